From an optimization exercise on the open Yosys and OpenROAD flow, aimed at a short achievable clock period and few clock cycles; shortcuts taken in it are not production practice. Where RTL was checked, it was by simulation tests only, not by an equivalence proof against the original. Runs are listed by start time; runs that overlapped did not see each other's results, and the first one shown may already differ from the original design. The series may have gaps, and a smaller design here may also do less where the tests do not look. No functional check of the RTL was part of runs 2 and 4. Power figures rest on the tool's default switching activity, not on a simulated workload.

==> design/flow/run.sh <==
#!/bin/bash
# synth_recipe.tcl (not shown) runs the flow's synth.tcl, then flattens the netlist and writes it again
# the make line also repeats each setting of config.mk as NAME=value (left out here)
make -C /OpenROAD-flow-scripts/flow DESIGN_CONFIG=/design/flow/config.mk WORK_HOME=/design/flow/orfs CLKGATE_MAP_FILE= SYNTH_SCRIPT=/design/flow/synth_recipe.tcl finish
==> design/flow/config.mk <==
export PLATFORM = sky130hd
export DESIGN_NAME = rv_pipeline
export DESIGN_NICKNAME = rv_pipeline
export VERILOG_FILES = /design/flow/design.v
export SDC_FILE = /design/flow/constraint.sdc
export NUM_CORES = 4
export LEC_CHECK = 0
export CAP_MARGIN = 20
export CORE_MARGIN = 2
export CORE_UTILIZATION = 40
export SETUP_SLACK_MARGIN = 3.0
export SLEW_MARGIN = 20
==> design/flow/constraint.sdc <==
create_clock -name core_clock -period 6.0 [get_ports {clock}]
set_input_delay 1.2000 -clock core_clock [delete_from_list [all_inputs] [get_ports {clock}]]
set_output_delay 1.2000 -clock core_clock [all_outputs]
set_load 0.01 [all_outputs]
==> design/flow/design.v <==
`default_nettype none
package rv_pipeline_pkg;
    typedef enum logic [6:0] {
        OPC_OP     = 7'b0110011,
        OPC_OP_IMM = 7'b0010011,
        OPC_LOAD   = 7'b0000011,
        OPC_STORE  = 7'b0100011,
        OPC_BRANCH = 7'b1100011,
        OPC_SYSTEM = 7'b1110011
    } opcode_e;
    typedef enum logic [2:0] {
        ALU_ADD, ALU_SUB, ALU_AND, ALU_OR, ALU_XOR, ALU_SLT
    } alu_op_e;
    typedef enum logic [1:0] {
        BUS_NONE  = 2'd0,
        BUS_LOAD  = 2'd1,
        BUS_STORE = 2'd2
    } bus_cmd_e;
    typedef struct packed {
        logic [31:0]       inst;
        logic [32-1:0]  pc;
        logic              valid;
    } fetch_pkt_t;
    typedef struct packed {
        logic [32-1:0]      pc;
        logic [32-1:0]      rs1_val;   
        logic [32-1:0]      rs2_val;
        logic [32-1:0]      imm;
        logic [5-1:0] rd;
        alu_op_e               alu_op;
        logic                  use_imm;   
        logic                  is_load;
        logic                  is_store;
        logic                  br_eq;
        logic                  br_ne;
        logic                  halt;      
        logic                  wr_reg;    
        logic                  valid;
    } decode_pkt_t;
    typedef struct packed {
        logic [32-1:0]      pc;
        logic [32-1:0]      result;      
        logic [32-1:0]      store_data;
        logic [5-1:0] rd;
        logic                  is_load;
        logic                  is_store;
        logic                  halt;
        logic                  wr_reg;
        logic                  valid;
        logic                  br_taken;
        logic [32-1:0]      br_target;
    } exec_pkt_t;
    typedef struct packed {
        logic                  valid;
        logic [5-1:0] rd;
        logic [32-1:0]      value;
        logic                  is_load;
    } fwd_t;
    typedef struct packed {
        logic             taken;
        logic [32-1:0] target;
    } redirect_t;
    typedef struct packed {
        logic                  valid;
        logic [32-1:0]      pc;
        logic                  wr_en;
        logic [5-1:0] wr_idx;
        logic [32-1:0]      wr_data;
    } commit_t;
endpackage
`default_nettype wire
`timescale 1ns/1ps
`default_nettype none
module register_file (
    input  logic                  clock,
    input  logic                  wr_en,
    input  logic [5-1:0] wr_idx,
    input  logic [32-1:0]      wr_data,
    input  logic [5-1:0] rs1_idx,
    input  logic [5-1:0] rs2_idx,
    output logic [32-1:0]      rs1_data,
    output logic [32-1:0]      rs2_data
);
    logic [32-1:0] regs [1:32-1];
    always_ff @(posedge clock) begin
        if (wr_en && (wr_idx != 5'd0)) regs[wr_idx] <= wr_data;
    end
    assign rs1_data = (rs1_idx == 5'd0) ? '0 : regs[rs1_idx];
    assign rs2_data = (rs2_idx == 5'd0) ? '0 : regs[rs2_idx];
endmodule
`default_nettype wire
`timescale 1ns/1ps
`default_nettype none
module rv_pipeline (
    input  logic             clock,
    input  logic             reset,
    input  logic [32-1:0] mem_rdata,
    output rv_pipeline_pkg::bus_cmd_e         mem_cmd,
    output logic [32-1:0] mem_addr,
    output logic [32-1:0] mem_wdata,
    output rv_pipeline_pkg::commit_t          commit,
    output logic             halted
);
    logic [31:0] fpc;
    logic        q0_v, q1_v;
    logic [31:0] q0_inst, q1_inst, q0_pc, q1_pc;
    logic        halting;    
    logic        e_v;
    logic [31:0] e_pc, e_a, e_b, e_sd, e_alt;
    logic [4:0]  e_rd;
    logic        e_wr, e_load, e_store, e_br, e_bne, e_pred, e_halt;
    logic        e_op_add, e_op_sub, e_op_slt, e_op_xor, e_op_or, e_op_and;
    logic        e_fa_m, e_fa_w, e_fb_m, e_fb_w, e_fs_m, e_fs_w;
    logic        m_v, m_dsel, m_store, m_load, m_wr, m_halt;
    logic [31:0] m_pc, m_res, m_sd;
    logic [4:0]  m_rd;
    logic        w_v, w_wr;
    logic [4:0]  w_rd;
    logic [31:0] w_pc, w_data;
    assign mem_addr  = m_dsel ? m_res : fpc;
    assign mem_cmd   = (m_dsel && m_store) ? rv_pipeline_pkg::BUS_STORE : rv_pipeline_pkg::BUS_LOAD;
    assign mem_wdata = m_sd;
    assign commit.valid   = w_v;
    assign commit.pc      = w_pc;
    assign commit.wr_en   = w_wr;
    assign commit.wr_idx  = w_rd;
    assign commit.wr_data = w_data;
    logic [31:0] inst;
    logic [6:0]  opc;
    logic [2:0]  f3;
    logic [4:0]  rs1, rs2, rd;
    logic        d_opr, d_opi, d_load, d_store, d_br, d_sys;
    logic        use1, use2, d_wr, d_pred;
    logic [31:0] imm_i, imm_s, imm_b;
    logic [31:0] d_target, d_next;
    logic [31:0] rf1, rf2, v1, v2;
    logic        stall, issue, flush, redirect_d;
    assign inst = q0_inst;
    assign opc  = inst[6:0];
    assign f3   = inst[14:12];
    assign rs1  = inst[19:15];
    assign rs2  = inst[24:20];
    assign rd   = inst[11:7];
    assign d_opr   = (opc == 7'b0110011);
    assign d_opi   = (opc == 7'b0010011);
    assign d_load  = (opc == 7'b0000011);
    assign d_store = (opc == 7'b0100011);
    assign d_br    = (opc == 7'b1100011);
    assign d_sys   = (opc == 7'b1110011);
    assign use1 = d_opr | d_opi | d_load | d_store | d_br;
    assign use2 = d_opr | d_store | d_br;
    assign d_wr = (d_opr | d_opi | d_load) && (rd != 5'd0);
    assign imm_i = {{20{inst[31]}}, inst[31:20]};
    assign imm_s = {{20{inst[31]}}, inst[31:25], inst[11:7]};
    assign imm_b = {{19{inst[31]}}, inst[31], inst[7], inst[30:25], inst[11:8], 1'b0};
    assign d_pred   = d_br && ((f3[0] == 1'b0) == (rs1 == rs2));
    assign d_target = q0_pc + imm_b;
    assign d_next   = q0_pc + 32'd4;
    register_file u_rf (
        .clock    (clock),
        .wr_en    (w_v && w_wr),
        .wr_idx   (w_rd),
        .wr_data  (w_data),
        .rs1_idx  (rs1),
        .rs2_idx  (rs2),
        .rs1_data (rf1),
        .rs2_data (rf2)
    );
    assign v1 = (w_v && w_wr && (w_rd == rs1)) ? w_data : rf1;
    assign v2 = (w_v && w_wr && (w_rd == rs2)) ? w_data : rf2;
    logic m1, m2, w1, w2;
    assign m1 = e_v && e_wr && (e_rd == rs1);
    assign m2 = e_v && e_wr && (e_rd == rs2);
    assign w1 = m_v && m_wr && (m_rd == rs1);
    assign w2 = m_v && m_wr && (m_rd == rs2);
    assign stall = e_load && ((use1 && m1) || (use2 && m2));
    logic [31:0] a, b, sd, sum, diff, res;
    logic        lt, eq, taken, mispredict;
    assign a  = e_fa_m ? m_res : e_fa_w ? w_data : e_a;
    assign b  = e_fb_m ? m_res : e_fb_w ? w_data : e_b;
    assign sd = e_fs_m ? m_res : e_fs_w ? w_data : e_sd;
    assign sum  = a + b;
    assign diff = a - b;
    assign lt   = (a[31] != b[31]) ? a[31] : diff[31];
    assign eq   = (a == b);
    always_comb begin
        res = ({32{e_op_add}} & sum)  |
              ({32{e_op_sub}} & diff) |
              ({32{e_op_xor}} & (a ^ b)) |
              ({32{e_op_or}}  & (a | b)) |
              ({32{e_op_and}} & (a & b)) |
              {31'd0, e_op_slt & lt};
    end
    assign taken      = eq ^ e_bne;
    assign mispredict = e_v && e_br && (taken != e_pred);
    assign flush      = mispredict;
    logic fetch_ok, keep_fetch;
    assign issue      = q0_v && !stall && !halting && !flush;
    assign redirect_d = issue && d_pred;
    assign fetch_ok   = !m_dsel && (issue ? 1'b1 : !q1_v);
    assign keep_fetch = fetch_ok && !flush && !redirect_d;
    always_ff @(posedge clock) begin
        if (reset) begin
            fpc     <= 32'h0000_0000;
            q0_v    <= 1'b0;
            q1_v    <= 1'b0;
            halting <= 1'b0;
        end else begin
            if (flush)           fpc <= e_alt;
            else if (redirect_d) fpc <= d_target;
            else if (fetch_ok)   fpc <= fpc + 32'd4;
            if (flush || redirect_d) begin
                q0_v <= 1'b0;
                q1_v <= 1'b0;
            end else begin
                if (issue) begin
                    if (q1_v) begin
                        q0_v <= 1'b1;
                        q1_v <= keep_fetch;
                    end else begin
                        q0_v <= keep_fetch;
                        q1_v <= 1'b0;
                    end
                end else begin
                    if (!q0_v)      q0_v <= keep_fetch;
                    else if (!q1_v) q1_v <= keep_fetch;
                end
            end
            if (issue && d_sys) halting <= 1'b1;
        end
    end
    always_ff @(posedge clock) begin
        if (issue) begin
            if (q1_v) begin
                q0_inst <= q1_inst;
                q0_pc   <= q1_pc;
                q1_inst <= mem_rdata;
                q1_pc   <= fpc;
            end else begin
                q0_inst <= mem_rdata;
                q0_pc   <= fpc;
            end
        end else if (!q0_v) begin
            q0_inst <= mem_rdata;
            q0_pc   <= fpc;
        end else if (!q1_v) begin
            q1_inst <= mem_rdata;
            q1_pc   <= fpc;
        end
    end
    always_ff @(posedge clock) begin
        if (reset) begin
            e_v <= 1'b0;
            m_v <= 1'b0;
            m_dsel <= 1'b0;
            w_v <= 1'b0;
            halted <= 1'b0;
        end else begin
            e_v    <= issue;
            m_v    <= e_v;
            m_dsel <= e_v && (e_load || e_store);
            w_v    <= m_v;
            if (m_v && m_halt) halted <= 1'b1;
        end
    end
    always_ff @(posedge clock) begin
        e_pc     <= q0_pc;
        e_a      <= v1;
        e_b      <= (d_opi || d_load || d_store) ? (d_store ? imm_s : imm_i) : v2;
        e_sd     <= v2;
        e_rd     <= rd;
        e_wr     <= d_wr;
        e_load   <= d_load;
        e_store  <= d_store;
        e_br     <= d_br;
        e_bne    <= f3[0];
        e_pred   <= d_pred;
        e_alt    <= d_pred ? d_next : d_target;
        e_halt   <= d_sys;
        e_op_sub <= d_opr && (f3 == 3'b000) && inst[30];
        e_op_add <= !(d_opr && (f3 != 3'b000 || inst[30]));
        e_op_slt <= d_opr && (f3 == 3'b010);
        e_op_xor <= d_opr && (f3 == 3'b100);
        e_op_or  <= d_opr && (f3 == 3'b110);
        e_op_and <= d_opr && (f3 == 3'b111);
        e_fa_m   <= m1;
        e_fa_w   <= w1;
        e_fb_m   <= m2 && use2 && !d_store;
        e_fb_w   <= w2 && use2 && !d_store;
        e_fs_m   <= m2;
        e_fs_w   <= w2;
        m_pc    <= e_pc;
        m_res   <= res;
        m_sd    <= sd;
        m_rd    <= e_rd;
        m_wr    <= e_wr;
        m_load  <= e_load;
        m_store <= e_store;
        m_halt  <= e_halt;
        w_pc   <= m_pc;
        w_wr   <= m_v && m_wr;
        w_rd   <= m_rd;
        w_data <= m_load ? mem_rdata : m_res;
    end
endmodule
`default_nettype wire
==> flow_summary_export.csv, run 1 <==
group,metric,value,unit
run_status,status,"complete, no violations",
synthesis,synth_top_cell_area_share,0.463,
synthesis,seq_area_frac_synth,0.575,
routing,avgRoutedWirePerCell,33.7,um
sta,worstMarginPinSlew,1130,ps
layout,nets,5529,
routing,drt_iter0_drc,6685,
power,p_seq_frac,0.406,
routing,vias_per_cell,6.27,
global_routing,grt_use_total,0.279,
worst_setup_path,cpPeakStageDelay,420,ps
sta,setup_viol,0,
worst_setup_path,arrival,4650,ps
synthesis,synth.most_common_cell,"edfxtp_1",
global_routing,grt_pass1_wl,366,mm
power,pwr-share-comb,0.309,
sta,post-route-period-util,0.656,
power,p_per_area,396,nW/um^2
worst_setup_path,critPathMaxFanout,7,
placed_design,gp_congestion,0.935,
synthesis,syn_area_per_cell,14.9,sq um
worst_setup_path,worstSetupPathType,"register to register",
cts,cts_inserted_buffers,167,
cts,path_clk_slew,60,ps
routing,drt_first_pass_iters,6,
power,power_switching,12.1,mW
worst_setup_path,endpoint_kind,"register",
worst_setup_path,path_buf_inv,2,
cts,cts_tree,"built",
worst_setup_path,cpMaxStageDelayCell,"dfxtp_4",
job,max-cap-violations,0,
synthesis,synth-async-reset-ratio,0,
placed_design,placed_cell_area,77900,sq um
sta,fin_worst_skew,88.8,ps
synthesis,synth_ff_type,"edfxtp_1",
sta,period_needed,3930,ps
cts,clock_sinks,1528,
global_routing,grt_max_degree,90,
power,irDropWorstVdd,0.000280,V
floorplanning,initial_core_util,0.402,
placed_design,port_buffers,171,
synthesis,netlist_area,72700,sq um
routing,drc,0,
floorplanning,io-pin-count,172,
layout,stdcell_area,90100,sq um
floorplanning,core_area,181000,sq um
floorplanning,die_y,430,um
worst_setup_path,cp-start-kind,"register",
synthesis,yosys_warnings,2,
floorplanning,fp.dieArea,185000,sq um
sta,fmax,0.254,GHz
power,leakage,31.1,nW
routing,vias,49300,
global_routing,grt_pass1_vias,47600,
cts,h-tree-depth,4,
global_routing,antenna_found_initial,18,
layout,final_layout_size_suffix_gt1_frac,0.354,
layout,n_fill_cell,15000,
floorplanning,die_x,430,um
cts,cts-root-buf,"clkbuf_16",
worst_setup_path,path_cells,"buf_4 > mux2i_1 > o21a_1 > ha_4 > nor4_4 > nand4_1 > nor3_4 > mux2_4 > nor2_4 > nand2_8 > buf_12 > mux2_4 > mux2_4",
synthesis,synth_edf_count,1120,
power,p_int,23.6,mW
synthesis,synth_area_leader_cell,"edfxtp_1",
floorplanning,rows,156,
placed_design,dp.final_hpwl,153,mm
synthesis,ys_types,93,
sta,maxSlewHeadroom,0.236,
routing,wl,265,mm
power,clockPowerShare,0.285,
power,p_sw_frac,0.339,
hold_path,hold_path_class,"register to register",
global_routing,grt-ovfl-total,0,
synthesis,synth_top_cells_by_count,"edfxtp_1 (1120), mux4_2 (550), dfxtp_1 (408)",
cts,insertion_delay,870,ps
sta,finalSetupTns,0,ps
sta,rsz0062_at_grt,"yes",
worst_setup_path,crit_required,6710,ps
synthesis,ys_top_cells_by_area,"edfxtp_1 (46%), mux4_2 (17%), dfxtp_1 (11%)",
worst_setup_path,r2r_slack,2070,ps
layout,area_growth,23.9,%
synthesis,syn_nets,5038,
worst_setup_path,cp_common_cell,"mux2_4",
synthesis,synthCells,4870,
cts,cts_buffer_depth,3,
worst_setup_path,cp_top_family,"simple AND/OR/NAND/NOR gates",
sta,finalMaxSlewViolations,0,
synthesis,ys_ff_latch,1528,
routing,detail-route-antenna-nets,0,
power,power,35.7,mW
sta,hold_violations,0,
path summary, 6_finish.rpt:
kind / start / to / cells after the start
setup / recovery: e_fb_w$_DFF_P_ / register / 13
hold / removal: e_pc[4]$_DFF_P_ / m_pc[4]$_DFF_P_ / 0
setup reg to reg: e_fb_w$_DFF_P_ / register / 13
hold reg to reg: e_pc[4]$_DFF_P_ / m_pc[4]$_DFF_P_ / 0
state kept, by name (all words and copies together) (netlist names), 5 cells and up, named ones only:
| register | cells |
|---|---|
| e_alt | 32 |
| q0_pc | 32 |
| w_rd | 5 |
| q0_inst | 32 |
| fpc | 32 |
| m_pc | 32 |
| q1_pc | 32 |
| w_data | 32 |
| e_rd | 5 |
| e_b | 32 |
| w_pc | 32 |
| e_sd | 32 |
| u_rf.regs | 992 |
| m_res | 32 |
| e_pc | 31 |
| e_a | 32 |
| q1_inst | 32 |
| m_rd | 5 |
| m_sd | 32 |
cell type report:
class | count | area (sq um) | share of cell area
Antenna cell | 5 | 12.5 | 0.000139
Clock inverter | 89 | 860 | 0.00954
Timing Repair Buffer | 648 | 7750 | 0.0860
Multi-Input combinational cell | 2895 | 31500 | 0.350
Sequential cell | 1528 | 42000 | 0.466
Inverter | 121 | 467 | 0.00518
Clock buffer | 217 | 4520 | 0.0502
Tap cell | 2370 | 2970 | 0.0329
cells in the final DEF, fill, tap and decap left out, types with 46 or more instances in the layout:
master              n
mux2_4             46
o21a_1             66
inv_1             109
a21oi_1           147
mux2_2            164
mux2i_1           206
a21o_1             47
nand3_1            49
clkdlybuf4s50_1    99
xnor2_1            63
dfxtp_1           341
edfxtp_1         1120
nor2_1            206
clkbuf_16         182
mux4_2            550
nand2_1           320
buf_6             108
ha_1               81
a211oi_1           85
buf_4             251
buf_12             63
o21ai_0           151
logic make-up after synthesis:
kind of cell	after synthesis	share of synthesized area
flip-flops	1528	0.575
AND/OR/NAND/NOR	829	0.0514
XOR/XNOR	109	0.0131
AO/OA/AOI/OAI	821	0.0759
buffers and inverters	454	0.0259
adder cells (fa/ha/maj)	134	0.0235
multiplexers	995	0.235
repair_timing:
item / 4_1_cts / 5_1_grt
pin swaps: 85 / 96
setup buffers: 188 / 96
endpoints found under the setup margin: 689 / 452
gates cloned: 32 / 15
hold buffers: 0 / 0
resized for setup: 742 / 217
per-stage QoR:
step	hold WS [ps]	worst slack, ps	util	std cells
3_5_place_dp	312	1110	0.431	7231
5_1_grt	317	1990	0.498	7871
4_1_cts	301	2180	0.487	7757
6_report	303	2070	0.498	7873
3_3_place_gp	310	1140	0.431	7229
2_1_floorplan	310	2530	-	4870
metal layers:
| metal | vias up | GRT usage | wire length [um] |
|---|---|---|---|
| li1 | 20300 | - | - |
| met1 | 25700 | 0.380 | 104000 |
| met2 | 2864 | 0.427 | 121000 |
| met3 | 538 | 0.0602 | 26100 |
| met4 | 4 | 0.133 | 14200 |
| met5 | - | 0 | 26 |
power groups by stage:
stage                     Sequential, mW  Clock (mW)  Combinational [mW]
final                               14.5        10.2                11.0
after global routing                14.5        10.7                11.6
after CTS                           14.4        10.3                10.3
after detailed placement            14.9           0                7.93
after global placement              14.9           0                7.88
after floorplan                     14.4           0                4.70
Testbench counts, summed over its fixed seeds: cycles 109,987.
==> inputs of run 2 (changes only) <==
--- a/design/flow/design.v
+++ b/design/flow/design.v
@@ -103,14 +103,16 @@
 );
     logic [31:0] fpc;
     logic        q0_v, q1_v;
+    logic        q0_new, q1_new;   
     logic [31:0] q0_inst, q1_inst, q0_pc, q1_pc;
+    logic [31:0] q0_tgt, q1_tgt;      
     logic        halting;    
     logic        e_v;
     logic [31:0] e_pc, e_a, e_b, e_sd, e_alt;
     logic [4:0]  e_rd;
     logic        e_wr, e_load, e_store, e_br, e_bne, e_pred, e_halt;
     logic        e_op_add, e_op_sub, e_op_slt, e_op_xor, e_op_or, e_op_and;
-    logic        e_fa_m, e_fa_w, e_fb_m, e_fb_w, e_fs_m, e_fs_w;
+    logic        e_fa, e_fb, e_fs;
     logic        m_v, m_dsel, m_store, m_load, m_wr, m_halt;
     logic [31:0] m_pc, m_res, m_sd;
     logic [4:0]  m_rd;
@@ -134,7 +136,7 @@
     logic [31:0] imm_i, imm_s, imm_b;
     logic [31:0] d_target, d_next;
     logic [31:0] rf1, rf2, v1, v2;
-    logic        stall, issue, flush, redirect_d;
+    logic        stall, issue, flush;
     assign inst = q0_inst;
     assign opc  = inst[6:0];
     assign f3   = inst[14:12];
@@ -153,9 +155,24 @@
     assign imm_i = {{20{inst[31]}}, inst[31:20]};
     assign imm_s = {{20{inst[31]}}, inst[31:25], inst[11:7]};
     assign imm_b = {{19{inst[31]}}, inst[31], inst[7], inst[30:25], inst[11:8], 1'b0};
-    assign d_pred   = d_br && ((f3[0] == 1'b0) == (rs1 == rs2));
-    assign d_target = q0_pc + imm_b;
+    function automatic logic pred_taken(input logic [31:0] w);
+        pred_taken = (w[6:0] == 7'b1100011) && ((w[12] == 1'b0) == (w[19:15] == w[24:20]));
+    endfunction
+    function automatic logic [31:0] br_imm(input logic [31:0] w);
+        br_imm = {{19{w[31]}}, w[31], w[7], w[30:25], w[11:8], 1'b0};
+    endfunction
+    assign d_pred   = pred_taken(inst);
+    assign d_target = q0_tgt;
     assign d_next   = q0_pc + 32'd4;
+    logic        redirect_f;
+    logic [31:0] f_target;
+    logic        pr0, pr1;
+    logic [31:0] t1;
+    assign pr0 = q0_v && q0_new && d_pred;
+    assign pr1 = q1_v && q1_new && pred_taken(q1_inst);
+    assign t1  = q1_tgt;
+    assign redirect_f = pr0 || pr1;
+    assign f_target   = pr1 ? t1 : d_target;
     register_file u_rf (
         .clock    (clock),
         .wr_en    (w_v && w_wr),
@@ -166,23 +183,41 @@
         .rs1_data (rf1),
         .rs2_data (rf2)
     );
-    assign v1 = (w_v && w_wr && (w_rd == rs1)) ? w_data : rf1;
-    assign v2 = (w_v && w_wr && (w_rd == rs2)) ? w_data : rf2;
-    logic m1, m2, w1, w2;
+    logic [31:0] m_val;
+    assign m_val = m_load ? mem_rdata : m_res;
+    assign v1 = (m_v && m_wr && (m_rd == rs1)) ? m_val :
+                (w_v && w_wr && (w_rd == rs1)) ? w_data : rf1;
+    assign v2 = (m_v && m_wr && (m_rd == rs2)) ? m_val :
+                (w_v && w_wr && (w_rd == rs2)) ? w_data : rf2;
+    logic m1, m2;
     assign m1 = e_v && e_wr && (e_rd == rs1);
     assign m2 = e_v && e_wr && (e_rd == rs2);
-    assign w1 = m_v && m_wr && (m_rd == rs1);
-    assign w2 = m_v && m_wr && (m_rd == rs2);
     assign stall = e_load && ((use1 && m1) || (use2 && m2));
-    logic [31:0] a, b, sd, sum, diff, res;
-    logic        lt, eq, taken, mispredict;
-    assign a  = e_fa_m ? m_res : e_fa_w ? w_data : e_a;
-    assign b  = e_fb_m ? m_res : e_fb_w ? w_data : e_b;
-    assign sd = e_fs_m ? m_res : e_fs_w ? w_data : e_sd;
-    assign sum  = a + b;
-    assign diff = a - b;
-    assign lt   = (a[31] != b[31]) ? a[31] : diff[31];
-    assign eq   = (a == b);
+    logic [31:0] a, b, sd, res;
+    logic [31:0] s00, s10, s01, s11, d00, d10, d01, sum, diff;
+    logic        e00, e10, e01, eq, lt, taken, mispredict;
+    assign a  = e_fa ? m_res : e_a;
+    assign b  = e_fb ? m_res : e_b;
+    assign sd = e_fs ? m_res : e_sd;
+    assign s00 = e_a + e_b;
+    assign s10 = m_res + e_b;
+    assign s01 = e_a + m_res;
+    assign s11 = {m_res[30:0], 1'b0};
+    assign d00 = e_a - e_b;
+    assign d10 = m_res - e_b;
+    assign d01 = e_a - m_res;
+    assign e00 = (e_a == e_b);
+    assign e10 = (m_res == e_b);
+    assign e01 = (e_a == m_res);
+    always_comb begin
+        case ({e_fa, e_fb})
+            2'b00:   begin sum = s00; diff = d00; eq = e00; end
+            2'b10:   begin sum = s10; diff = d10; eq = e10; end
+            2'b01:   begin sum = s01; diff = d01; eq = e01; end
+            default: begin sum = s11; diff = '0;  eq = 1'b1; end
+        endcase
+    end
+    assign lt = (a[31] != b[31]) ? a[31] : diff[31];
     always_comb begin
         res = ({32{e_op_add}} & sum)  |
               ({32{e_op_sub}} & diff) |
@@ -194,11 +229,68 @@
     assign taken      = eq ^ e_bne;
     assign mispredict = e_v && e_br && (taken != e_pred);
     assign flush      = mispredict;
+    localparam int NC = 16;
+    logic [NC-1:0] c_v, c_pred, hitv;
+    logic [29:0]   c_tag [NC];
+    logic [31:0]   c_inst [NC];
+    logic [31:0]   c_tgt [NC];
+    logic [$clog2(NC)-1:0] c_ptr;
+    logic          hit, h_pred;
+    logic [31:0]   h_inst, h_tgt;
+    always_comb begin
+        h_inst = '0;
+        h_tgt  = '0;
+        for (int i = 0; i < NC; i++) begin
+            hitv[i] = c_v[i] && (c_tag[i] == fpc[31:2]);
+            h_inst  = h_inst | ({32{hitv[i]}} & c_inst[i]);
+            h_tgt   = h_tgt  | ({32{hitv[i]}} & c_tgt[i]);
+        end
+        hit    = |hitv;
+        h_pred = |(hitv & c_pred);
+    end
+    logic        fill;
+    logic [31:0] fill_inst, fill_pc, fill_tgt;
+    logic        fill_pred;
+    assign fill      = (q0_v && q0_new) || (q1_v && q1_new);
+    assign fill_inst = q1_new ? q1_inst : q0_inst;
+    assign fill_pc   = q1_new ? q1_pc : q0_pc;
+    assign fill_pred = q1_new ? pr1 : pr0;
+    assign fill_tgt  = q1_new ? t1 : d_target;
+    logic        st_last;     
+    logic [29:0] st_word;
+    always_ff @(posedge clock) begin
+        if (reset) begin
+            c_v     <= '0;
+            c_ptr   <= '0;
+            st_last <= 1'b0;
+        end else begin
+            st_last <= m_dsel && m_store;
+            for (int i = 0; i < NC; i++)
+                if (st_last && (c_tag[i] == st_word)) c_v[i] <= 1'b0;
+            if (fill) begin
+                c_v[c_ptr] <= 1'b1;
+                c_ptr      <= c_ptr + 1'b1;
+            end
+        end
+    end
+    always_ff @(posedge clock) begin
+        st_word <= m_res[31:2];
+        if (fill) begin
+            c_tag[c_ptr]  <= fill_pc[31:2];
+            c_inst[c_ptr] <= fill_inst;
+            c_pred[c_ptr] <= fill_pred;
+            c_tgt[c_ptr]  <= fill_tgt;
+        end
+    end
     logic fetch_ok, keep_fetch;
-    assign issue      = q0_v && !stall && !halting && !flush;
-    assign redirect_d = issue && d_pred;
-    assign fetch_ok   = !m_dsel && (issue ? 1'b1 : !q1_v);
-    assign keep_fetch = fetch_ok && !flush && !redirect_d;
+    logic [31:0] f_word, f_tgt;
+    assign f_word = m_dsel ? h_inst : mem_rdata;
+    assign f_tgt  = m_dsel ? h_tgt : fpc + br_imm(mem_rdata);
+    logic adv;
+    assign adv        = q0_v && !stall && !halting;
+    assign issue      = adv && !flush;
+    assign fetch_ok   = (hit || !m_dsel) && (adv || !q1_v);
+    assign keep_fetch = fetch_ok && !flush && !redirect_f;
     always_ff @(posedge clock) begin
         if (reset) begin
             fpc     <= 32'h0000_0000;
@@ -207,13 +299,13 @@
             halting <= 1'b0;
         end else begin
             if (flush)           fpc <= e_alt;
-            else if (redirect_d) fpc <= d_target;
-            else if (fetch_ok)   fpc <= fpc + 32'd4;
-            if (flush || redirect_d) begin
+            else if (redirect_f) fpc <= f_target;
+            else if (fetch_ok)   fpc <= (hit && h_pred) ? h_tgt : fpc + 32'd4;
+            if (flush) begin
                 q0_v <= 1'b0;
                 q1_v <= 1'b0;
             end else begin
-                if (issue) begin
+                if (adv) begin
                     if (q1_v) begin
                         q0_v <= 1'b1;
                         q1_v <= keep_fetch;
@@ -227,25 +319,32 @@
                 end
             end
             if (issue && d_sys) halting <= 1'b1;
+            q0_new <= keep_fetch && !hit && (adv ? !q1_v : !q0_v);
+            q1_new <= keep_fetch && !hit && (adv ? q1_v : q0_v);
         end
     end
     always_ff @(posedge clock) begin
-        if (issue) begin
+        if (adv) begin
             if (q1_v) begin
                 q0_inst <= q1_inst;
                 q0_pc   <= q1_pc;
-                q1_inst <= mem_rdata;
+                q0_tgt  <= q1_tgt;
+                q1_inst <= f_word;
                 q1_pc   <= fpc;
+                q1_tgt  <= f_tgt;
             end else begin
-                q0_inst <= mem_rdata;
+                q0_inst <= f_word;
                 q0_pc   <= fpc;
+                q0_tgt  <= f_tgt;
             end
         end else if (!q0_v) begin
-            q0_inst <= mem_rdata;
+            q0_inst <= f_word;
             q0_pc   <= fpc;
+            q0_tgt  <= f_tgt;
         end else if (!q1_v) begin
-            q1_inst <= mem_rdata;
+            q1_inst <= f_word;
             q1_pc   <= fpc;
+            q1_tgt  <= f_tgt;
         end
     end
     always_ff @(posedge clock) begin
@@ -283,12 +382,9 @@
         e_op_xor <= d_opr && (f3 == 3'b100);
         e_op_or  <= d_opr && (f3 == 3'b110);
         e_op_and <= d_opr && (f3 == 3'b111);
-        e_fa_m   <= m1;
-        e_fa_w   <= w1;
-        e_fb_m   <= m2 && use2 && !d_store;
-        e_fb_w   <= w2 && use2 && !d_store;
-        e_fs_m   <= m2;
-        e_fs_w   <= w2;
+        e_fa     <= m1;
+        e_fb     <= m2 && use2 && !d_store;
+        e_fs     <= m2;
         m_pc    <= e_pc;
         m_res   <= res;
         m_sd    <= sd;
==> run 2 against run 1 <==
  * The layout now fails its checks (slew limit)
  * Combinational power rose by 140%
  * Global-route usage up 5.9 points
  * First-iteration DRC count increased to 2.9 times the previous value
  * Non-clock buffer count rose by 963
  * Die area up 100%
  * Cell area rose by 110%
  * Core utilization up 1.9 points
  * Cell count up 120%
  * Count of clock-buffer cells in the layout up 226
  * Worst hold slack gained 23 ps
  * Sequential power rose by 94%
  * Synthesized cell count increased by 120%
==> flow_summary_export.csv, run 2 <==
group,metric,value,unit
run_status,status,"failed layout checks",
worst_setup_path,cp-start-kind,"register",
sta,fmax,0.263,GHz
floorplanning,fp.dieArea,377000,sq um
routing,wl,665,mm
worst_setup_path,critPathMaxFanout,7,
synthesis,synth_comb_area_leader,"multiplexers",
synthesis,yosys.area_share.adder,0.0224,
power,power,76.8,mW
layout,nets,12200,
floorplanning,die_y,614,um
layout,regMostFlops,"u_rf.regs",
synthesis,synth_ff_type,"edfxtp_1",
synthesis,ys_types,85,
routing,drt_first_pass_iters,9,
placed_design,dp_slack,783,ps
power,irDropWorstVdd,0.000279,V
layout,area_growth,29.1,%
synthesis,ys_ff_latch,3163,
routing,detail-route-antenna-nets,0,
cts,cts-root-buf,"clkbuf_16",
synthesis,netlist_area,149000,sq um
cts,cts_hold_buf,0,
sta,fin_worst_skew,80.2,ps
layout,finalNonFillerCells,17100,
job,max-cap-violations,0,
synthesis,syn_area_per_cell,14.1,sq um
sta,maxSlewHeadroom,-0.0240,
global_routing,antenna_found_initial,56,
synthesis,synth.area.mux_share,0.116,
synthesis,yosys.area_share.simple,0.0723,
cts,clock_sinks,3163,
sta,finalWorstSetupSlack,2190,ps
layout,layout_common_cells,"edfxtp_1 (2706), xnor2_1 (843), buf_4 (737), nand2_1 (644), mux4_2 (547)",
sta,period_needed,3810,ps
synthesis,yosys_warnings,2,
cts,cts_inserted_buffers,347,
hold_path,hold_path_class,"register to register",
worst_setup_path,reg2reg_depth,16,
worst_setup_path,cpPeakStageDelay,1040,ps
global_routing,grt-ovfl-total,0,
power,p_per_area,399,nW/um^2
run_status,violations,"slew limit",
synthesis,synth_compound_area_frac,0.0865,
cts,insertion_delay,1020,ps
global_routing,grt_max_degree,95,
layout,largest_register_ffs,992,
sta,worstMarginPinSlew,1540,ps
layout,final_common_cell,"edfxtp_1",
layout,multi_input_area,62600,sq um
worst_setup_path,crit_required,6830,ps
routing,vias_per_cell,6.54,
worst_setup_path,arrival,4640,ps
placed_design,dp.cells,15500,
worst_setup_path,worstSetupPathType,"register to register",
worst_setup_path,cpMaxStageDelayCell,"o211ai_1",
sta,rsz0062_at_grt,"yes",
cts,cts_buffer_depth,4,
cts,h-tree-depth,5,
synthesis,seq_area_frac_synth,0.607,
floorplanning,die_x,614,um
layout,fin_util,0.518,
synthesis,ys_top_cells_by_area,"edfxtp_1 (55%), mux4_2 (8.3%), dfxtp_1 (6.1%)",
power,leakage,66.4,nW
placed_design,dp.final_hpwl,377,mm
layout,final_layout_size_suffix_gt1_frac,0.329,
global_routing,grt_pass1_wl,890,mm
cts,path_clk_slew,60,ps
hold_path,whs_endpoint,"m_pc[2]$_DFF_P_",
hold_path,hold_depth,0,
floorplanning,initial_core_util,0.401,
synthesis,synth.most_common_cell,"edfxtp_1",
routing,vias,112000,
routing,avgRoutedWirePerCell,38.8,um
worst_setup_path,path_cells,"ha_4 > nand4_1 > nor3_4 > buf_6 > nand3_2 > o211ai_1 > xnor2_2 > buf_4 > nor2_4 > nor2_2 > buf_6 > buf_8 > buf_12 > buf_4 > nand2_8 > nor3_2",
floorplanning,io-pin-count,172,
synthesis,synth-xor-area-share,0.0714,
routing,drt_iter0_drc,19400,
layout,reg.largest.list,"u_rf.regs (992), c_inst (512), c_tgt (512)",
floorplanning,rows,224,
synthesis,synth_area_leader_cell,"edfxtp_1",
placed_design,placed_cell_area,159000,sq um
global_routing,grt_pass1_vias,105000,
synthesis,synthCells,10600,
worst_setup_path,r2r_slack,2190,ps
placed_design,gp_congestion,0.966,
synthesis,synth_top_cells_by_count,"edfxtp_1 (2706), xnor2_1 (924), nand2_1 (690)",
worst_setup_path,r2r-end,"q0_new$_DFFE_PN_",
floorplanning,core_area,372000,sq um
sta,finalMaxSlewViolations,30,
worst_setup_path,endpoint_kind,"register",
hold_path,hold_start,"e_pc[2]$_DFF_P_",
sta,post-route-period-util,0.635,
layout,stdcell_area,192000,sq um
sta,setup_viol,0,
layout,regArea,90800,sq um
global_routing,grt_use_total,0.338,
synthesis,synth-async-reset-ratio,0,
placed_design,port_buffers,171,
synthesis,synth_edf_count,2706,
sta,hold_slack,325,ps
worst_setup_path,r2r_start,"e_a[28]$_DFF_P_",
routing,drc,0,
synthesis,synth_top_cell_area_share,0.545,
synthesis,syn_nets,10900,
sta,finalSetupTns,0,ps
sta,hold_violations,0,
layout,n_fill_cell,30300,
cts,cts_tree,"built",
run 2: changes by cell type in the layout (fill, tap and decap cells not counted), moves of 187 or more:
cell,change
a22oi_1,+187
nand2_1,+324
buf_12,+212
buf_4,+486
xor2_1,+245
nand4_1,+359
clkbuf_16,+195
xnor2_1,+780
edfxtp_1,+1586
run 2: layer usage:
metal  share of wire  global-route usage
met5         0.00019                   0
met4           0.085               0.229
met3            0.13              0.0825
met2            0.43               0.501
met1            0.35               0.440
run 2: critical path, delay by kind of cell, from the launching register on:
kind	cells	cell delay, ps
AND/OR/NAND/NOR	7	850
flip-flops	1	390
buffers and inverters	6	910
XOR/XNOR	1	200
AO/OA/AOI/OAI	1	1040
adder cells (fa/ha/maj)	1	290
run 2: cells by family (layout without fill, tap and decap cells):
logic type	count (synthesis)	in the layout
AO/OA/AOI/OAI	1822	1823
XOR/XNOR	1215	1215
adder cells (fa/ha/maj)	263	263
buffers and inverters	937	2497
flip-flops	3163	3163
multiplexers	1002	1002
other	0	35
AND/OR/NAND/NOR	2174	2179
run 2: power breakdown:
part	internal [mW]	total, mW	switching, mW	leakage (nW)
sequential	26.6	28.2	1.68	28.5
combinational	10.5	26.6	16.1	32.4
clock	12.5	21.9	9.37	5.59
total	49.6	76.8	27.2	66.4
run 2: worst max path at each step:
stage / from / end / slack [ps] / depth (start not counted)
final: e_a[28]$_DFF_P_ / q0_new$_DFFE_PN_ / 2190 / 16
after global routing: e_b[30]$_DFF_P_ / fpc[12]$_SDFFE_PP0P_ / 2250 / 16
after CTS: m_dsel$_SDFF_PP0_ / mem_addr[6] / 2350 / 4
after detailed placement: mem_rdata[8] / q0_tgt[31]$_DFFE_PN_ / 780 / 14
after global placement: mem_rdata[8] / q0_tgt[23]$_DFFE_PN_ / 630 / 14
after floorplan: e_fa$_DFF_P_ / m_res[30]$_DFF_P_ / 2100 / 18
run 2: cell type report:
cell class              count  area share
flip-flops and latches   3163       0.472
clock buffers             443      0.0488
inverters                 248     0.00497
diodes                     35    0.000455
well taps                4972      0.0323
repair buffers           1611       0.105
multi-input cells        6482       0.325
clock inverters           195      0.0106
run 2: what timing repair did:
action | CTS | global route
pin swaps | 454 | 371
cloned | 98 | 24
gates resized for setup | 2097 | 601
setup buffers | 659 | 241
setup endpoints to repair | 2107 | 945
==> inputs of run 3 (changes only) <==
--- a/design/flow/design.v
+++ b/design/flow/design.v
@@ -105,7 +105,6 @@
     logic        q0_v, q1_v;
     logic        q0_new, q1_new;   
     logic [31:0] q0_inst, q1_inst, q0_pc, q1_pc;
-    logic [31:0] q0_tgt, q1_tgt;      
     logic        halting;    
     logic        e_v;
     logic [31:0] e_pc, e_a, e_b, e_sd, e_alt;
@@ -162,7 +161,7 @@
         br_imm = {{19{w[31]}}, w[31], w[7], w[30:25], w[11:8], 1'b0};
     endfunction
     assign d_pred   = pred_taken(inst);
-    assign d_target = q0_tgt;
+    assign d_target = q0_pc + imm_b;
     assign d_next   = q0_pc + 32'd4;
     logic        redirect_f;
     logic [31:0] f_target;
@@ -170,7 +169,7 @@
     logic [31:0] t1;
     assign pr0 = q0_v && q0_new && d_pred;
     assign pr1 = q1_v && q1_new && pred_taken(q1_inst);
-    assign t1  = q1_tgt;
+    assign t1  = q1_pc + br_imm(q1_inst);
     assign redirect_f = pr0 || pr1;
     assign f_target   = pr1 ? t1 : d_target;
     register_file u_rf (
@@ -229,67 +228,11 @@
     assign taken      = eq ^ e_bne;
     assign mispredict = e_v && e_br && (taken != e_pred);
     assign flush      = mispredict;
-    localparam int NC = 16;
-    logic [NC-1:0] c_v, c_pred, hitv;
-    logic [29:0]   c_tag [NC];
-    logic [31:0]   c_inst [NC];
-    logic [31:0]   c_tgt [NC];
-    logic [$clog2(NC)-1:0] c_ptr;
-    logic          hit, h_pred;
-    logic [31:0]   h_inst, h_tgt;
-    always_comb begin
-        h_inst = '0;
-        h_tgt  = '0;
-        for (int i = 0; i < NC; i++) begin
-            hitv[i] = c_v[i] && (c_tag[i] == fpc[31:2]);
-            h_inst  = h_inst | ({32{hitv[i]}} & c_inst[i]);
-            h_tgt   = h_tgt  | ({32{hitv[i]}} & c_tgt[i]);
-        end
-        hit    = |hitv;
-        h_pred = |(hitv & c_pred);
-    end
-    logic        fill;
-    logic [31:0] fill_inst, fill_pc, fill_tgt;
-    logic        fill_pred;
-    assign fill      = (q0_v && q0_new) || (q1_v && q1_new);
-    assign fill_inst = q1_new ? q1_inst : q0_inst;
-    assign fill_pc   = q1_new ? q1_pc : q0_pc;
-    assign fill_pred = q1_new ? pr1 : pr0;
-    assign fill_tgt  = q1_new ? t1 : d_target;
-    logic        st_last;     
-    logic [29:0] st_word;
-    always_ff @(posedge clock) begin
-        if (reset) begin
-            c_v     <= '0;
-            c_ptr   <= '0;
-            st_last <= 1'b0;
-        end else begin
-            st_last <= m_dsel && m_store;
-            for (int i = 0; i < NC; i++)
-                if (st_last && (c_tag[i] == st_word)) c_v[i] <= 1'b0;
-            if (fill) begin
-                c_v[c_ptr] <= 1'b1;
-                c_ptr      <= c_ptr + 1'b1;
-            end
-        end
-    end
-    always_ff @(posedge clock) begin
-        st_word <= m_res[31:2];
-        if (fill) begin
-            c_tag[c_ptr]  <= fill_pc[31:2];
-            c_inst[c_ptr] <= fill_inst;
-            c_pred[c_ptr] <= fill_pred;
-            c_tgt[c_ptr]  <= fill_tgt;
-        end
-    end
     logic fetch_ok, keep_fetch;
-    logic [31:0] f_word, f_tgt;
-    assign f_word = m_dsel ? h_inst : mem_rdata;
-    assign f_tgt  = m_dsel ? h_tgt : fpc + br_imm(mem_rdata);
     logic adv;
     assign adv        = q0_v && !stall && !halting;
     assign issue      = adv && !flush;
-    assign fetch_ok   = (hit || !m_dsel) && (adv || !q1_v);
+    assign fetch_ok   = !m_dsel && (adv || !q1_v);
     assign keep_fetch = fetch_ok && !flush && !redirect_f;
     always_ff @(posedge clock) begin
         if (reset) begin
@@ -300,7 +243,7 @@
         end else begin
             if (flush)           fpc <= e_alt;
             else if (redirect_f) fpc <= f_target;
-            else if (fetch_ok)   fpc <= (hit && h_pred) ? h_tgt : fpc + 32'd4;
+            else if (fetch_ok)   fpc <= fpc + 32'd4;
             if (flush) begin
                 q0_v <= 1'b0;
                 q1_v <= 1'b0;
@@ -319,8 +262,8 @@
                 end
             end
             if (issue && d_sys) halting <= 1'b1;
-            q0_new <= keep_fetch && !hit && (adv ? !q1_v : !q0_v);
-            q1_new <= keep_fetch && !hit && (adv ? q1_v : q0_v);
+            q0_new <= keep_fetch && (adv ? !q1_v : !q0_v);
+            q1_new <= keep_fetch && (adv ? q1_v : q0_v);
         end
     end
     always_ff @(posedge clock) begin
@@ -328,23 +271,18 @@
             if (q1_v) begin
                 q0_inst <= q1_inst;
                 q0_pc   <= q1_pc;
-                q0_tgt  <= q1_tgt;
-                q1_inst <= f_word;
+                q1_inst <= mem_rdata;
                 q1_pc   <= fpc;
-                q1_tgt  <= f_tgt;
             end else begin
-                q0_inst <= f_word;
+                q0_inst <= mem_rdata;
                 q0_pc   <= fpc;
-                q0_tgt  <= f_tgt;
             end
         end else if (!q0_v) begin
-            q0_inst <= f_word;
+            q0_inst <= mem_rdata;
             q0_pc   <= fpc;
-            q0_tgt  <= f_tgt;
         end else if (!q1_v) begin
-            q1_inst <= f_word;
+            q1_inst <= mem_rdata;
             q1_pc   <= fpc;
-            q1_tgt  <= f_tgt;
         end
     end
     always_ff @(posedge clock) begin
==> run 3 against run 2 <==
  * The run now finishes clean
  * Highest routed layer unchanged
  * Total power shrank 44%
  * Clock power shrank 51%
  * Area after synthesis shrank 46%
  * Core utilization shrank 2.1 points
  * First-iteration DRC count shrank 62%
  * Clock skew shrank 42 ps
  * Largest cell class unchanged
  * Count of clock-buffer cells in the layout shrank 231
==> flow_summary_export.csv, run 3 <==
group,metric,value,unit
worst_setup_path,crit_required,6730,ps
synthesis,synth_top_cell_area_share,0.417,
synthesis,ys_ff_latch,1527,
worst_setup_path,endpoint_kind,"register",
layout,multi_input_area,40000,sq um
cts,h-tree-depth,4,
global_routing,antenna_found_initial,11,
sta,hold_violations,0,
global_routing,grt_pass1_vias,57400,
sta,finalSetupTns,0,ps
run_status,status,"complete, no violations",
floorplanning,fp.dieArea,206000,sq um
routing,detail-route-antenna-nets,0,
sta,fin_worst_skew,37.9,ps
layout,n_fill_cell,17300,
layout,regArea,42000,sq um
job,max-cap-violations,0,
layout,layout_common_cells,"edfxtp_1 (1122), mux4_2 (551), nand2_1 (524), buf_4 (332), dfxtp_1 (311)",
power,leakage,36.6,nW
routing,avgRoutedWirePerCell,32.1,um
synthesis,synth.most_common_cell,"edfxtp_1",
global_routing,grt_pass1_wl,428,mm
worst_setup_path,arrival,4230,ps
power,p_sw_frac,0.376,
global_routing,grt-ovfl-total,0,
synthesis,synth-async-reset-ratio,0,
placed_design,port_buffers,171,
sta,setup_viol,0,
sta,maxSlewHeadroom,0.200,
worst_setup_path,critPathMaxFanout,5,
cts,cts_buffer_depth,3,
power,power_switching,16.2,mW
synthesis,netlist_area,80900,sq um
synthesis,synth_edf_count,1122,
layout,regMostFlops,"u_rf.regs",
layout,final_layout_size_suffix_gt1_frac,0.312,
global_routing,grt_max_degree,67,
synthesis,syn_nets,6545,
synthesis,synthCells,6216,
placed_design,dp.final_hpwl,193,mm
worst_setup_path,cp-start-kind,"register",
floorplanning,core_area,201000,sq um
power,irDropWorstVdd,0.000352,V
cts,cts_hold_buf,0,
global_routing,grt_use_total,0.290,
cts,cts_inserted_buffers,167,
routing,vias,59600,
cts,insertion_delay,850,ps
synthesis,ys_top_cells_by_area,"edfxtp_1 (42%), mux4_2 (15%), dfxtp_1 (10%)",
routing,wl,307,mm
power,pwr-share-comb,0.414,
routing,drt_first_pass_iters,9,
synthesis,ys_types,87,
sta,worstMarginPinSlew,1200,ps
layout,final_common_cell,"edfxtp_1",
layout,fin_util,0.497,
power,p_per_area,431,nW/um^2
synthesis,seq_area_frac_synth,0.517,
sta,post-route-period-util,0.582,
routing,vias_per_cell,6.24,
cts,cts_tree,"built",
layout,largest_register_ffs,992,
routing,drc,0,
synthesis,yosys_warnings,2,
synthesis,syn_area_per_cell,13.0,sq um
synthesis,synth_top_cells_by_count,"edfxtp_1 (1122), mux4_2 (551), nand2_1 (541)",
cts,clock_sinks,1527,
routing,drt_iter0_drc,7379,
power,p_seq_frac,0.339,
sta,finalMaxSlewViolations,0,
cts,cts-root-buf,"clkbuf_16",
hold_path,hold_path_class,"register to register",
floorplanning,die_x,454,um
layout,area_growth,23.8,%
placed_design,gp_congestion,0.988,
floorplanning,rows,165,
floorplanning,io-pin-count,172,
floorplanning,die_y,454,um
sta,rsz0062_at_grt,"yes",
sta,period_needed,3490,ps
power,clockPowerShare,0.248,
power,p_int,26.9,mW
layout,nets,7054,
sta,fmax,0.286,GHz
synthesis,synth_area_leader_cell,"edfxtp_1",
floorplanning,initial_core_util,0.401,
synthesis,synth_ff_type,"edfxtp_1",
worst_setup_path,worstSetupPathType,"register to register",
cts,path_clk_slew,70,ps
run 3: changes by cell type after synthesis, moves of 177 or more:
cell	change
clkbuf_1	-219
a22oi_1	-264
nand4_1	-336
xor2_1	-177
edfxtp_1	-1584
xnor2_1	-768
run 3: routing by layer:
layer,vias to the layer above,GRT usage,routed length [um]
li1,25100,-,-
met3,641,0.0479,27200
met4,2,0.162,19000
met2,3405,0.462,144000
met5,-,0,15
met1,30400,0.378,117000
run 3: path summary, 6_finish.rpt:
| kind | depth (start not counted) | from | endpoint | slack [ps] |
|---|---|---|---|---|
| setup / recovery | 17 | e_fa$_DFF_P_ | m_res[30]$_DFF_P_ | 2510 |
| hold / removal | 0 | m_pc[16]$_DFF_P_ | w_pc[16]$_DFF_P_ | 320 |
| setup reg to reg | 17 | e_fa$_DFF_P_ | m_res[30]$_DFF_P_ | 2510 |
| hold reg to reg | 0 | m_pc[16]$_DFF_P_ | w_pc[16]$_DFF_P_ | 320 |
run 3: timing repair:
action,CTS,global route
setup buffers,201,157
cloned,34,10
hold endpoints to repair,0,0
resized for setup,931,346
setup endpoints to repair,464,357
pin swaps,132,131
run 3: through the flow:
stage / area, sq um / std cells / total power, mW / hold slack [ps] / setup WS [ps]
final: 100000 / 9550 / 43.1 / 324 / 2510
after global routing: 100000 / 9546 / 44.7 / 328 / 2430
after CTS: 97400 / 9367 / 41.9 / 326 / 2550
after detailed placement: 86200 / 8826 / 28.5 / 312 / 1330
after global placement: 86200 / 8825 / 28.5 / 310 / 1330
after floorplan: 81000 / 6216 / 23.2 / 310 / 2600
run 3: logic make-up after synthesis:
group                    after synthesis  share of synthesized area
AO/OA/AOI/OAI                       1291                      0.106
XOR/XNOR                             270                     0.0292
adder cells (fa/ha/maj)              295                     0.0463
buffers and inverters                651                     0.0319
flip-flops                          1527                      0.517
multiplexers                         892                      0.198
AND/OR/NAND/NOR                     1290                     0.0710
run 3: critical path, cell delays in order (launching register included):
cell and delay [ps]:
dfxtp_4 370, nand2b_4 170, buf_6 150, nand2_2 70, o21ai_2 50, ha_2 200, fa_2 440, nand3_4 100
a21oi_4 80, o21ai_4 210, a21oi_4 110, o41ai_4 240, buf_6 180, o31ai_2 60, xor2_1 150, o221ai_1 210
a21oi_1 70, or4_1 520
run 3: power groups by stage:
stage | clock network [mW] | logic, mW | registers [mW]
2_1_floorplan | 0 | 8.67 | 14.5
3_3_place_gp | 0 | 13.6 | 14.9
3_5_place_dp | 0 | 13.6 | 14.9
4_1_cts | 10.8 | 16.5 | 14.6
5_1_grt | 11.2 | 18.8 | 14.7
6_report | 10.7 | 17.8 | 14.6
run 3: layout make-up:
| cell class | instances | share of cell area |
|---|---|---|
| multi-input cells | 4046 | 0.400 |
| clock inverters | 94 | 0.0106 |
| flip-flops and latches | 1527 | 0.420 |
| repair inverters | 1 | 0.0000750 |
| well taps | 2672 | 0.0334 |
| repair buffers | 717 | 0.0809 |
| inverters | 265 | 0.0101 |
| clock buffers | 212 | 0.0451 |
| diodes | 16 | 0.000400 |
Testbench counts for the RTL of run 3, summed over its fixed seeds: cycles 109,889.
==> inputs of run 4 (changes only) <==
--- a/design/flow/design.v
+++ b/design/flow/design.v
@@ -103,9 +103,9 @@
 );
     logic [31:0] fpc;
     logic        q0_v, q1_v;
-    logic        q0_new, q1_new;   
     logic [31:0] q0_inst, q1_inst, q0_pc, q1_pc;
-    logic        halting;    
+    logic [31:0] q0_tgt, q1_tgt;   
+    logic        halting;          
     logic        e_v;
     logic [31:0] e_pc, e_a, e_b, e_sd, e_alt;
     logic [4:0]  e_rd;
@@ -115,27 +115,34 @@
     logic        m_v, m_dsel, m_store, m_load, m_wr, m_halt;
     logic [31:0] m_pc, m_res, m_sd;
     logic [4:0]  m_rd;
+    logic [31:0] m_aq, f_aq;       
+    logic [1:0]  m_cmd;
     logic        w_v, w_wr;
     logic [4:0]  w_rd;
     logic [31:0] w_pc, w_data;
-    assign mem_addr  = m_dsel ? m_res : fpc;
-    assign mem_cmd   = (m_dsel && m_store) ? rv_pipeline_pkg::BUS_STORE : rv_pipeline_pkg::BUS_LOAD;
+    assign mem_addr  = m_aq | f_aq;
+    assign mem_cmd   = rv_pipeline_pkg::bus_cmd_e'(m_cmd);
     assign mem_wdata = m_sd;
     assign commit.valid   = w_v;
     assign commit.pc      = w_pc;
     assign commit.wr_en   = w_wr;
     assign commit.wr_idx  = w_rd;
     assign commit.wr_data = w_data;
+    function automatic logic pred_taken(input logic [31:0] w);
+        pred_taken = (w[6:0] == 7'b1100011) && ((w[12] == 1'b0) == (w[19:15] == w[24:20]));
+    endfunction
+    function automatic logic [31:0] br_imm(input logic [31:0] w);
+        br_imm = {{19{w[31]}}, w[31], w[7], w[30:25], w[11:8], 1'b0};
+    endfunction
     logic [31:0] inst;
     logic [6:0]  opc;
     logic [2:0]  f3;
     logic [4:0]  rs1, rs2, rd;
     logic        d_opr, d_opi, d_load, d_store, d_br, d_sys;
     logic        use1, use2, d_wr, d_pred;
-    logic [31:0] imm_i, imm_s, imm_b;
-    logic [31:0] d_target, d_next;
+    logic [31:0] imm_i, imm_s;
     logic [31:0] rf1, rf2, v1, v2;
-    logic        stall, issue, flush;
+    logic        stall, adv, issue, flush;
     assign inst = q0_inst;
     assign opc  = inst[6:0];
     assign f3   = inst[14:12];
@@ -153,25 +160,7 @@
     assign d_wr = (d_opr | d_opi | d_load) && (rd != 5'd0);
     assign imm_i = {{20{inst[31]}}, inst[31:20]};
     assign imm_s = {{20{inst[31]}}, inst[31:25], inst[11:7]};
-    assign imm_b = {{19{inst[31]}}, inst[31], inst[7], inst[30:25], inst[11:8], 1'b0};
-    function automatic logic pred_taken(input logic [31:0] w);
-        pred_taken = (w[6:0] == 7'b1100011) && ((w[12] == 1'b0) == (w[19:15] == w[24:20]));
-    endfunction
-    function automatic logic [31:0] br_imm(input logic [31:0] w);
-        br_imm = {{19{w[31]}}, w[31], w[7], w[30:25], w[11:8], 1'b0};
-    endfunction
-    assign d_pred   = pred_taken(inst);
-    assign d_target = q0_pc + imm_b;
-    assign d_next   = q0_pc + 32'd4;
-    logic        redirect_f;
-    logic [31:0] f_target;
-    logic        pr0, pr1;
-    logic [31:0] t1;
-    assign pr0 = q0_v && q0_new && d_pred;
-    assign pr1 = q1_v && q1_new && pred_taken(q1_inst);
-    assign t1  = q1_pc + br_imm(q1_inst);
-    assign redirect_f = pr0 || pr1;
-    assign f_target   = pr1 ? t1 : d_target;
+    assign d_pred = pred_taken(inst);
     register_file u_rf (
         .clock    (clock),
         .wr_en    (w_v && w_wr),
@@ -228,22 +217,35 @@
     assign taken      = eq ^ e_bne;
     assign mispredict = e_v && e_br && (taken != e_pred);
     assign flush      = mispredict;
-    logic fetch_ok, keep_fetch;
-    logic adv;
-    assign adv        = q0_v && !stall && !halting;
-    assign issue      = adv && !flush;
+    logic        fetch_ok, keep_fetch, f_pred, dsel_n;
+    logic [31:0] f_word, f_tgt, fpc_n;
+    assign f_word = mem_rdata;
+    assign f_tgt  = fpc + br_imm(mem_rdata);
+    assign f_pred = pred_taken(mem_rdata);
+    assign adv   = q0_v && !stall && !halting;
+    assign issue = adv && !flush;
     assign fetch_ok   = !m_dsel && (adv || !q1_v);
-    assign keep_fetch = fetch_ok && !flush && !redirect_f;
+    assign keep_fetch = fetch_ok && !flush;
+    always_comb begin
+        if (reset)         fpc_n = 32'h0000_0000;
+        else if (flush)    fpc_n = e_alt;
+        else if (fetch_ok) fpc_n = f_pred ? f_tgt : fpc + 32'd4;
+        else               fpc_n = fpc;
+    end
+    assign dsel_n = !reset && e_v && (e_load || e_store);
+    always_ff @(posedge clock) begin
+        fpc    <= fpc_n;
+        f_aq   <= dsel_n ? '0 : fpc_n;
+        m_aq   <= dsel_n ? (e_fa ? s10 : s00) : '0;  
+        m_cmd  <= (dsel_n && e_store) ? 2'd2 : 2'd1;
+        m_dsel <= dsel_n;
+    end
     always_ff @(posedge clock) begin
         if (reset) begin
-            fpc     <= 32'h0000_0000;
             q0_v    <= 1'b0;
             q1_v    <= 1'b0;
             halting <= 1'b0;
         end else begin
-            if (flush)           fpc <= e_alt;
-            else if (redirect_f) fpc <= f_target;
-            else if (fetch_ok)   fpc <= fpc + 32'd4;
             if (flush) begin
                 q0_v <= 1'b0;
                 q1_v <= 1'b0;
@@ -262,8 +264,6 @@
                 end
             end
             if (issue && d_sys) halting <= 1'b1;
-            q0_new <= keep_fetch && (adv ? !q1_v : !q0_v);
-            q1_new <= keep_fetch && (adv ? q1_v : q0_v);
         end
     end
     always_ff @(posedge clock) begin
@@ -271,31 +271,34 @@
             if (q1_v) begin
                 q0_inst <= q1_inst;
                 q0_pc   <= q1_pc;
-                q1_inst <= mem_rdata;
+                q0_tgt  <= q1_tgt;
+                q1_inst <= f_word;
                 q1_pc   <= fpc;
+                q1_tgt  <= f_tgt;
             end else begin
-                q0_inst <= mem_rdata;
+                q0_inst <= f_word;
                 q0_pc   <= fpc;
+                q0_tgt  <= f_tgt;
             end
         end else if (!q0_v) begin
-            q0_inst <= mem_rdata;
+            q0_inst <= f_word;
             q0_pc   <= fpc;
+            q0_tgt  <= f_tgt;
         end else if (!q1_v) begin
-            q1_inst <= mem_rdata;
+            q1_inst <= f_word;
             q1_pc   <= fpc;
+            q1_tgt  <= f_tgt;
         end
     end
     always_ff @(posedge clock) begin
         if (reset) begin
-            e_v <= 1'b0;
-            m_v <= 1'b0;
-            m_dsel <= 1'b0;
-            w_v <= 1'b0;
+            e_v    <= 1'b0;
+            m_v    <= 1'b0;
+            w_v    <= 1'b0;
             halted <= 1'b0;
         end else begin
             e_v    <= issue;
             m_v    <= e_v;
-            m_dsel <= e_v && (e_load || e_store);
             w_v    <= m_v;
             if (m_v && m_halt) halted <= 1'b1;
         end
@@ -312,7 +315,7 @@
         e_br     <= d_br;
         e_bne    <= f3[0];
         e_pred   <= d_pred;
-        e_alt    <= d_pred ? d_next : d_target;
+        e_alt    <= d_pred ? q0_pc + 32'd4 : q0_tgt;
         e_halt   <= d_sys;
         e_op_sub <= d_opr && (f3 == 3'b000) && inst[30];
         e_op_add <= !(d_opr && (f3 != 3'b000 || inst[30]));
--- a/design/flow/config.mk
+++ b/design/flow/config.mk
@@ -5,8 +5,8 @@
 export SDC_FILE = /design/flow/constraint.sdc
 export NUM_CORES = 4
 export LEC_CHECK = 0
-export CAP_MARGIN = 20
+export CAP_MARGIN = 35
 export CORE_MARGIN = 2
 export CORE_UTILIZATION = 40
 export SETUP_SLACK_MARGIN = 3.0
-export SLEW_MARGIN = 20
+export SLEW_MARGIN = 35
==> run 4 against run 3 <==
  * Core utilization up 1.0 points
  * Non-clock buffer count increased by 47
  * Die area increased by 5.2%
  * Critical path depth down 4
  * Clock power rose by 5%
  * Via count grew 6.4%
  * Area after synthesis is 5.3% higher
  * Synthesized cell count grew 9.8%
  * Worst setup slack worse by 89 ps
  * Critical endpoint is now m_res[31]$_DFF_P_
  * Largest cell class unchanged
  * Largest power group unchanged
==> flow_summary_export.csv, run 4 <==
group,metric,value,unit
cts,h-tree-depth,4,
global_routing,grt_pass1_wl,459,mm
routing,vias,63400,
sta,setup_viol,0,
layout,area_growth,26.2,%
worst_setup_path,arrival,4270,ps
synthesis,synth_ff_type,"edfxtp_1",
placed_design,port_buffers,171,
routing,vias_per_cell,6.13,
synthesis,syn_area_per_cell,12.5,sq um
global_routing,antenna_found_initial,19,
worst_setup_path,r2r_start,"e_b[1]$_DFF_P_",
synthesis,synth_area_leader_cell,"edfxtp_1",
worst_setup_path,cp-start-kind,"register",
worst_setup_path,startpoint,"e_b[1]$_DFF_P_",
synthesis,synth.most_common_cell,"edfxtp_1",
synthesis,synth-async-reset-ratio,0,
hold_path,hold_start,"e_pc[12]$_DFF_P_",
cts,insertion_delay,880,ps
synthesis,netlist_area,85100,sq um
power,leakage,38.6,nW
cts,cts_inserted_buffers,180,
cts,cts_buffer_depth,3,
floorplanning,initial_core_util,0.402,
placed_design,gp_congestion,0.973,
sta,period_needed,3580,ps
layout,regMostFlops,"u_rf.regs",
sta,fmax,0.279,GHz
worst_setup_path,worstSetupPathType,"register to register",
routing,detail-route-antenna-nets,0,
hold_path,hold_path_class,"register to register",
sta,maxSlewHeadroom,0.310,
synthesis,synth_edf_count,1184,
sta,worstMarginPinSlew,1010,ps
synthesis,yosys_warnings,2,
synthesis,ys_types,85,
cts,cts-root-buf,"clkbuf_16",
routing,drc,0,
worst_setup_path,crit_required,6680,ps
global_routing,grt_max_degree,72,
synthesis,synthCells,6825,
sta,post-route-period-util,0.597,
layout,final_common_cell,"edfxtp_1",
floorplanning,io-pin-count,172,
cts,path_clk_slew,60,ps
routing,wl,330,mm
synthesis,ys_top_cells_by_area,"edfxtp_1 (42%), mux4_2 (15%), dfxtp_1 (11%)",
worst_setup_path,endpoint_kind,"register",
sta,hold_violations,0,
floorplanning,die_y,465,um
routing,avgRoutedWirePerCell,31.9,um
cts,cts_hold_buf,0,
cts,clock_sinks,1655,
routing,drt_first_pass_iters,5,
synthesis,seq_area_frac_synth,0.528,
layout,fin_util,0.507,
layout,largest_register_ffs,992,
sta,rsz0062_at_grt,"yes",
floorplanning,rows,169,
routing,drt_iter0_drc,7665,
power,irDropWorstVdd,0.000347,V
layout,final_layout_size_suffix_gt1_frac,0.325,
synthesis,syn_nets,7150,
floorplanning,fp.dieArea,217000,sq um
global_routing,grt_pass1_vias,61700,
synthesis,synth_top_cells_by_count,"edfxtp_1 (1184), nand2_1 (811), mux4_2 (558)",
global_routing,grt_use_total,0.295,
sta,fin_worst_skew,76.0,ps
synthesis,ys_ff_latch,1655,
cts,cts_tree,"built",
global_routing,grt-ovfl-total,0,
sta,finalMaxSlewViolations,0,
placed_design,dp.final_hpwl,208,mm
synthesis,synth_top_cell_area_share,0.418,
worst_setup_path,critPathMaxFanout,3,
run_status,status,"complete, no violations",
layout,layout_common_cells,"edfxtp_1 (1184), nand2_1 (788), mux4_2 (558), nor2_1 (412), buf_4 (369)",
job,max-cap-violations,0,
floorplanning,core_area,212000,sq um
floorplanning,die_x,465,um
layout,nets,7667,
sta,finalSetupTns,0,ps
power,p_per_area,378,nW/um^2
-- run 4: cell count changes after synthesis, moves of 34 or more --
cell and delta:
nand2_1 +270, nor2_1 +145, a21oi_1 +56, xor2_1 -39
mux2_2 -92, clkbuf_1 +81, xnor2_1 +40, a21o_1 -34
dfxtp_1 +66, edfxtp_1 +62
-- run 4: worst paths after layout --
| kind | end | slack [ps] | cells past startpoint |
|---|---|---|---|
| setup / recovery | m_res[31]$_DFF_P_ | 2420 | 13 |
| hold / removal | m_pc[12]$_DFF_P_ | 300 | 0 |
| setup reg to reg | m_res[31]$_DFF_P_ | 2420 | 13 |
| hold reg to reg | m_pc[12]$_DFF_P_ | 300 | 0 |
-- run 4: final cells by class --
| class | count | area (sq um) |
|---|---|---|
| Fill cell | 18100 | 104000 |
| Multi-Input combinational cell | 4456 | 42800 |
| Timing Repair Buffer | 764 | 8720 |
| Tap cell | 2821 | 3530 |
| Clock inverter | 92 | 767 |
| Sequential cell | 1655 | 45300 |
| Antenna cell | 19 | 47.5 |
| Clock buffer | 245 | 5200 |
| Inverter | 285 | 1110 |
-- run 4: repair_timing --
| action | in CTS | in global routing |
|---|---|---|
| gates cloned | 34 | 15 |
| pin swaps | 186 | 233 |
| setup buffers | 191 | 172 |
| endpoints found under the setup margin | 774 | 438 |
| resized for setup | 1105 | 437 |
-- run 4: cell families after synthesis --
group | Yosys count | synth area share
adders and majority gates | 291 | 0.0434
buffers and inverters | 721 | 0.0327
muxes | 814 | 0.179
xor gates and xnor gates | 271 | 0.0279
DFF | 1655 | 0.528
AOI/OAI and AO/OA | 1287 | 0.0968
and+or+nand+nor | 1786 | 0.0920
-- run 4: power breakdown --
part	switching [mW]	leakage (nW)	internal, mW	total, mW
registers	0.691	14.8	13.7	14.4
clock network	4.83	2.92	6.40	11.2
logic	8.81	20.9	6.13	14.9
-- run 4: metal layers --
metal	track usage	share of wire
met1	0.378	0.38
met2	0.470	0.47
met3	0.0610	0.092
met4	0.158	0.062
met5	0	0.00015
-- run 4: per-stage QoR --
stage                     power (mW)  cells  hold slack (ps)  setup slack (ps)  cell area, sq um
after floorplan                 21.3   6825              310              2340             85700
after CTS                       39.1  10100              310              2520            104000
after global placement          25.5   9558              310              1040             91000
after global routing            41.9  10300              307              2410            107000
final                           40.6  10300              302              2420            107000
after detailed placement        25.5   9569              312               995             91300
-- run 4: worst max-delay path, cell delays in order, from the launching register on --
cell and delay [ps]:
dfxtp_4 380, inv_4 40, ha_4 230, nor2b_4 170
o311ai_4 160, a2111oi_4 520, o21ai_2 170, a311oi_2 280
buf_4 190, a31oi_4 130, or4_4 590, a21oi_4 170
mux2i_1 230, o211ai_1 110
==> inputs of run 5 (changes only) <==
--- a/design/flow/design.v
+++ b/design/flow/design.v
@@ -103,6 +103,7 @@
 );
     logic [31:0] fpc;
     logic        q0_v, q1_v;
+    logic        q0_new, q1_new;   
     logic [31:0] q0_inst, q1_inst, q0_pc, q1_pc;
     logic [31:0] q0_tgt, q1_tgt;   
     logic        halting;          
@@ -217,14 +218,65 @@
     assign taken      = eq ^ e_bne;
     assign mispredict = e_v && e_br && (taken != e_pred);
     assign flush      = mispredict;
+    localparam int NC = 8;
+    logic [NC-1:0] c_v, c_pred, hitv;
+    logic [29:0]   c_tag [NC];
+    logic [31:0]   c_inst [NC];
+    logic [31:0]   c_tgt [NC];
+    logic [2:0]    c_ptr;     
+    logic          hit, h_pred;
+    logic [31:0]   h_inst, h_tgt;
+    always_comb begin
+        h_inst = '0;
+        h_tgt  = '0;
+        for (int i = 0; i < NC; i++) begin
+            hitv[i] = c_v[i] && (c_tag[i] == fpc[31:2]);
+            h_inst  = h_inst | ({32{hitv[i]}} & c_inst[i]);
+            h_tgt   = h_tgt  | ({32{hitv[i]}} & c_tgt[i]);
+        end
+        hit    = |hitv;
+        h_pred = |(hitv & c_pred);
+    end
+    logic        fill;
+    logic [31:0] fill_inst, fill_pc, fill_tgt;
+    assign fill      = (q0_v && q0_new) || (q1_v && q1_new);
+    assign fill_inst = q1_new ? q1_inst : q0_inst;
+    assign fill_pc   = q1_new ? q1_pc : q0_pc;
+    assign fill_tgt  = q1_new ? q1_tgt : q0_tgt;
+    logic        st_last;     
+    logic [29:0] st_word;
+    always_ff @(posedge clock) begin
+        if (reset) begin
+            c_v     <= '0;
+            c_ptr   <= '0;
+            st_last <= 1'b0;
+        end else begin
+            st_last <= m_dsel && m_store;
+            for (int i = 0; i < NC; i++)
+                if (st_last && (c_tag[i] == st_word)) c_v[i] <= 1'b0;
+            if (fill) begin
+                c_v[c_ptr] <= 1'b1;
+                c_ptr      <= c_ptr + 1'b1;
+            end
+        end
+    end
+    always_ff @(posedge clock) begin
+        st_word <= m_res[31:2];
+        if (fill) begin
+            c_tag[c_ptr]  <= fill_pc[31:2];
+            c_inst[c_ptr] <= fill_inst;
+            c_pred[c_ptr] <= pred_taken(fill_inst);
+            c_tgt[c_ptr]  <= fill_tgt;
+        end
+    end
     logic        fetch_ok, keep_fetch, f_pred, dsel_n;
     logic [31:0] f_word, f_tgt, fpc_n;
-    assign f_word = mem_rdata;
-    assign f_tgt  = fpc + br_imm(mem_rdata);
-    assign f_pred = pred_taken(mem_rdata);
+    assign f_word = m_dsel ? h_inst : mem_rdata;
+    assign f_tgt  = m_dsel ? h_tgt : fpc + br_imm(mem_rdata);
+    assign f_pred = m_dsel ? h_pred : pred_taken(mem_rdata);
     assign adv   = q0_v && !stall && !halting;
     assign issue = adv && !flush;
-    assign fetch_ok   = !m_dsel && (adv || !q1_v);
+    assign fetch_ok   = (hit || !m_dsel) && (adv || !q1_v);
     assign keep_fetch = fetch_ok && !flush;
     always_comb begin
         if (reset)         fpc_n = 32'h0000_0000;
@@ -264,6 +316,8 @@
                 end
             end
             if (issue && d_sys) halting <= 1'b1;
+            q0_new <= keep_fetch && !hit && (adv ? !q1_v : !q0_v);
+            q1_new <= keep_fetch && !hit && (adv ? q1_v : q0_v);
         end
     end
     always_ff @(posedge clock) begin
==> run 5 against run 4 <==
  * First-iteration DRC count rose by 62%
  * Non-clock buffer count rose by 455
  * Cell count rose by 34%
  * Critical path type unchanged
  * Largest power group is now registers
==> flow_summary_export.csv, run 5 <==
group,metric,value,unit
worst_setup_path,endpoint_kind,"register",
layout,reg.largest.list,"u_rf.regs (992), c_inst (256), c_tgt (256)",
global_routing,grt_max_degree,73,
global_routing,grt_pass1_wl,661,mm
cts,path_clk_slew,60,ps
sta,fmax,0.280,GHz
power,p_sw_frac,0.334,
floorplanning,core_area,295000,sq um
power,p_seq_frac,0.379,
sta,post-route-period-util,0.596,
placed_design,placed_cell_area,127000,sq um
layout,stdcell_area,150000,sq um
power,p_int,37.6,mW
cts,cts_buffer_depth,4,
cts,cts_tree,"built",
worst_setup_path,cp_common_cell,"or4_4",
synthesis,ys_types,93,
synthesis,yosys.area_share.adder,0.0316,
routing,drt_iter0_drc,12400,
sta,finalMaxSlewViolations,0,
synthesis,ys_ff_latch,2460,
layout,regMostFlops,"u_rf.regs",
synthesis,ys_top_cells_by_area,"edfxtp_1 (49%), mux4_2 (11%), dfxtp_1 (8.7%)",
synthesis,synth-xor-area-share,0.0553,
synthesis,synth_top_cell_area_share,0.493,
job,max-cap-violations,0,
synthesis,synth-async-reset-ratio,0,
synthesis,synth_area_leader_cell,"edfxtp_1",
power,p_per_area,376,nW/um^2
power,power,56.5,mW
sta,hold_slack,319,ps
worst_setup_path,path_cells,"buf_6 > xnor2_1 > nand4_1 > or4_4 > nor4_4 > buf_4 > or4_4 > nor2_4 > a21oi_4 > buf_12 > nor3_1 > nor3_2 > o31ai_4 > a311oi_2",
sta,finalSetupTns,0,ps
worst_setup_path,cpMaxStageDelayCell,"or4_4",
routing,vias,86800,
power,pwr-share-comb,0.321,
worst_setup_path,arrival,4370,ps
global_routing,grt_pass1_vias,83900,
synthesis,synthCells,8747,
synthesis,netlist_area,119000,sq um
layout,final_common_cell,"edfxtp_1",
layout,area_growth,26.8,%
synthesis,synth_top_cells_by_count,"edfxtp_1 (1946), nand2_1 (565), xnor2_1 (562)",
worst_setup_path,cpPeakStageDelay,560,ps
power,clockPowerShare,0.300,
layout,finalNonFillerCells,13800,
synthesis,synth.area.mux_share,0.141,
worst_setup_path,worstSetupPathType,"register to register",
global_routing,grt-ovfl-total,0,
placed_design,gp_congestion,0.996,
placed_design,dp.cells,12600,
synthesis,synth_comb_area_leader,"multiplexers",
sta,rsz0062_at_grt,"yes",
power,leakage,52.4,nW
synthesis,syn_area_per_cell,13.6,sq um
layout,layout_common_cells,"edfxtp_1 (1946), buf_4 (626), mux4_2 (561), nand2_1 (539), xnor2_1 (514)",
layout,final_layout_size_suffix_gt1_frac,0.339,
power,irDropWorstVdd,0.000261,V
floorplanning,rows,199,
worst_setup_path,cp-start-kind,"register",
sta,setup_viol,0,
synthesis,seq_area_frac_synth,0.579,
floorplanning,initial_core_util,0.403,
synthesis,yosys_warnings,2,
run_status,status,"complete, no violations",
worst_setup_path,r2r_slack,2420,ps
sta,hold_violations,0,
sta,period_needed,3580,ps
worst_setup_path,critPathMaxFanout,6,
cts,h-tree-depth,5,
floorplanning,die_y,549,um
routing,drc,0,
routing,wl,485,mm
floorplanning,fp.dieArea,301000,sq um
cts,clock_sinks,2460,
worst_setup_path,crit_required,6800,ps
synthesis,synth_ff_type,"edfxtp_1",
placed_design,port_buffers,171,
cts,insertion_delay,940,ps
routing,vias_per_cell,6.28,
sta,maxSlewHeadroom,0.301,
layout,largest_register_ffs,992,
global_routing,grt_use_total,0.311,
cts,cts_hold_buf,0,
hold_path,hold_path_class,"register to register",
power,power_switching,18.9,mW
synthesis,synth.most_common_cell,"edfxtp_1",
routing,detail-route-antenna-nets,0,
synthesis,synth_edf_count,1946,
layout,nets,9984,
routing,drt_first_pass_iters,7,
sta,worstMarginPinSlew,1050,ps
floorplanning,die_x,549,um
synthesis,syn_nets,9076,
synthesis,synth_compound_area_frac,0.0939,
synthesis,yosys.area_share.simple,0.0684,
cts,cts-root-buf,"clkbuf_16",
sta,fin_worst_skew,86.2,ps
placed_design,dp.final_hpwl,299,mm
floorplanning,io-pin-count,172,
cts,cts_inserted_buffers,278,
global_routing,antenna_found_initial,33,
routing,avgRoutedWirePerCell,35.1,um
run 5: changes by cell type in the layout (fill, tap and decap cells not counted), sizes merged, moves of 77 or more:
cell	change
a222oi	+119
edfxtp	+762
nand2	-247
o21ai	+82
a22oi	+77
mux2	+152
clkbuf	+120
buf	+471
xnor2	+366
nand4	+110
xor2	+112
run 5: path summary, 6_finish.rpt:
kind / depth (start not counted) / end / from
worst max-delay path: 14 / f_aq[24]$_SDFF_PP0_ / fpc[5]$_DFF_P_
worst min-delay path: 0 / m_pc[0]$_DFF_P_ / e_pc[0]$_DFF_P_
worst max register to register: 14 / f_aq[24]$_SDFF_PP0_ / fpc[5]$_DFF_P_
worst min register to register: 0 / m_pc[0]$_DFF_P_ / e_pc[0]$_DFF_P_
run 5: stage by stage:
stage	utilization	setup slack [ps]
after floorplan	-	1970
after global placement	0.429	314
after detailed placement	0.430	854
after CTS	0.496	2470
after global routing	0.511	2400
final	0.511	2420
run 5: critical path: cells and delay by family (launching register included):
family | cells | cell delay (ps)
buffers and inverters | 3 | 550
AOI/OAI and AO/OA | 3 | 670
DFF | 1 | 460
xor gates and xnor gates | 1 | 110
and+or+nand+nor | 7 | 1640
run 5: timing repair:
action	in CTS	in global routing
setup endpoints to repair	1372	405
resized for setup	1715	478
gates cloned	66	14
setup buffers	389	236
pin swaps	384	337
run 5: per-layer routing:
| metal | GRT usage | vias up | routed length [um] |
|---|---|---|---|
| met5 | 0 | - | 85 |
| met4 | 0.202 | 12 | 38000 |
| met3 | 0.0608 | 1291 | 48700 |
| met2 | 0.485 | 5618 | 220000 |
| met1 | 0.397 | 44400 | 178000 |
| li1 | - | 35500 | - |
run 5: area by class of cell:
| cell class | instances | area (sq um) |
|---|---|---|
| clock buffers | 362 | 7560 |
| inverters | 295 | 1170 |
| multi-input cells | 5401 | 52300 |
| diodes | 27 | 67.6 |
| flip-flops and latches | 2460 | 69200 |
| repair buffers | 1219 | 13900 |
| clock inverters | 137 | 1350 |
| well taps | 3919 | 4900 |
| fillers | 24500 | 144000 |
run 5: logic make-up (layout without fill, tap and decap cells):
| logic type | after synthesis | after routing |
|---|---|---|
| other | 0 | 27 |
| buffers and inverters | 894 | 2013 |
| DFF | 2460 | 2460 |
| adders and majority gates | 295 | 295 |
| AOI/OAI and AO/OA | 1681 | 1683 |
| xor gates and xnor gates | 749 | 749 |
| muxes | 939 | 939 |
| and+or+nand+nor | 1729 | 1735 |
run 5: power by group through the flow:
stage / logic, mW / registers, mW / clock network [mW]
after CTS: 15.9 / 21.3 / 17.1
after detailed placement: 12.6 / 21.6 / 0
final: 18.2 / 21.4 / 16.9
after floorplan: 7.56 / 21.5 / 0
after global placement: 12.6 / 21.6 / 0
after global routing: 19.0 / 21.4 / 17.8
Testbench counts for the RTL of run 5, summed over its fixed seeds: cycles 100,653.
==> inputs of run 6 (changes only) <==
--- a/design/flow/config.mk
+++ b/design/flow/config.mk
@@ -7,6 +7,6 @@
 export LEC_CHECK = 0
 export CAP_MARGIN = 35
 export CORE_MARGIN = 2
-export CORE_UTILIZATION = 40
+export CORE_UTILIZATION = 55
 export SETUP_SLACK_MARGIN = 3.0
 export SLEW_MARGIN = 35
==> run 6 against run 5 <==
  * Global-route usage grew 13 points
  * Worst setup slack gained 20 ps
  * Worst hold slack gained 5.1 ps
  * Clock skew shrank 2.4 ps
  * Sequential power is essentially flat
  * Cell count shrank 7.4%
  * Largest power group unchanged
  * Highest routed layer unchanged
==> flow_summary_export.csv, run 6 <==
group,metric,value,unit
synthesis,synth_ff_type,"edfxtp_1",
global_routing,grt-ovfl-total,0,
synthesis,yosys_warnings,2,
cts,clock_sinks,2460,
placed_design,dp.final_hpwl,303,mm
synthesis,synth.most_common_cell,"edfxtp_1",
routing,detail-route-antenna-nets,0,
synthesis,ys_types,93,
global_routing,grt_use_total,0.439,
floorplanning,die_x,468,um
routing,drc,0,
synthesis,ys_ff_latch,2460,
synthesis,seq_area_frac_synth,0.579,
worst_setup_path,endpoint_kind,"register",
power,p_sw_frac,0.332,
cts,cts_inserted_buffers,281,
routing,dr_wl_met3,77.0,mm
floorplanning,initial_core_util,0.553,
layout,final_common_cell,"edfxtp_1",
sta,worstMarginPinSlew,1020,ps
worst_setup_path,cp-start-kind,"register",
cts,cts-root-buf,"clkbuf_16",
global_routing,grt_pass1_wl,665,mm
floorplanning,die_y,468,um
sta,hold_violations,0,
routing,wl_met1,176,mm
layout,n_fill_cell,14300,
synthesis,synth-async-reset-ratio,0,
routing,highest_layer,"met5",
power,leakage,53.5,nW
synthesis,synthCells,8747,
routing,wl_met2,210,mm
synthesis,netlist_area,119000,sq um
sta,period_needed,3560,ps
worst_setup_path,crit_required,6810,ps
power,pwr-share-comb,0.319,
synthesis,ys_top_cells_by_area,"edfxtp_1 (49%), mux4_2 (11%), dfxtp_1 (8.7%)",
sta,finalWorstSetupSlack,2440,ps
hold_path,hold_path_class,"register to register",
layout,nets,10100,
placed_design,dp_slack,1090,ps
layout,reg.largest.list,"u_rf.regs (992), c_inst (256), c_tgt (256)",
synthesis,synth_top_cell_area_share,0.493,
placed_design,gp_congestion,1.01,
sta,finalSetupTns,0,ps
sta,fin_worst_skew,83.8,ps
sta,post-route-period-util,0.593,
floorplanning,core_area,214000,sq um
power,clockPowerShare,0.300,
placed_design,placed_cell_area,126000,sq um
cts,cts_tree,"built",
layout,regMostFlops,"u_rf.regs",
routing,vias,90200,
sta,hold_slack,324,ps
sta,finalMaxSlewViolations,0,
sta,maxSlewHeadroom,0.299,
routing,drt_iter0_drc,15600,
sta,setup_viol,0,
layout,final_layout_size_suffix_gt1_frac,0.358,
synthesis,syn_nets,9076,
routing,drt_first_pass_iters,9,
cts,path_clk_slew,60,ps
synthesis,synth_area_leader_cell,"edfxtp_1",
run_status,status,"complete, no violations",
layout,stdcell_area,152000,sq um
power,p_int,37.7,mW
power,p_per_area,373,nW/um^2
floorplanning,rows,170,
synthesis,synth_edf_count,1946,
power,irDropWorstVdd,0.000357,V
worst_setup_path,critPathMaxFanout,5,
power,power_switching,18.8,mW
routing,wl,501,mm
global_routing,grt_pass1_vias,83100,
synthesis,synth_top_cells_by_count,"edfxtp_1 (1946), nand2_1 (565), xnor2_1 (562)",
global_routing,grt_max_degree,95,
layout,layout_common_cells,"edfxtp_1 (1946), buf_4 (642), mux4_2 (561), nand2_1 (534), xnor2_1 (519)",
synthesis,syn_area_per_cell,13.6,sq um
cts,cts_buffer_depth,4,
layout,area_growth,27.8,%
worst_setup_path,worstSetupPathType,"register to register",
placed_design,port_buffers,171,
floorplanning,fp.dieArea,219000,sq um
power,p_seq_frac,0.381,
floorplanning,io-pin-count,172,
power,power,56.5,mW
routing,vias_per_cell,7.04,
cts,h-tree-depth,5,
worst_setup_path,arrival,4370,ps
cts,insertion_delay,990,ps
global_routing,antenna_found_initial,58,
routing,avgRoutedWirePerCell,39.1,um
layout,largest_register_ffs,992,
job,max-cap-violations,0,
sta,rsz0062_at_grt,"yes",
sta,fmax,0.281,GHz
-- run 6: per-stage QoR --
| stage | std cells | util |
|---|---|---|
| 4_1_cts | 12500 | 0.682 |
| 5_1_grt | 12800 | 0.707 |
| 6_report | 12800 | 0.707 |
| 2_1_floorplan | 8747 | - |
| 3_5_place_dp | 11500 | 0.586 |
| 3_3_place_gp | 11500 | 0.583 |
-- run 6: repair_timing --
| action | 4_1_cts | 5_1_grt |
|---|---|---|
| hold buffers | 0 | 0 |
| gates cloned | 69 | 33 |
| pin swaps | 383 | 394 |
| setup endpoints to repair | 1427 | 474 |
| setup buffers | 451 | 233 |
| gates resized for setup | 1875 | 579 |
-- run 6: power groups by stage --
stage               registers [mW]  clock network (mW)  logic (mW)
floorplan                     21.5                   0        7.56
global placement              21.7                   0        12.5
detailed placement            21.8                   0        12.5
CTS                           21.4                16.9        16.2
global route                  21.5                17.6        18.7
finish                        21.5                16.9        18.0
-- run 6: worst paths after layout --
check                   from  depth (start not counted)  slack [ps]                  end
max           e_b[0]$_DFF_P_                         14        2440  m_aq[28]$_SDFF_PN0_
max reg2reg   e_b[0]$_DFF_P_                         14        2440  m_aq[28]$_SDFF_PN0_
min          m_pc[3]$_DFF_P_                          0         320      w_pc[3]$_DFF_P_
min reg2reg  m_pc[3]$_DFF_P_                          0         320      w_pc[3]$_DFF_P_
-- run 6: final cells by class --
cell class,count,area (sq um),area share
timing repair buffer,1297,15400,0.102
clock buffer,382,7980,0.0527
inverter,295,1170,0.00769
multi-input combinational,5407,53200,0.351
tap,2838,3550,0.0234
sequential,2460,69300,0.457
antenna,25,62.6,0.000413
clock inverter,100,906,0.00598
-- run 6: kinds of logic after synthesis --
group | share of synthesized area
AO/OA/AOI/OAI | 0.0939
buffers and inverters | 0.0306
flip-flops | 0.579
XOR/XNOR | 0.0553
multiplexers | 0.141
AND/OR/NAND/NOR | 0.0684
adder cells (fa/ha/maj) | 0.0316
-- run 6: per-layer routing --
layer  track usage  vias to the layer above
li1              -                    35600
met1         0.591                    45300
met2         0.621                     7589
met3         0.152                     1620
met4         0.253                       52
met5             0                        -
-- run 6: worst max-delay path: stages (launching register included) --
cell and delay, ps:
dfxtp_4 360, ha_4 160, fa_2 370, nor2b_4 150
o211ai_1 160, buf_4 170, a31oi_4 120, a221oi_4 320
o31a_1 260, o31ai_1 90, buf_4 180, or2_4 250
a311oi_4 260, mux2i_2 310, o21a_2 290
==> inputs of run 7 (changes only) <==
--- a/design/flow/design.v
+++ b/design/flow/design.v
@@ -111,6 +111,8 @@
     logic [31:0] e_pc, e_a, e_b, e_sd, e_alt;
     logic [4:0]  e_rd;
     logic        e_wr, e_load, e_store, e_br, e_bne, e_pred, e_halt;
+    logic        e_vbr, e_wrong;   
+    logic [31:0] e_nb;             
     logic        e_op_add, e_op_sub, e_op_slt, e_op_xor, e_op_or, e_op_and;
     logic        e_fa, e_fb, e_fs;
     logic        m_v, m_dsel, m_store, m_load, m_wr, m_halt;
@@ -192,8 +194,8 @@
     assign s10 = m_res + e_b;
     assign s01 = e_a + m_res;
     assign s11 = {m_res[30:0], 1'b0};
-    assign d00 = e_a - e_b;
-    assign d10 = m_res - e_b;
+    assign d00 = e_a + e_nb + 32'd1;
+    assign d10 = m_res + e_nb + 32'd1;
     assign d01 = e_a - m_res;
     assign e00 = (e_a == e_b);
     assign e10 = (m_res == e_b);
@@ -216,7 +218,7 @@
               {31'd0, e_op_slt & lt};
     end
     assign taken      = eq ^ e_bne;
-    assign mispredict = e_v && e_br && (taken != e_pred);
+    assign mispredict = e_vbr && (eq == e_wrong);
     assign flush      = mispredict;
     localparam int NC = 8;
     logic [NC-1:0] c_v, c_pred, hitv;
@@ -347,11 +349,13 @@
     always_ff @(posedge clock) begin
         if (reset) begin
             e_v    <= 1'b0;
+            e_vbr  <= 1'b0;
             m_v    <= 1'b0;
             w_v    <= 1'b0;
             halted <= 1'b0;
         end else begin
             e_v    <= issue;
+            e_vbr  <= issue && d_br;
             m_v    <= e_v;
             w_v    <= m_v;
             if (m_v && m_halt) halted <= 1'b1;
@@ -361,6 +365,7 @@
         e_pc     <= q0_pc;
         e_a      <= v1;
         e_b      <= (d_opi || d_load || d_store) ? (d_store ? imm_s : imm_i) : v2;
+        e_nb     <= ~v2;
         e_sd     <= v2;
         e_rd     <= rd;
         e_wr     <= d_wr;
@@ -369,6 +374,7 @@
         e_br     <= d_br;
         e_bne    <= f3[0];
         e_pred   <= d_pred;
+        e_wrong  <= f3[0] ^ !d_pred;    
         e_alt    <= d_pred ? q0_pc + 32'd4 : q0_tgt;
         e_halt   <= d_sys;
         e_op_sub <= d_opr && (f3 == 3'b000) && inst[30];
==> run 7 against run 6 <==
  * Via count down 0.45%
  * Sequential power up 7%
  * Die area up 0.82%
  * Highest routed layer unchanged
  * Sequential cell count up 31
  * Area after synthesis up 0.83%
  * Count of clock-buffer cells in the layout down 4
  * Maximum frequency down 6.1%
  * Sequential share of layout area up 1.1 points
  * Cell area down 1.5%
  * Synthesized cell count up 0.27%
==> flow_summary_export.csv, run 7 <==
group,metric,value,unit
sta,hold_violations,0,
routing,vias,89800,
layout,area_growth,24.8,%
floorplanning,fp.dieArea,221000,sq um
layout,final_common_cell,"edfxtp_1",
worst_setup_path,cpPeakStageDelay,450,ps
cts,clock_sinks,2491,
power,p_int,41.9,mW
layout,regMostFlops,"u_rf.regs",
power,clockPowerShare,0.261,
sta,post-route-period-util,0.631,
floorplanning,core_area,217000,sq um
worst_setup_path,cp-start-kind,"register",
worst_setup_path,cp_top_family,"buffers and inverters",
layout,reg.largest.list,"u_rf.regs (992), c_inst (256), c_tgt (256)",
sta,fmax,0.264,GHz
layout,final_layout_size_suffix_gt1_frac,0.322,
floorplanning,die_y,470,um
cts,cts_buffer_depth,4,
run_status,status,"complete, no violations",
sta,worstMarginPinSlew,1050,ps
worst_setup_path,arrival,4590,ps
synthesis,syn_nets,9100,
layout,largest_register_ffs,992,
cts,h-tree-depth,5,
synthesis,synth_ff_type,"edfxtp_1",
worst_setup_path,worstSetupPathType,"register to register",
cts,path_clk_slew,60,ps
cts,cts_inserted_buffers,282,
synthesis,synth_edf_count,1946,
routing,avgRoutedWirePerCell,38.8,um
power,power_switching,24.0,mW
synthesis,ys_ff_latch,2491,
synthesis,ys_types,93,
sta,setup_viol,0,
placed_design,dp.final_hpwl,308,mm
power,irDropWorstVdd,0.000377,V
layout,nets,9967,
power,p_seq_frac,0.347,
hold_path,hold_path_class,"register to register",
cts,cts_tree,"built",
floorplanning,initial_core_util,0.552,
global_routing,grt_use_total,0.427,
synthesis,seq_area_frac_synth,0.580,
synthesis,synthCells,8771,
routing,drt_first_pass_iters,8,
floorplanning,rows,171,
cts,cts-root-buf,"clkbuf_16",
power,p_per_area,442,nW/um^2
cts,cts_hold_buf,0,
global_routing,grt_pass1_vias,83900,
synthesis,yosys_warnings,2,
global_routing,grt-ovfl-total,0,
sta,maxSlewHeadroom,0.282,
synthesis,syn_area_per_cell,13.6,sq um
synthesis,synth.most_common_cell,"edfxtp_1",
sta,rsz0062_at_grt,"yes",
sta,fin_worst_skew,75.3,ps
placed_design,port_buffers,171,
worst_setup_path,path_cells,"nor2b_4 > buf_12 > buf_6 > mux2i_4 > xnor2_2 > nor4_2 > nand4_1 > o41ai_2 > buf_4 > mux2i_4 > buf_6 > buf_12 > buf_16 > a221oi_1 > a21o_1 > and2_1",
synthesis,synth-async-reset-ratio,0,
routing,detail-route-antenna-nets,0,
global_routing,grt_max_degree,95,
routing,drc,0,
global_routing,antenna_found_initial,52,
worst_setup_path,cpMaxStageDelayCell,"dfxtp_4",
floorplanning,die_x,470,um
placed_design,gp_congestion,1.03,
layout,layout_common_cells,"edfxtp_1 (1946), nand2_1 (563), buf_4 (562), mux4_2 (561), xnor2_1 (505)",
sta,finalSetupTns,0,ps
synthesis,synth_top_cells_by_count,"edfxtp_1 (1946), nand2_1 (599), mux4_2 (561)",
global_routing,grt_pass1_wl,659,mm
worst_setup_path,path_buf_inv,6,
worst_setup_path,critPathMaxFanout,7,
routing,drt_iter0_drc,14500,
power,p_sw_frac,0.364,
worst_setup_path,endpoint_kind,"register",
power,leakage,52.5,nW
synthesis,synth_area_leader_cell,"edfxtp_1",
routing,vias_per_cell,7.05,
synthesis,ys_top_cells_by_area,"edfxtp_1 (49%), mux4_2 (11%), dfxtp_1 (9.1%)",
worst_setup_path,crit_required,6800,ps
power,pwr-share-comb,0.391,
routing,wl,494,mm
sta,finalMaxSlewViolations,0,
cts,insertion_delay,960,ps
synthesis,netlist_area,120000,sq um
sta,hold_slack,325,ps
sta,period_needed,3790,ps
synthesis,synth_top_cell_area_share,0.489,
job,max-cap-violations,0,
floorplanning,io-pin-count,172,
==> run 7: cell count changes after synthesis, moves of 21 or more <==
cell / change
o21ai_0: +40
xnor2_1: -21
xor2_1: +41
dfxtp_1: +31
a21boi_0: -30
nand2_1: +34
inv_1: -26
a21oi_1: -42
a21o_1: +31
clkbuf_1: -37
mux2_2: -26
nor2_1: -48
mux2i_1: +76
o21bai_1: -22
==> run 7: layout make-up <==
class,instances,area [sq um]
flip-flops and latches,2491,69800
fillers,15000,67500
multi-input cells,5464,52600
repair buffers,1129,13000
clock buffers,378,7860
well taps,2854,3570
clock inverters,113,1160
inverters,270,1080
diodes,31,77.6
==> run 7: worst paths after layout <==
kind,start,to,slack [ps],depth (start not counted)
worst max-delay path,e_fa$_DFF_P_,fpc[4]$_DFF_P_,2210,16
worst min-delay path,m_pc[10]$_DFF_P_,w_pc[10]$_DFF_P_,330,0
worst max register to register,e_fa$_DFF_P_,fpc[4]$_DFF_P_,2210,16
worst min register to register,m_pc[10]$_DFF_P_,w_pc[10]$_DFF_P_,330,0
==> run 7: cells by family (layout without fill, tap and decap cells) <==
logic type               count (synthesis)  in the layout  synth area share
multiplexers                           989            989             0.144
AO/OA/AOI/OAI                         1678           1678            0.0930
buffers and inverters                  825           1890            0.0281
other                                    0             31                 0
flip-flops                            2491           2491             0.580
adder cells (fa/ha/maj)                295            295            0.0313
AND/OR/NAND/NOR                       1724           1733            0.0679
XOR/XNOR                               769            769            0.0563
==> run 7: per-layer routing <==
layer | GRT usage | part of all wire
met5 | 0 | 0.00060
met4 | 0.264 | 0.077
met3 | 0.129 | 0.14
met2 | 0.611 | 0.43
met1 | 0.573 | 0.36
==> run 7: timing repair <==
| item | CTS | global route |
|---|---|---|
| setup buffers | 294 | 260 |
| resized for setup | 1356 | 725 |
| gates cloned | 39 | 29 |
| pin swaps | 237 | 361 |
| setup endpoints to repair | 1266 | 719 |
==> run 7: stage by stage <==
stage               instance area [sq um]  cells  setup slack [ps]  power (mW)  utilization
CTS                                143000  12400              2430        63.1        0.661
global placement                   126000  11600              1030        41.9        0.582
global route                       149000  12700              2200        67.7        0.688
detailed placement                 127000  11600               972        42.2        0.585
finish                             149000  12700              2210        65.9        0.688
floorplan                          120000   8771              2110        34.2            -
==> run 7: power groups by stage <==
stage	Combinational (mW)	Sequential (mW)	Clock [mW]
after global routing	26.8	22.9	17.9
after global placement	18.9	23.1	0
after detailed placement	19.1	23.1	0
after CTS	23.1	22.8	17.3
after floorplan	11.6	22.6	0
final	25.8	22.9	17.2
Testbench counts for the RTL of run 7, summed over its fixed seeds: cycles 100,653.
==> inputs of run 8 (changes only) <==
--- a/design/flow/design.v
+++ b/design/flow/design.v
@@ -225,16 +225,19 @@
     logic [29:0]   c_tag [NC];
     logic [31:0]   c_inst [NC];
     logic [31:0]   c_tgt [NC];
+    logic [31:0]   c_nxt [NC];     
     logic [2:0]    c_ptr;     
     logic          hit, h_pred;
-    logic [31:0]   h_inst, h_tgt;
+    logic [31:0]   h_inst, h_tgt, h_nxt;
     always_comb begin
         h_inst = '0;
         h_tgt  = '0;
+        h_nxt  = '0;
         for (int i = 0; i < NC; i++) begin
             hitv[i] = c_v[i] && (c_tag[i] == fpc[31:2]);
             h_inst  = h_inst | ({32{hitv[i]}} & c_inst[i]);
             h_tgt   = h_tgt  | ({32{hitv[i]}} & c_tgt[i]);
+            h_nxt   = h_nxt  | ({32{hitv[i]}} & c_nxt[i]);
         end
         hit    = |hitv;
         h_pred = |(hitv & c_pred);
@@ -269,6 +272,7 @@
             c_inst[c_ptr] <= fill_inst;
             c_pred[c_ptr] <= pred_taken(fill_inst);
             c_tgt[c_ptr]  <= fill_tgt;
+            c_nxt[c_ptr]  <= pred_taken(fill_inst) ? fill_tgt : fill_pc + 32'd4;
         end
     end
     logic        fetch_ok, keep_fetch, f_pred, dsel_n;
@@ -283,7 +287,7 @@
     always_comb begin
         if (reset)         fpc_n = 32'h0000_0000;
         else if (flush)    fpc_n = e_alt;
-        else if (fetch_ok) fpc_n = f_pred ? f_tgt : fpc + 32'd4;
+        else if (fetch_ok) fpc_n = m_dsel ? h_nxt : (f_pred ? f_tgt : fpc + 32'd4);
         else               fpc_n = fpc;
     end
     assign dsel_n = !reset && e_v && (e_load || e_store);
==> run 8 against run 7 <==
  * Worst setup slack got worse by 170 ps
  * Clock skew increased by 15 ps
  * Combinational power decreased by 33%
  * Die area increased by 8.5%
  * Worst hold slack got worse by 6.5 ps
  * Synthesized cell count increased by 5.9%
  * Register-to-register slack got worse by 170 ps
  * Sequential power increased by 3%
  * Still clean on timing, DRC and antenna
  * Via count increased by 12%
  * Area after synthesis increased by 8.6%
  * Routed wire length increased by 17%
==> flow_summary_export.csv, run 8 <==
group,metric,value,unit
run_status,status,"complete, no violations",
power,pwr-share-comb,0.290,
floorplanning,rows,178,
global_routing,grt_pass1_wl,755,mm
floorplanning,die_x,490,um
sta,finalMaxSlewViolations,0,
global_routing,grt-ovfl-total,0,
power,irDropWorstVdd,0.000323,V
synthesis,synth_edf_count,2202,
routing,avgRoutedWirePerCell,41.3,um
sta,fin_worst_skew,89.9,ps
sta,period_needed,3960,ps
worst_setup_path,cp-start-kind,"register",
synthesis,synth_area_leader_cell,"edfxtp_1",
synthesis,yosys_warnings,2,
layout,n_fill_cell,15000,
layout,regArea,77500,sq um
worst_setup_path,reg2reg_depth,14,
sta,maxSlewHeadroom,0.257,
synthesis,syn_nets,9619,
routing,drc,0,
global_routing,busiest_layer,"met2",
routing,vias,101000,
synthesis,ys_types,91,
routing,vias_per_cell,7.22,
synthesis,ys_ff_latch,2747,
floorplanning,io-pin-count,172,
cts,cts_tree,"built",
synthesis,syn_area_per_cell,14.0,sq um
synthesis,synth_top_cell_area_share,0.509,
cts,insertion_delay,990,ps
sta,finalSetupTns,0,ps
routing,drt_iter0_drc,17400,
global_routing,grt_pass1_vias,92000,
power,power_switching,19.3,mW
synthesis,synth.most_common_cell,"edfxtp_1",
hold_path,hold_depth,0,
layout,multi_input_area,57200,sq um
layout,layout_common_cells,"edfxtp_1 (2202), buf_4 (618), mux4_2 (557), xnor2_1 (497), nand2_1 (459)",
layout,final_common_cell,"edfxtp_1",
routing,drt_first_pass_iters,10,
power,leakage,60.0,nW
power,power,59.8,mW
global_routing,grt_util_met3,0.197,
layout,fin_util,0.721,
synthesis,synth_ff_type,"edfxtp_1",
synthesis,seq_area_frac_synth,0.593,
sta,fmax,0.252,GHz
synthesis,netlist_area,130000,sq um
worst_setup_path,endpoint_kind,"register",
sta,hold_violations,0,
sta,worstMarginPinSlew,1110,ps
layout,finalNonFillerCells,14000,
sta,post-route-period-util,0.660,
global_routing,grt_use_met1,0.610,
placed_design,dp.cells,12300,
job,max-cap-violations,0,
worst_setup_path,arrival,4680,ps
cts,path_clk_slew,70,ps
cts,clock_sinks,2747,
cts,cts-root-buf,"clkbuf_16",
power,p_sw_frac,0.323,
cts,cts_buffer_depth,4,
hold_path,hold_path_class,"register to register",
power,p_int,40.5,mW
global_routing,grt_max_degree,91,
cts,h-tree-depth,5,
cts,cts_hold_buf,0,
layout,nets,10800,
power,p_per_area,353,nW/um^2
power,p_seq_frac,0.395,
synthesis,ys_top_cells_by_area,"edfxtp_1 (51%), mux4_2 (9.7%), dfxtp_1 (8.4%)",
placed_design,dp_slack,181,ps
synthesis,synthCells,9291,
layout,largest_register_ffs,992,
floorplanning,initial_core_util,0.553,
synthesis,synth_top_cells_by_count,"edfxtp_1 (2202), xnor2_1 (565), mux4_2 (557)",
global_routing,use_met2,0.637,
layout,regMostFlops,"u_rf.regs",
synthesis,synth-async-reset-ratio,0,
routing,detail-route-antenna-nets,0,
power,clockPowerShare,0.315,
global_routing,antenna_found_initial,73,
placed_design,dp.final_hpwl,312,mm
routing,wl,576,mm
floorplanning,fp.dieArea,240000,sq um
sta,finalWorstSetupSlack,2040,ps
worst_setup_path,critPathMaxFanout,8,
floorplanning,die_y,490,um
layout,final_layout_size_suffix_gt1_frac,0.364,
global_routing,grt_use_total,0.463,
layout,area_growth,30.5,%
floorplanning,core_area,235000,sq um
sta,setup_viol,0,
worst_setup_path,worstSetupPathType,"register to register",
worst_setup_path,crit_required,6720,ps
placed_design,port_buffers,171,
cts,cts_inserted_buffers,308,
placed_design,gp_congestion,1.01,
sta,rsz0062_at_grt,"yes",
-- run 8: cell types whose count changed in the layout (fill, tap and decap cells not counted), sizes merged, moves of 60 or more --
| cell | change |
|---|---|
| a21oi | -82 |
| a222oi | -65 |
| a22o | +88 |
| buf | +367 |
| edfxtp | +256 |
| nand2 | -97 |
| nand4 | +60 |
| o21ai | +90 |
-- run 8: cell families (layout without fill, tap and decap cells) --
| kind of cell | count (synthesis) | in the layout | share of synthesized area |
|---|---|---|---|
| other | 0 | 61 | 0 |
| muxes | 1063 | 1064 | 0.138 |
| adders and majority gates | 294 | 294 | 0.0287 |
| DFF | 2747 | 2747 | 0.593 |
| xor gates and xnor gates | 826 | 826 | 0.0557 |
| buffers and inverters | 853 | 2303 | 0.0265 |
| and+or+nand+nor | 1713 | 1717 | 0.0650 |
| AOI/OAI and AO/OA | 1795 | 1796 | 0.0928 |
-- run 8: final cells by class --
| class | instances | share of cell area |
|---|---|---|
| Timing Repair Buffer | 1503 | 0.117 |
| Antenna cell | 61 | 0.000901 |
| Clock buffer | 406 | 0.0497 |
| Tap cell | 3150 | 0.0233 |
| Sequential cell | 2747 | 0.458 |
| Inverter | 255 | 0.00595 |
| Clock inverter | 139 | 0.00818 |
| Multi-Input combinational cell | 5697 | 0.337 |
-- run 8: final timing paths --
path | startpoint | to | slack [ps]
max | q1_new$_DFFE_PN_ | c_nxt[6][28]$_DFFE_PP_ | 2040
min | e_pc[10]$_DFF_P_ | m_pc[10]$_DFF_P_ | 320
max reg2reg | q1_new$_DFFE_PN_ | c_nxt[6][28]$_DFFE_PP_ | 2040
min reg2reg | e_pc[10]$_DFF_P_ | m_pc[10]$_DFF_P_ | 320
-- run 8: per-layer routing --
layer,wire (um),up-vias
li1,-,38700
met1,200000,50500
met2,235000,9191
met3,97700,2203
met4,42300,58
met5,730,-
-- run 8: what timing repair did --
item	CTS	global route
cloned	152	21
resized for setup	2232	696
endpoints found under the setup margin	2332	815
pin swaps	504	513
endpoints found under the hold margin	0	0
setup buffers	579	257
-- run 8: power by group through the flow --
stage | clock network [mW] | logic (mW) | registers, mW
floorplan | 0 | 7.35 | 23.8
CTS | 18.8 | 15.6 | 23.5
global route | 19.5 | 18.0 | 23.6
detailed placement | 0 | 12.4 | 23.9
global placement | 0 | 12.2 | 23.9
finish | 18.8 | 17.3 | 23.6
-- run 8: through the flow --
stage	instance area, sq um	hold slack [ps]
final	169000	319
after global routing	169000	323
after detailed placement	137000	312
after global placement	136000	310
after CTS	163000	322
after floorplan	130000	310
-- run 8: worst max-delay path, cell delays in order (launching register included) --
cell      delay [ps]
edfxtp_1         490
buf_12           190
buf_8            120
nand3b_1         210
a21oi_2          250
buf_4            140
nand4_1          130
or2_1            280
or3_4            390
nor3_4           260
nand2_4          150
nor4_4           450
nand2_1          170
xor2_2           320
o21ai_4          120
Testbench counts for the RTL of run 8, summed over its fixed seeds: cycles 100,653.

## separate check: timing with driven ports
In the flow no input, the clock included, has a driving cell. The finished layouts below were timed again as built, in two steps.
Step 1: set_driving_cell puts a clkbuf_16 on clock and a buf_2 on each other input, an assumption about the parent block.
Step 2 adds t to the input delays and takes it off the output delays; t is the mean of the earliest and latest rising clock arrival at the registers after step 1. Input paths then give back, and output paths get back, about the clock's delay inside the block.
Slacks: no drivers / after step 1 / after step 2; pairs: no drivers / after step 1.
| run | shift t [ns] | setup WS [ns] | worst setup path after step 2 | clock arrival spread, ns | worst data-port slew with drivers (ns) |
|---|---|---|---|---|---|
| run 1 | 0.906 | 2.066 / 2.066 / 2.066 | register to register | 0.091 / 0.090 | 0.07 |
| run 2 | 1.070 | 2.192 / 2.192 / 1.481 | input to register | 0.096 / 0.096 | 0.21 |
| run 3 | 0.930 | 2.507 / 2.459 / 2.507 | register to register | 0.042 / 0.043 | 0.07 |
| run 4 | 0.925 | 2.419 / 2.419 / 1.787 | input to register | 0.076 / 0.076 | 0.16 |
| run 5 | 1.005 | 2.423 / 2.423 / 1.575 | input to register | 0.086 / 0.086 | 0.13 |
| run 6 | 1.029 | 2.443 / 2.443 / 1.618 | input to register | 0.084 / 0.084 | 0.06 |
| run 7 | 1.025 | 2.211 / 2.211 / 1.483 | input to register | 0.080 / 0.080 | 0.16 |
| run 8 | 1.050 | 2.038 / 2.038 / 1.152 | input to register | 0.100 / 0.100 | 0.17 |
For run 8, which loses most, drivers alone change the setup slack by 0.000 ns; drivers and shift together by -0.886 ns.
